Source: an optimization exercise on an open RTL-to-GDS flow (aim: small area, a short achievable clock period and few clock cycles per item). Production flows keep margins and buffers that such runs may drop. The RTL was checked by simulation tests, not by an equivalence proof against the original design. Order is by start time. A run may have started before the one above it ended, and the first run may already hold edits. Not every run is shown, and edits may drop behaviour that the tests do not exercise. Power and IR drop assume default switching activity.

===== flow/run.sh =====
#!/bin/bash
# synth_recipe.tcl (not shown) runs the flow's synth.tcl, then flattens the netlist and writes it again
# the make line also repeats each setting of config.mk as NAME=value (left out here)
make -C /OpenROAD-flow-scripts/flow DESIGN_CONFIG=/design/flow/config.mk WORK_HOME=/design/flow/orfs CLKGATE_MAP_FILE= SYNTH_SCRIPT=/design/flow/synth_recipe.tcl finish

===== flow/constraint.sdc =====
create_clock -name core_clock -period 7.5 [get_ports {clk}]
set_input_delay 1.5000 -clock core_clock [delete_from_list [all_inputs] [get_ports {clk}]]
set_output_delay 1.5000 -clock core_clock [all_outputs]
set_load 0.01 [all_outputs]

===== flow/design.v =====
module nora_bram_loader #(
    parameter int ADDR_BITS = 9,
    parameter     INIT_FILE = "",
    parameter bit WP_RESET  = 1'b0
) (
    input  logic                 clk,
    input  logic                 reset,
    input  logic [ADDR_BITS-1:0] slv_addr_i,
    input  logic [7:0]           slv_datawr_i,
    input  logic                 slv_datawr_valid,
    output logic [7:0]           slv_datard_o,
    input  logic                 slv_req_i,
    input  logic                 slv_rwn_i,
    input  logic                 wp_set_i,
    output logic                 wp_o,
    input  logic                 ld_start_i,
    input  logic [ADDR_BITS-1:0] ld_addr_i,
    input  logic [ADDR_BITS:0]   ld_len_i,
    input  logic [7:0]           ld_data_i,
    input  logic                 ld_valid_i,
    output logic                 ld_ready_o,
    output logic                 ld_busy_o,
    output logic                 ld_done_o
);
    localparam int DEPTH = 1 << ADDR_BITS;
    typedef enum logic [1:0] {
        IDLE,
        LOAD,
        DONE
    } state_t;
    state_t               state;
    logic [ADDR_BITS-1:0] addr;
    logic [ADDR_BITS:0]   cnt;
    logic [7:0]           mem [DEPTH];
    logic                 beat;
    logic                 slv_we;
    logic                 start_ok;
    assign ld_ready_o = (state == LOAD) & ~slv_req_i;
    assign beat       = ld_valid_i & ld_ready_o & ~reset;
    assign slv_we     = slv_req_i & ~slv_rwn_i & slv_datawr_valid & ~wp_o;
    assign start_ok   = ld_start_i & ~wp_o;
    always_ff @(posedge clk) begin
        if (beat) begin
            mem[addr] <= ld_data_i;
        end else if (slv_we) begin
            mem[slv_addr_i] <= slv_datawr_i;
        end
    end
    always_ff @(posedge clk) begin
        if (reset) begin
            slv_datard_o <= 8'h00;
        end else if (!beat) begin
            slv_datard_o <= mem[slv_addr_i];
        end
    end
    always_ff @(posedge clk) begin
        if (reset) begin
            wp_o <= WP_RESET;
        end else if (wp_set_i) begin
            wp_o <= 1'b1;
        end
    end
    always_ff @(posedge clk) begin
        if (reset) begin
            state     <= IDLE;
            addr      <= '0;
            cnt       <= '0;
            ld_busy_o <= 1'b0;
            ld_done_o <= 1'b0;
        end else begin
            unique case (state)
                IDLE: begin
                    ld_done_o <= 1'b0;
                    if (start_ok) begin
                        addr <= ld_addr_i;
                        cnt  <= ld_len_i;
                        if (ld_len_i == '0) begin
                            state     <= DONE;
                            ld_done_o <= 1'b1;
                        end else begin
                            state     <= LOAD;
                            ld_busy_o <= 1'b1;
                        end
                    end
                end
                LOAD: begin
                    if (beat) begin
                        addr <= addr + ADDR_BITS'(1);
                        cnt  <= cnt - (ADDR_BITS + 1)'(1);
                        if (cnt == (ADDR_BITS + 1)'(1)) begin
                            state     <= DONE;
                            ld_busy_o <= 1'b0;
                            ld_done_o <= 1'b1;
                        end
                    end
                end
                DONE: begin
                    state     <= IDLE;
                    ld_done_o <= 1'b0;
                end
                default: begin
                    state     <= IDLE;
                    ld_busy_o <= 1'b0;
                    ld_done_o <= 1'b0;
                end
            endcase
        end
    end
endmodule

===== flow/config.mk =====
export PLATFORM = sky130hd
export DESIGN_NAME = nora_bram_loader
export DESIGN_NICKNAME = nora_bram_loader
export VERILOG_FILES = /design/flow/design.v
export SDC_FILE = /design/flow/constraint.sdc
export NUM_CORES = 4
export LEC_CHECK = 0
export CAP_MARGIN = 20
export CORE_MARGIN = 2
export CORE_UTILIZATION = 40
export SLEW_MARGIN = 20

==> impl_metrics.ini, run 1 <==
[critical_path]
worstPathCellList = clkdlybuf4s50_1 -> nand4_1 -> nor2_1 -> a21oi_1 -> buf_4 -> nor2_1 -> nand2_1 -> nor2_1
cp_max_fo = 16
crit_required_ns = 8.06
worstRegToRegCells = 8
rrSetupSlack_ns = 3.12
worst_path_largest_cell_delay_ns = 0.86
start_kind = primary input
startpoint = slv_req_i
worstSetupPathType = in2reg
cp_slowest_cell = nor2_1
crit_arrival_ns = 5.66
crit_path_frequent_cell = nor2_1
timing.rr.start = wp_o
r2r-end = mem[334][2]
worstSetupEndpointType = flop

[die]
start_util_pct = 40.2
die_area_um2 = 407000
io_pins = 64
coreArea_um2 = 400000
die_w_um = 638
rows = 232
die_h_um = 638

[clock_tree]
cts_setup_buffers = 0
clkSinkCount = 4128
clk_latency_ns = 0.97
cts_resized = 0
cts_made_buffers = 409
cts_hold_buffers = 0
htree_num_levels = 5
clockBufferDepth = 4
cts_tree = done
clk_pin_slew_ns = 0.06
cts_root_buffer = clkbuf_16

[global_route]
grt_pass1_wl_mm = 606
antenna_found_initial = 24
grt_start_max_net_pins = 162
overflow = 0
grt_pass1_vias = 80500
grt_usage_pct = 20.6

[yosys]
syn-num-nets = 7882
async_flop_share_pct = 0
synth_area_leaders = edfxtp_1 (76%), mux4_2 (12%), mux2i_1 (2.2%)
synth_top_area_share_pct = 76.4
synth_seq_cells = 4128
ys_seq_area_share_pct = 76.8
synth-edff-count = 4096
syn_avg_cell_area_um2 = 20.6
synth_warnings = 1
synth_top_flop_cell = edfxtp_1
yosys.area.top_type = edfxtp_1
synth.most_common_cell = edfxtp_1
synth.distinct_cells = 64
synthCells = 7827
synth.cell_area_um2 = 161000
synthTopCellsByCount = edfxtp_1 (4096), mux4_2 (875), nor2_1 (600)

[hold_path]
hp-class = reg2reg
min_path_cells = 2
hold_end = ld_done_o
hold_start = ld_done_o

[pwr]
leakage_nw = 56.1
swShare_pct = 22.1
ir_drop_uv = 189
power_frac_comb_pct = 5.5
seqPwrFrac_pct = 52.7
p_clk_share_pct = 41.8
internal-power_w = 0.0379
switchingPower_w = 0.0107
power_density_nw_per_um2 = 268

[detailed_routing]
wl_mm = 428
ant_nets = 0
vias_per_cell = 5.88
drtPass1Iterations = 6
drt-initial-drc-count = 10900
wl_per_cell_um = 31.2
vias = 80500
drcViolationCount = 0

[place]
place_ws_ns = 1.44
numPortBuffers = 63
place_area_um2 = 168000
hpwl_mm = 258
gp_congestion = 0.901
placedCellCount = 12900

[timing]
setup_tns_ns = 0
fin_crit_sh_pct = 67.9
worst_pin_slew_ns = 1.23
rsz0062_at_grt = no
fin_skew_ns = 0.0586
min_period_ns = 5.09
slew_viol_final = 0
relSlewSlack_pct = 17.7
max_freq_mhz = 196
worst_slack_ns = 2.41
finalSetupViolCount = 0
finalHoldViolCount = 0

[cells_and_area]
syn2layout_area_growth_pct = 12.9
layout-drive-gt1-share_pct = 21.7
finalNonFillerCells = 13700
fin_area_um2 = 182000
fill_cells = 33100
nets = 8126

[status]
outcome = complete, no violations

[run]
cap_violations = 0
==> metrics by stage <==
stage / power [W] / utilization, % / hold WS, ns
5_1_grt: 0.0499 / 45.4 / 0.502
2_1_floorplan: 0.0278 / - / 0.458
3_5_place_dp: 0.0288 / 42.1 / 0.456
3_3_place_gp: 0.0288 / 42.1 / 0.440
6_report: 0.0486 / 45.4 / 0.464
4_1_cts: 0.0489 / 45.4 / 0.463
==> cells in the final DEF, fill, tap and decap left out, types with 15 or more instances in the layout <==
master,netlist,routed
edfxtp_1,4096,4096
mux4_2,875,875
nor2_1,600,598
clkbuf_16,0,417
mux2i_1,359,359
nand2_1,244,221
buf_4,85,206
a21oi_1,168,168
o221ai_1,153,153
a22oi_1,140,140
o22ai_1,127,127
clkinv_2,0,93
o21ai_0,86,86
clkinv_1,1,78
clkbuf_1,218,78
nor3_1,79,74
clkdlybuf4s50_1,0,57
buf_12,4,51
nand3_1,46,46
a211oi_1,38,38
bufinv_16,0,35
dfxtp_1,32,32
or4_1,27,27
clkinvlp_4,0,22
mux4_1,21,21
and3_1,20,20
nor4_1,25,20
mux2_2,18,18
nand4_1,16,16
or3_1,16,16
a31oi_1,15,15
nand2_4,0,15
==> worst max-delay path by stage <==
stage / end / slack [ns] / cells past startpoint
after floorplan: mem[0][0] / 0.97 / 6
after global placement: slv_datard_o[3] / 1.26 / 10
after detailed placement: mem[369][6] / 1.44 / 8
after CTS: mem[334][6] / 2.49 / 8
after global routing: mem[334][6] / 2.39 / 8
final: mem[334][2] / 2.41 / 8
==> power by group through the flow <==
stage | clock network, W | registers [W] | logic (W)
final | 0.0203 | 0.0256 | 0.00269
after global routing | 0.0214 | 0.0256 | 0.00283
after CTS | 0.0206 | 0.0256 | 0.00271
after detailed placement | 0 | 0.0261 | 0.00271
after global placement | 0 | 0.0261 | 0.00266
after floorplan | 0 | 0.0262 | 0.00156
==> metal layers <==
metal	GRT usage [%]	part of all wire (%)	up-vias
met3	3.53	7.9	666
met4	6.89	3.7	4
met2	33.3	48	3793
met5	0	0.0063	-
met1	28.3	40	42800
li1	-	-	33200
==> worst max-delay path, delay by kind of cell <==
kind / cells / cell delay [ns]
compound gates: 1 / 0.07
buf+inv: 2 / 0.72
simple gates: 5 / 3.31
==> sequential cells by signal (all words and copies together), names as in the netlist <==
name          cells
mem            4096
cnt              10
addr              9
slv_datard_o      8
state             2
ld_busy_o         1
ld_done_o         1
wp_o              1
==> kinds of logic after synthesis <==
logic type	share of synthesized area, %
flip-flops	76.8
AND/OR/NAND/NOR	3.04
buffers and inverters	1.80
adder cells (fa/ha/maj)	0.0233
multiplexers	15.0
AO/OA/AOI/OAI	3.34
==> layout make-up <==
type / count / area [um2] / share of cell area (%)
diodes: 6 / 15.0 / 0.00827
clock inverters: 266 / 2530 / 1.39
flip-flops and latches: 4128 / 124000 / 68.1
well taps: 5265 / 6590 / 3.63
inverters: 13 / 58.8 / 0.0324
multi-input cells: 3198 / 34800 / 19.1
repair buffers: 321 / 3240 / 1.78
clock buffers: 498 / 10800 / 5.93
Testbench counts, summed over its fixed seeds: cycles 20,497, beats 11,470.
==> inputs of run 2 (changes only) <==
==> flow/design.v (replaced) <==
module nora_bram_loader #(
    parameter int ADDR_BITS = 9,
    parameter     INIT_FILE = "",
    parameter bit WP_RESET  = 1'b0
) (
    input  logic                 clk,
    input  logic                 reset,
    input  logic [ADDR_BITS-1:0] slv_addr_i,
    input  logic [7:0]           slv_datawr_i,
    input  logic                 slv_datawr_valid,
    output logic [7:0]           slv_datard_o,
    input  logic                 slv_req_i,
    input  logic                 slv_rwn_i,
    input  logic                 wp_set_i,
    output logic                 wp_o,
    input  logic                 ld_start_i,
    input  logic [ADDR_BITS-1:0] ld_addr_i,
    input  logic [ADDR_BITS:0]   ld_len_i,
    input  logic [7:0]           ld_data_i,
    input  logic                 ld_valid_i,
    output logic                 ld_ready_o,
    output logic                 ld_busy_o,
    output logic                 ld_done_o
);
    localparam int AW   = ADDR_BITS;
    localparam int RW   = AW - 1;             
    localparam int ROWS = 1 << RW;            
    logic [AW-1:0] addr;
    logic [AW:0]   cnt;
    logic          beat;
    logic          slv_we;
    logic          start_ok;
    logic          h_v [2];
    assign slv_we     = slv_req_i & ~slv_rwn_i & slv_datawr_valid & ~wp_o;
    assign ld_ready_o = ld_busy_o & ~(slv_req_i & (addr[0] ? h_v[1] : h_v[0]));
    assign beat       = ld_valid_i & ld_ready_o & ~reset;
    assign start_ok   = ld_start_i & ~ld_busy_o & ~ld_done_o & ~wp_o;
    always_ff @(posedge clk) begin
        if (reset) begin
            wp_o <= WP_RESET;
        end else if (wp_set_i) begin
            wp_o <= 1'b1;
        end
    end
    always_ff @(posedge clk) begin
        if (reset) begin
            ld_busy_o <= 1'b0;
            ld_done_o <= 1'b0;
        end else begin
            ld_done_o <= 1'b0;
            if (start_ok) begin
                if (ld_len_i == '0) ld_done_o <= 1'b1;
                else                ld_busy_o <= 1'b1;
            end else if (beat && cnt == (AW + 1)'(1)) begin
                ld_busy_o <= 1'b0;
                ld_done_o <= 1'b1;
            end
        end
    end
    always_ff @(posedge clk) begin
        if (start_ok) begin
            addr <= ld_addr_i;
            cnt  <= ld_len_i;
        end else if (beat) begin
            addr <= addr + AW'(1);
            cnt  <= cnt - (AW + 1)'(1);
        end
    end
    logic          p_v [2];
    logic [RW-1:0] p_a [2];
    logic [7:0]    p_d [2];
    logic [RW-1:0] h_a [2];
    logic [7:0]    h_d [2];
    for (genvar b = 0; b < 2; b++) begin : g_bank
        logic sb, nb, hb, hk, nk;
        assign sb = slv_we & (slv_addr_i[0] == 1'(b));
        assign nb = beat & (addr[0] == 1'(b));
        assign hb = h_v[b];
        assign hk = hb & ~(sb & (slv_addr_i[AW-1:1] == h_a[b]));
        assign nk = nb & ~(sb & (slv_addr_i == addr));
        always_ff @(posedge clk) begin
            p_v[b] <= sb | hb | nb;
            if (sb) begin
                p_a[b] <= slv_addr_i[AW-1:1];
                p_d[b] <= slv_datawr_i;
            end else if (hb) begin
                p_a[b] <= h_a[b];
                p_d[b] <= h_d[b];
            end else begin
                p_a[b] <= addr[AW-1:1];
                p_d[b] <= ld_data_i;
            end
            h_v[b] <= sb ? (hk | nk) : (hb & nb);
            if (sb ? (~hk & nk) : (hb & nb)) begin
                h_a[b] <= addr[AW-1:1];
                h_d[b] <= ld_data_i;
            end
        end
    end
    logic [ROWS-1:0][7:0] mem0;
    logic [ROWS-1:0][7:0] mem1;
    always_ff @(posedge clk) begin
        for (int r = 0; r < ROWS; r++) begin
            if (p_v[0] && p_a[0] == RW'(r)) mem0[r] <= p_d[0];
            if (p_v[1] && p_a[1] == RW'(r)) mem1[r] <= p_d[1];
        end
    end
    logic [RW-1:0] ra;
    logic          rb;
    logic [7:0]    mrd;
    logic [3:0]    fh;
    logic [7:0]    fd;
    assign rb = slv_addr_i[0];
    assign ra = slv_addr_i[AW-1:1];
    always_comb begin
        mrd = '0;
        for (int r = 0; r < ROWS; r++) begin
            mrd = mrd | (mem0[r] & {8{~rb && ra == RW'(r)}}) | (mem1[r] & {8{rb && ra == RW'(r)}});
        end
    end
    assign fh[0] = p_v[0] & ~rb & (p_a[0] == ra);
    assign fh[1] = p_v[1] &  rb & (p_a[1] == ra);
    assign fh[2] = h_v[0] & ~rb & (h_a[0] == ra);
    assign fh[3] = h_v[1] &  rb & (h_a[1] == ra);
    assign fd = ({8{fh[0]}} & p_d[0]) | ({8{fh[1]}} & p_d[1]) |
                ({8{fh[2]}} & h_d[0]) | ({8{fh[3]}} & h_d[1]);
    always_ff @(posedge clk) begin
        slv_datard_o <= (|fh) ? fd : mrd;
    end
endmodule
--- a/flow/config.mk
+++ b/flow/config.mk
@@ -8,4 +8,4 @@
 export CAP_MARGIN = 20
 export CORE_MARGIN = 2
-export CORE_UTILIZATION = 40
+export CORE_UTILIZATION = 55
 export SLEW_MARGIN = 20
==> run 2 against run 1 <==
The run now fails in global routing. Synthesized cell count increased by 29%. Area after synthesis increased by 0.76%.
==> impl_metrics.ini, run 2 <==
[die]
start_util_pct = 55.2
rows = 199
die_h_um = 547
die_w_um = 547
io_pins = 64

[yosys]
synth.cell_area_um2 = 162000
synthTopCellsByCount = edfxtp_1 (4147), a22oi_1 (895), nor2_1 (661)
synth_warnings = 7
synth_seq_cells = 4194
async_flop_share_pct = 0
synthCells = 10100
synth_top_flop_cell = edfxtp_1
syn-num-nets = 10200
ys_seq_area_share_pct = 77.4
syn_avg_cell_area_um2 = 16.1
yosys.area.top_type = edfxtp_1
synth-edff-count = 4147
synth.distinct_cells = 86
synth_area_leaders = edfxtp_1 (77%), a22oi_1 (4.1%), a32oi_1 (2.0%)
synth_top_area_share_pct = 76.8
synth.most_common_cell = edfxtp_1

[clock_tree]
cts_resized = 0
cts_root_buffer = clkbuf_16
htree_num_levels = 5
cts_hold_buffers = 0
clkSinkCount = 4194
cts_setup_buffers = 0
cts_made_buffers = 426
clockBufferDepth = 4

[global_route]
grt_pass1_vias = 164000
overflow = 15300
grt_pass1_wl_mm = 1960
grt_usage_pct = 100
grt_start_max_net_pins = 120

[place]
gp_congestion = 1.56
hpwl_mm = 951
placedCellCount = 14700
numPortBuffers = 63

[status]
stop_stage = global routing
outcome = stopped before the end
tool.error = [ERROR GRT-0116] Global routing finished with congestion. Check the congestion regions in the DRC Viewer.
## run 2: cell types whose count changed after synthesis, moves of 101 or more
cell      delta
a32oi_1    +373
and3_1     +101
clkbuf_1   +164
a22oi_1    +755
o221ai_1   -143
buf_1      +139
nor3_1     +203
a22o_1     +169
mux2i_1    -266
nor4_1     +106
mux4_2     -875
nand4_1    +387
nand3_1    +398
buf_2      +146
## run 2: layer usage
layer / track usage (%) / overflow
met1: 99.0 / 2760
met2: 107 / 6856
met3: 97.4 / 2507
met4: 97.7 / 2890
met5: 88.0 / 263
## run 2: worst min-delay path by stage
stage | startpoint | end | depth (start not counted)
CTS | wp_o | wp_o | 2
detailed placement | wp_o | wp_o | 2
global placement | h_d[0][5] | p_d[0][5] | 2
floorplan | addr[2] | h_a[0][1] | 0
## run 2: cells by family after synthesis
group	after synthesis	share of synthesized area [%]
muxes	131	0.838
and+or+nand+nor	2594	8.40
DFF	4194	77.4
adders and majority gates	3	0.0232
AOI/OAI and AO/OA	2320	11.0
buffers and inverters	802	2.07
xor gates and xnor gates	55	0.297
## run 2: power by group through the flow
stage	registers, W	logic, W	clock network [W]
after global placement	0.0266	0.00263	0
after CTS	0.0261	0.00266	0.0206
after floorplan	0.0268	0.000656	0
after detailed placement	0.0266	0.00266	0
## run 2: through the flow
step / setup WS, ns / hold WS [ns] / total power (W) / TNS, ns / cell area, um2
2_1_floorplan: 2.80 / 0.443 / 0.0274 / 0 / 162000
3_3_place_gp: -0.319 / 0.553 / 0.0293 / -0.368 / 178000
3_5_place_dp: 0.410 / 0.546 / 0.0293 / 0 / 179000
4_1_cts: 1.42 / 0.557 / 0.0493 / 0 / 192000
Testbench counts for the RTL of run 2, summed over its fixed seeds: cycles 12,647, beats 11,470.
==> inputs of run 3 (changes only) <==
--- a/flow/config.mk
+++ b/flow/config.mk
@@ -9,3 +9,4 @@
 export CORE_MARGIN = 2
 export CORE_UTILIZATION = 55
+export SETUP_SLACK_MARGIN = 4.0
 export SLEW_MARGIN = 20
==> run 3 against run 2 <==
The flow again stops in global routing. Synthesized cell count stayed put. Area after synthesis unchanged.
==> impl_metrics.ini, run 3 <==
[status]
outcome = stopped before the end
stop_stage = global routing
tool.error = [ERROR GRT-0116] Global routing finished with congestion. Check the congestion regions in the DRC Viewer.

[yosys]
synth.distinct_cells = 86
synth-edff-count = 4147
synth.most_common_cell = edfxtp_1
async_flop_share_pct = 0
synth_top_area_share_pct = 76.8
synth_area_leaders = edfxtp_1 (77%), a22oi_1 (4.1%), a32oi_1 (2.0%)
syn_avg_cell_area_um2 = 16.1
synth_top_flop_cell = edfxtp_1
synthCells = 10100
synth_warnings = 7
syn-num-nets = 10200
synth.cell_area_um2 = 162000
ys_seq_area_share_pct = 77.4
synth_seq_cells = 4194
synthTopCellsByCount = edfxtp_1 (4147), a22oi_1 (895), nor2_1 (661)
yosys.area.top_type = edfxtp_1

[place]
gp_congestion = 1.57
numPortBuffers = 63
place_area_um2 = 179000
hpwl_mm = 954

[die]
die_w_um = 547
start_util_pct = 55.2
die_h_um = 547
rows = 199
io_pins = 64

[global_route]
grt_pass1_wl_mm = 2040
grt_usage_pct = 105
overflow = 23300
grt_pass1_vias = 170000
grt_start_max_net_pins = 130

[clock_tree]
htree_num_levels = 5
cts_hold_buffers = 0
cts_root_buffer = clkbuf_16
clockBufferDepth = 4
clkSinkCount = 4194
cts_made_buffers = 423
==> run 3: cell counts after synthesis <==
No cell type changed its count.
==> run 3: per-stage QoR <==
step | setup slack, ns | instances
after global placement | 0.226 | 14600
after floorplan | 3.60 | 10100
after detailed placement | 0.641 | 14700
after CTS | 3.38 | 15800
==> run 3: metal layers <==
metal  overflow  GRT usage, %
met3       3427           100
met1       4769           102
met5        495          94.6
met2      10800           114
met4       3832           103
==> run 3: how the worst max path moves through the flow <==
stage,end,depth (start not counted),slack (ns)
global placement,slv_datard_o[2],11,0.23
CTS,slv_datard_o[1],14,3.38
detailed placement,slv_datard_o[1],12,0.64
floorplan,slv_datard_o[1],11,3.60
==> run 3: power by group through the flow <==
stage | Clock [W] | Sequential [W] | Combinational [W]
after floorplan | 0 | 0.0267 | 0.000687
after global placement | 0 | 0.0266 | 0.00262
after detailed placement | 0 | 0.0266 | 0.00266
after CTS | 0.0215 | 0.0261 | 0.00307
==> run 3: what timing repair did <==
item | 4_1_cts
gates cloned | 66
setup endpoints to repair | 63
resized for setup | 724
setup buffers | 302
pin swaps | 159
==> run 3: logic make-up after synthesis <==
family                   after synthesis  share of synthesized area (%)
XOR/XNOR                              55                          0.297
flip-flops                          4194                           77.4
buffers and inverters                802                           2.07
adder cells (fa/ha/maj)                3                         0.0232
multiplexers                         131                          0.838
AO/OA/AOI/OAI                       2320                           11.0
AND/OR/NAND/NOR                     2594                           8.40
==> inputs of run 4 (changes only) <==
--- a/flow/design.v
+++ b/flow/design.v
@@ -113,10 +113,5 @@
     assign rb = slv_addr_i[0];
     assign ra = slv_addr_i[AW-1:1];
-    always_comb begin
-        mrd = '0;
-        for (int r = 0; r < ROWS; r++) begin
-            mrd = mrd | (mem0[r] & {8{~rb && ra == RW'(r)}}) | (mem1[r] & {8{rb && ra == RW'(r)}});
-        end
-    end
+    assign mrd = rb ? mem1[ra] : mem0[ra];
     assign fh[0] = p_v[0] & ~rb & (p_a[0] == ra);
     assign fh[1] = p_v[1] &  rb & (p_a[1] == ra);
--- a/flow/config.mk
+++ b/flow/config.mk
@@ -8,5 +8,4 @@
 export CAP_MARGIN = 20
 export CORE_MARGIN = 2
-export CORE_UTILIZATION = 55
-export SETUP_SLACK_MARGIN = 4.0
+export CORE_UTILIZATION = 40
 export SLEW_MARGIN = 20
==> run 4 against run 3 <==
The run now finishes clean. Area after synthesis rose by 1.1%. Synthesized cell count shrank 23%.
==> impl_metrics.ini, run 4 <==
[status]
outcome = complete, no violations

[cells_and_area]
syn2layout_area_growth_pct = 12.7
largestRegisters = mem0: 2048 flops, mem1: 2048 flops
final_common_cell = edfxtp_1
nets = 8052
most-common-layout-cells = edfxtp_1 (4147), mux4_2 (1034), nor2_1 (582)
layout-drive-gt1-share_pct = 23.5

[clock_tree]
cts_resized = 0
clkSinkCount = 4194
cts_root_buffer = clkbuf_16
cts_tree = done
cts_made_buffers = 416
clk_latency_ns = 0.99
cts_setup_buffers = 0
htree_num_levels = 5
clk_pin_slew_ns = 0.06
clockBufferDepth = 4
cts_hold_buffers = 0

[yosys]
synthCells = 7754
synth_top_area_share_pct = 76.0
synth.most_common_cell = edfxtp_1
syn-num-nets = 7809
synthXorXnorAreaFrac_pct = 0.294
synth_mux_area_share_pct = 16.5
synth_area_leaders = edfxtp_1 (76%), mux4_2 (14%), mux2i_1 (2.1%)
synth-edff-count = 4147
synth_seq_cells = 4194
syn_avg_cell_area_um2 = 21.1
yosys.area.top_type = edfxtp_1
synth.cell_area_um2 = 164000
synth_comb_area_leader = multiplexers
async_flop_share_pct = 0
synth_warnings = 7
synth-simple-area-share_pct = 2.92
synth.distinct_cells = 73
synthTopCellsByCount = edfxtp_1 (4147), mux4_2 (1034), nor2_1 (588)
ys_seq_area_share_pct = 76.5
synth-adder-area-share_pct = 0.0229
synth_compound_area_share_pct = 2.12
synth_top_flop_cell = edfxtp_1

[timing]
fin_skew_ns = 0.0715
rsz0062_at_grt = no
slew_viol_final = 0
finalHoldViolCount = 0
holdWs_ns = 0.549
worst_pin_slew_ns = 1.38
relSlewSlack_pct = 8.08
finalSetupViolCount = 0
fin_crit_sh_pct = 74.4
min_period_ns = 5.58
max_freq_mhz = 179
setup_tns_ns = 0

[global_route]
grt_usage_pct = 24.0
grt_pass1_wl_mm = 699
overflow = 0
antenna_found_initial = 38
grt_start_max_net_pins = 171
grt_pass1_vias = 84600

[place]
numPortBuffers = 63
gp_congestion = 0.903
hpwl_mm = 294

[critical_path]
crit_required_ns = 8.43
cp_max_fo = 78
start_kind = primary input
worstSetupEndpointType = flop
crit_arrival_ns = 6.51
worstSetupPathType = in2reg

[run]
cap_violations = 0

[die]
die_h_um = 644
start_util_pct = 40.1
die_w_um = 644
die_area_um2 = 415000
io_pins = 64
coreArea_um2 = 409000
rows = 235

[pwr]
power_density_nw_per_um2 = 268
ir_drop_uv = 187
leakage_nw = 56.9

[detailed_routing]
vias = 85400
drcViolationCount = 0
wl_per_cell_um = 36.5
vias_per_cell = 6.18
ant_nets = 0
drtPass1Iterations = 6
drt-initial-drc-count = 12100
wl_mm = 504

[hold_path]
hp-class = reg2reg
## run 4: metal layers
layer | part of all wire, % | GRT usage (%) | vias up
li1 | - | - | 32800
met1 | 38 | 32.3 | 45800
met2 | 47 | 37.2 | 5744
met3 | 12 | 6.31 | 969
met4 | 4.3 | 9.56 | 24
met5 | 0.060 | 0.278 | -
## run 4: area by class of cell
type	count	area, um2
Fill cell	33900	224000
Sequential cell	4194	126000
Multi-Input combinational cell	3080	36100
Clock buffer	513	11000
Tap cell	5451	6820
Timing Repair Buffer	294	2970
Clock inverter	252	2230
Antenna cell	25	62.6
Inverter	11	56.3
## run 4: critical path, cell delays in order
cell and delay [ns]:
buf_16 0.56, buf_12 0.34, buf_4 0.63, nor2b_1 1.15
a22oi_1 0.30, nand4_1 0.30, a41oi_1 0.44, a2111oi_0 0.99
a211o_1 0.18
## run 4: power breakdown
group / leakage [nW] / switching (W) / total [W] / internal, W
sequential: 37.7 / 0.000215 / 0.0261 / 0.0259
clock: 6.42 / 0.00901 / 0.0205 / 0.0115
combinational: 12.8 / 0.00188 / 0.00277 / 0.000883
## run 4: logic make-up after synthesis
logic type | after synthesis
and+or+nand+nor | 1122
adders and majority gates | 3
xor gates and xnor gates | 55
DFF | 4194
muxes | 1402
AOI/OAI and AO/OA | 498
buffers and inverters | 480
## run 4: final timing paths
check                start               to  slack (ns)  cells after the start
max          slv_addr_i[0]  slv_datard_o[2]        1.92                      9
min                   wp_o             wp_o        0.55                      2
max reg2reg      mem0[618]  slv_datard_o[2]        3.27                      7
min reg2reg           wp_o             wp_o        0.55                      2
## run 4: metrics by stage
step / utilization (%) / setup WS [ns] / area (um2) / cells / power, W
floorplan: - / 2.64 / 164000 / 7754 / 0.0281
global placement: 41.9 / 0.810 / 171000 / 13000 / 0.0293
detailed placement: 41.9 / 1.14 / 171000 / 13000 / 0.0293
CTS: 45.1 / 2.18 / 185000 / 13800 / 0.0495
global route: 45.2 / 1.98 / 185000 / 13800 / 0.0505
finish: 45.2 / 1.92 / 185000 / 13800 / 0.0494
Testbench counts for the RTL of run 4, summed over its fixed seeds: cycles 12,647, beats 11,470.
==> inputs of run 5 (changes only) <==
--- a/flow/config.mk
+++ b/flow/config.mk
@@ -9,3 +9,4 @@
 export CORE_MARGIN = 2
 export CORE_UTILIZATION = 40
+export SETUP_SLACK_MARGIN = 4.0
 export SLEW_MARGIN = 20
==> run 5 against run 4 <==
Sequential cell count unchanged. Critical path depth increased by 1. Worst setup slack gained 1.7 ns. Still clean on timing, DRC and antenna. Hold slack improved by 0.00086 ns. Synthesized cell count stayed put. Sequential power barely moved. Maximum frequency rose by 45%. First-iteration DRC count rose by 7.1%. Highest routed layer unchanged.
==> impl_metrics.ini, run 5 <==
[global_route]
grt_pass1_vias = 84600
grtUsageMet1_pct = 32.9
met2_usage_pct = 37.5
grt_busiest_layer = met2
antenna_found_initial = 31
grt_pass1_wl_mm = 715
grt_usage_pct = 24.7
grt_start_max_net_pins = 166
overflow = 0
grtUsageMet3_pct = 7.30

[critical_path]
crit_path_frequent_cell = buf_8
start_kind = primary input
crit_arrival_ns = 4.74
crit_family = compound AO/OA/AOI/OAI gates
worstSetupPathType = in2reg
worstPathCellList = buf_16 -> buf_8 -> buf_8 -> mux4_2 -> mux2i_4 -> o22ai_2 -> a211o_1 -> nor3_2 -> a211oi_1 -> a311o_1
cp_slowest_cell = mux2i_4
worst_path_largest_cell_delay_ns = 0.42
worstSetupEndpointType = flop
cp_max_fo = 30
path_buf_inv = 3
crit_required_ns = 8.38

[pwr]
leakage_nw = 58.2
power_density_nw_per_um2 = 266
power_w = 0.0500
ir_drop_uv = 206

[yosys]
synthTopCellsByCount = edfxtp_1 (4147), mux4_2 (1034), nor2_1 (588)
synthCells = 7754
synth_top_area_share_pct = 76.0
synthXorXnorAreaFrac_pct = 0.294
synth-simple-area-share_pct = 2.92
synth-adder-area-share_pct = 0.0229
yosys.area.top_type = edfxtp_1
syn-num-nets = 7809
synth_top_flop_cell = edfxtp_1
synth.distinct_cells = 73
synth_area_leaders = edfxtp_1 (76%), mux4_2 (14%), mux2i_1 (2.1%)
syn_avg_cell_area_um2 = 21.1
synth.most_common_cell = edfxtp_1
synth_seq_cells = 4194
synth.cell_area_um2 = 164000
ys_seq_area_share_pct = 76.5
synth_mux_area_share_pct = 16.5
async_flop_share_pct = 0
synth_warnings = 7
synth_compound_area_share_pct = 2.12
synth-edff-count = 4147
synth_comb_area_leader = multiplexers

[die]
start_util_pct = 40.1
die_h_um = 644
coreArea_um2 = 409000
io_pins = 64
die_area_um2 = 415000
rows = 235
die_w_um = 644

[cells_and_area]
fin_area_um2 = 188000
multiInputGateArea_um2 = 37500
layout.area.seq_um2 = 126000
nets = 8103
fill_cells = 33600
syn2layout_area_growth_pct = 14.8
layout-drive-gt1-share_pct = 28.6
final_common_cell = edfxtp_1
largestRegisters = mem0: 2048 flops, mem1: 2048 flops
finalNonFillerCells = 13900
most-common-layout-cells = edfxtp_1 (4147), mux4_2 (1034), clkbuf_16 (418)

[timing]
slew_viol_final = 0
fin_crit_sh_pct = 51.4
finalHoldViolCount = 0
setup_tns_ns = 0
max_freq_mhz = 259
rsz0062_at_grt = yes
fin_skew_ns = 0.0678
worst_pin_slew_ns = 1.38
finalSetupViolCount = 0
relSlewSlack_pct = 7.88
min_period_ns = 3.86

[clock_tree]
cts_hold_buffers = 0
cts_tree = done
clk_latency_ns = 1.00
cts_made_buffers = 408
htree_num_levels = 5
cts_root_buffer = clkbuf_16
clockBufferDepth = 4
clk_pin_slew_ns = 0.07
clkSinkCount = 4194

[detailed_routing]
wl_per_cell_um = 37.6
drcViolationCount = 0
drtPass1Iterations = 6
vias_per_cell = 6.22
drt-initial-drc-count = 13000
ant_nets = 0
vias = 86400
wl_mm = 523

[place]
place_area_um2 = 171000
gp_congestion = 0.874
placedCellCount = 13000
hpwl_mm = 295
numPortBuffers = 63

[hold_path]
hp-class = reg2reg

[run]
cap_violations = 0

[status]
outcome = complete, no violations
==> run 5: cell counts after synthesis <==
No cell type changed its count.
==> run 5: cells by family after synthesis <==
| family | after synthesis |
|---|---|
| AO/OA/AOI/OAI | 498 |
| XOR/XNOR | 55 |
| adder cells (fa/ha/maj) | 3 |
| buffers and inverters | 480 |
| flip-flops | 4194 |
| multiplexers | 1402 |
| AND/OR/NAND/NOR | 1122 |
==> run 5: layout make-up <==
type	instances	share of cell area, %
Tap cell	5451	3.62
Multi-Input combinational cell	3081	19.9
Clock inverter	273	1.55
Timing Repair Buffer	351	2.53
Sequential cell	4194	66.7
Antenna cell	39	0.0518
Timing Repair inverter	1	0.00465
Inverter	11	0.0412
Clock buffer	481	5.59
==> run 5: worst paths after layout <==
check,from,end,slack [ns],cells after the start
setup reg to reg,p_a[1][1],mem1[624],3.86,3
hold / removal,wp_o,wp_o,0.55,2
hold reg to reg,wp_o,wp_o,0.55,2
setup / recovery,slv_addr_i[2],slv_datard_o[7],3.64,10
==> run 5: power breakdown <==
part	internal, W	switching [W]	leakage (nW)	total [W]
sequential	0.0259	0.000217	37.7	0.0261
clock	0.0118	0.00907	6.57	0.0209
combinational	0.00101	0.00202	13.9	0.00303
total	0.0387	0.0113	58.2	0.0500
==> run 5: repair_timing <==
| action | CTS | global route |
|---|---|---|
| gates resized for setup | 342 | 218 |
| setup endpoints to repair | 1042 | 1086 |
| pin swaps | 11 | 13 |
| cloned | 30 | 10 |
| setup buffers | 19 | 15 |
==> run 5: per-stage QoR <==
stage	hold slack (ns)	utilization (%)	setup WS (ns)
floorplan	0.443	-	3.60
global placement	0.534	41.8	1.16
detailed placement	0.535	41.8	1.16
CTS	0.546	45.7	3.75
global route	0.609	46.0	3.82
finish	0.550	46.0	3.64
==> run 5: routing by layer <==
layer  up-vias  routed length, um
met3      1075              62800
li1      32900                  -
met5         -                221
met1     46400             194000
met2      5929             240000
met4        18              25000
==> run 5: worst reg2reg max path: stages, from the launching register on <==
cell and delay [ns]:
dfxtp_1 0.87, nor2b_1 0.68, nand2_4 0.81, nor2_2 0.91
==> inputs of run 6 (changes only) <==
--- a/flow/design.v
+++ b/flow/design.v
@@ -70,4 +70,7 @@
     logic [RW-1:0] p_a [2];
     logic [7:0]    p_d [2];
+    logic [7:0]    p_r2 [2];
+    logic [7:0]    p_r1 [2];
+    logic [3:0]    p_r0 [2];
     logic [RW-1:0] h_a [2];
     logic [7:0]    h_d [2];
@@ -79,14 +82,19 @@
         assign hk = hb & ~(sb & (slv_addr_i[AW-1:1] == h_a[b]));
         assign nk = nb & ~(sb & (slv_addr_i == addr));
+        logic [RW-1:0] pa_n;
+        logic          pv_n;
+        assign pv_n = sb | hb | nb;
+        assign pa_n = sb ? slv_addr_i[AW-1:1] : (hb ? h_a[b] : addr[AW-1:1]);
         always_ff @(posedge clk) begin
-            p_v[b] <= sb | hb | nb;
+            p_v[b]  <= pv_n;
+            p_a[b]  <= pa_n;
+            p_r2[b] <= 8'b1 << pa_n[7:5];
+            p_r1[b] <= 8'b1 << pa_n[4:2];
+            p_r0[b] <= pv_n ? (4'b1 << pa_n[1:0]) : 4'b0;
             if (sb) begin
-                p_a[b] <= slv_addr_i[AW-1:1];
                 p_d[b] <= slv_datawr_i;
             end else if (hb) begin
-                p_a[b] <= h_a[b];
                 p_d[b] <= h_d[b];
             end else begin
-                p_a[b] <= addr[AW-1:1];
                 p_d[b] <= ld_data_i;
             end
@@ -102,6 +110,6 @@
     always_ff @(posedge clk) begin
         for (int r = 0; r < ROWS; r++) begin
-            if (p_v[0] && p_a[0] == RW'(r)) mem0[r] <= p_d[0];
-            if (p_v[1] && p_a[1] == RW'(r)) mem1[r] <= p_d[1];
+            if (p_r2[0][r/32] && p_r1[0][(r/4)%8] && p_r0[0][r%4]) mem0[r] <= p_d[0];
+            if (p_r2[1][r/32] && p_r1[1][(r/4)%8] && p_r0[1][r%4]) mem1[r] <= p_d[1];
         end
     end
--- a/flow/config.mk
+++ b/flow/config.mk
@@ -8,5 +8,5 @@
 export CAP_MARGIN = 20
 export CORE_MARGIN = 2
-export CORE_UTILIZATION = 40
-export SETUP_SLACK_MARGIN = 4.0
+export CORE_UTILIZATION = 50
+export SETUP_SLACK_MARGIN = 4.2
 export SLEW_MARGIN = 20
==> run 6 against run 5 <==
Combinational power grew 8.6%. Count of clock-buffer cells in the layout up 56. Sequential power up 2%. Maximum frequency increased by 5.6%. Sequential cell count up 40. Largest cell class unchanged. Largest power group unchanged.
==> impl_metrics.ini, run 6 <==
[yosys]
synth.cell_area_um2 = 166000
synth.most_common_cell = edfxtp_1
synth_area_leaders = edfxtp_1 (75%), mux4_2 (13%), mux2i_1 (2.2%)
synthCells = 7997
ys_seq_area_share_pct = 75.9
synth-edff-count = 4147
syn-num-nets = 8052
synth_top_flop_cell = edfxtp_1
yosys.area.top_type = edfxtp_1
syn_avg_cell_area_um2 = 20.8
synthTopCellsByCount = edfxtp_1 (4147), mux4_2 (956), and3_1 (523)
synth_seq_cells = 4234
synth_top_area_share_pct = 74.8
async_flop_share_pct = 0
synth_warnings = 10
synth.distinct_cells = 80

[pwr]
switchingPower_w = 0.0118
p_clk_share_pct = 41.8
power_frac_comb_pct = 6.4
internal-power_w = 0.0394
swShare_pct = 23.0
seqPwrFrac_pct = 51.7
power_w = 0.0511
power_density_nw_per_um2 = 269
ir_drop_uv = 204
leakage_nw = 62.3

[cells_and_area]
layout.area.seq_um2 = 126000
most-common-layout-cells = edfxtp_1 (4147), mux4_2 (956), and3_1 (523)
layout-drive-gt1-share_pct = 26.3
finalNonFillerCells = 13100
largestRegisters = mem0: 2048 flops, mem1: 2048 flops
final_common_cell = edfxtp_1
fill_cells = 24100
syn2layout_area_growth_pct = 14.4
fin_area_um2 = 190000
multiInputGateArea_um2 = 38200
nets = 8373

[critical_path]
crit_arrival_ns = 4.60
worstSetupPathType = in2reg
worstSetupEndpointType = flop
start_kind = primary input
crit_required_ns = 8.45
cp_max_fo = 13

[global_route]
grt_start_max_net_pins = 151
grt_pass1_wl_mm = 734
antenna_found_initial = 50
grt_pass1_vias = 87500
overflow = 0
grt_usage_pct = 31.5

[clock_tree]
cts_tree = done
cts_root_buffer = clkbuf_16
clk_pin_slew_ns = 0.06
clockBufferDepth = 4
htree_num_levels = 5
cts_made_buffers = 430
clkSinkCount = 4234
clk_latency_ns = 1.01

[place]
numPortBuffers = 63
place_area_um2 = 172000
hpwl_mm = 301
placedCellCount = 12100
gp_congestion = 0.914

[die]
die_w_um = 581
rows = 211
die_area_um2 = 338000
die_h_um = 581
io_pins = 64
coreArea_um2 = 331000
start_util_pct = 50.3

[timing]
rsz0062_at_grt = yes
slew_viol_final = 0
fin_skew_ns = 0.0620
max_freq_mhz = 274
finalHoldViolCount = 0
min_period_ns = 3.65
setup_tns_ns = 0
relSlewSlack_pct = 13.1
fin_crit_sh_pct = 48.7
worst_pin_slew_ns = 1.30
finalSetupViolCount = 0

[detailed_routing]
vias = 90300
ant_nets = 0
drcViolationCount = 0
drtPass1Iterations = 6
vias_per_cell = 6.89
wl_per_cell_um = 41.0
drt-initial-drc-count = 15200
wl_mm = 537

[run]
cap_violations = 0

[hold_path]
hp-class = reg2reg

[status]
outcome = complete, no violations
==> run 6: area by class of cell <==
class | count | share of cell area (%)
inverters | 15 | 0.0467
diodes | 47 | 0.0618
well taps | 4366 | 2.87
clock buffers | 537 | 5.98
clock inverters | 259 | 1.34
flip-flops and latches | 4234 | 66.4
repair buffers | 447 | 3.25
multi-input cells | 3190 | 20.1
==> run 6: cell families after synthesis <==
family	share of synthesized area [%]
compound gates	2.71
xor+xnor	0.295
fa+ha+maj	0.0226
buf+inv	2.16
flops	75.9
mux	15.3
simple gates	3.64
==> run 6: what timing repair did <==
| action | 4_1_cts | 5_1_grt |
|---|---|---|
| pin swaps | 30 | 38 |
| gates resized for setup | 362 | 121 |
| setup buffers | 46 | 44 |
| cloned | 45 | 11 |
| hold buffers | 0 | 0 |
| setup endpoints to repair | 70 | 10 |
| hold endpoints to repair | 0 | 0 |
==> run 6: critical path, cell delays in order <==
cell      delay (ns)
buf_16          0.19
buf_6           0.23
nor2b_4         0.56
buf_4           0.41
a22oi_1         0.12
nand3_1         0.22
o311ai_4        0.19
nor3_1          0.64
a211o_1         0.29
a221o_1         0.16
==> run 6: final timing paths <==
kind | slack [ns] | start | cells past startpoint | endpoint
max | 3.85 | slv_addr_i[2] | 10 | slv_datard_o[7]
min | 0.54 | wp_o | 2 | wp_o
max reg2reg | 4.38 | p_r0[0][2] | 2 | mem0[595]
min reg2reg | 0.54 | wp_o | 2 | wp_o
==> run 6: layer usage <==
metal  global-route usage [%]  routed length, um  vias to the layer above  share of wire, %
met5                        0                 91                        -             0.017
met4                     14.3              27600                       12               5.1
met3                     6.84              65200                     1138                12
met2                     47.2             245000                     6710                46
met1                     44.7             199000                    48200                37
li1                         -                  -                    34200                 -
==> run 6: power by group through the flow <==
stage               Combinational [W]  Clock, W  Sequential, W
CTS                           0.00316    0.0215         0.0264
global placement              0.00283         0         0.0269
global route                  0.00334    0.0224         0.0264
floorplan                     0.00142         0         0.0269
finish                        0.00329    0.0214         0.0265
detailed placement            0.00287         0         0.0269
==> run 6: metrics by stage <==
| step | util [%] | hold WS (ns) | setup slack (ns) |
|---|---|---|---|
| 3_5_place_dp | 51.9 | 0.550 | 1.46 |
| 6_report | 57.6 | 0.541 | 3.85 |
| 5_1_grt | 57.5 | 0.605 | 3.84 |
| 4_1_cts | 57.2 | 0.551 | 3.88 |
| 2_1_floorplan | - | 0.443 | 3.68 |
| 3_3_place_gp | 51.9 | 0.522 | 0.695 |
Testbench counts for the RTL of run 6, summed over its fixed seeds: cycles 12,647, beats 11,470.
==> inputs of run 7 (changes only) <==
--- a/flow/design.v
+++ b/flow/design.v
@@ -32,6 +32,8 @@
     logic          start_ok;
     logic          h_v [2];
+    logic [1:0]    hv_n;
+    logic          danger;
     assign slv_we     = slv_req_i & ~slv_rwn_i & slv_datawr_valid & ~wp_o;
-    assign ld_ready_o = ld_busy_o & ~(slv_req_i & (addr[0] ? h_v[1] : h_v[0]));
+    assign ld_ready_o = ld_busy_o & ~(slv_req_i & danger);
     assign beat       = ld_valid_i & ld_ready_o & ~reset;
     assign start_ok   = ld_start_i & ~ld_busy_o & ~ld_done_o & ~wp_o;
@@ -86,4 +88,5 @@
         assign pv_n = sb | hb | nb;
         assign pa_n = sb ? slv_addr_i[AW-1:1] : (hb ? h_a[b] : addr[AW-1:1]);
+        assign hv_n[b] = sb ? (hk | nk) : (hb & nb);
         always_ff @(posedge clk) begin
             p_v[b]  <= pv_n;
@@ -99,5 +102,5 @@
                 p_d[b] <= ld_data_i;
             end
-            h_v[b] <= sb ? (hk | nk) : (hb & nb);
+            h_v[b] <= hv_n[b];
             if (sb ? (~hk & nk) : (hb & nb)) begin
                 h_a[b] <= addr[AW-1:1];
@@ -105,4 +108,7 @@
             end
         end
+    end
+    always_ff @(posedge clk) begin
+        danger <= (start_ok ? ld_addr_i[0] : (addr[0] ^ beat)) ? hv_n[1] : hv_n[0];
     end
     logic [ROWS-1:0][7:0] mem0;
@@ -128,6 +134,12 @@
     assign fd = ({8{fh[0]}} & p_d[0]) | ({8{fh[1]}} & p_d[1]) |
                 ({8{fh[2]}} & h_d[0]) | ({8{fh[3]}} & h_d[1]);
+    logic       rd_hit;
+    logic [7:0] rd_fwd;
+    logic [7:0] rd_mem;
     always_ff @(posedge clk) begin
-        slv_datard_o <= (|fh) ? fd : mrd;
+        rd_hit <= |fh;
+        rd_fwd <= fd;
+        rd_mem <= mrd;
     end
+    assign slv_datard_o = rd_hit ? rd_fwd : rd_mem;
 endmodule
--- a/flow/config.mk
+++ b/flow/config.mk
@@ -9,4 +9,4 @@
 export CORE_MARGIN = 2
 export CORE_UTILIZATION = 50
-export SETUP_SLACK_MARGIN = 4.2
+export SETUP_SLACK_MARGIN = 4.3
 export SLEW_MARGIN = 20
==> run 7 against run 6 <==
Area after synthesis up 1.4%. Critical endpoint is now rd_mem[6]. Highest routed layer unchanged. Wire length down 0.43%. Global-route usage down 0.52 points. Non-clock buffer count down 22. Final area up 1.5%. Sequential power about the same. Utilization down 0.075 points. Synthesized cell count up 8.5%. Via count up 3.1%.
==> impl_metrics.ini, run 7 <==
[yosys]
synth.distinct_cells = 76
synth_top_area_share_pct = 73.8
yosys.area.top_type = edfxtp_1
synth_top_flop_cell = edfxtp_1
syn_avg_cell_area_um2 = 19.5
synthCells = 8673
synth.cell_area_um2 = 169000
synth_seq_cells = 4244
synth.most_common_cell = edfxtp_1
async_flop_share_pct = 0
synthTopCellsByCount = edfxtp_1 (4147), mux2i_1 (771), mux4_2 (614)
syn-num-nets = 8730
synth_warnings = 10
synth-edff-count = 4147
ys_seq_area_share_pct = 74.9
synth_area_leaders = edfxtp_1 (74%), mux4_2 (8.2%), mux2i_1 (4.6%)

[die]
die_h_um = 585
rows = 213
io_pins = 64
start_util_pct = 50.2
coreArea_um2 = 336000
die_w_um = 585
die_area_um2 = 342000

[timing]
slew_viol_final = 0
rsz0062_at_grt = yes
min_period_ns = 3.69
relSlewSlack_pct = 21.1
worst_pin_slew_ns = 1.18
fin_skew_ns = 0.0419
fin_crit_sh_pct = 49.2
finalSetupViolCount = 0
holdWs_ns = 0.492
setup_tns_ns = 0
finalHoldViolCount = 0
max_freq_mhz = 271

[detailed_routing]
drcViolationCount = 0
drt-initial-drc-count = 14300
vias = 93100
drtPass1Iterations = 6
ant_nets = 0
vias_per_cell = 6.71
wl_per_cell_um = 38.5
wl_mm = 534

[critical_path]
crit_arrival_ns = 4.61
worstSetupPathType = in2reg
worst_path_largest_cell_delay_ns = 0.46
start_kind = primary input
cp_slowest_cell = a2111oi_1
worstSetupEndpointType = flop
cp_max_fo = 45
worstPathCellList = buf_16 -> or2_4 -> buf_12 -> buf_16 -> buf_4 -> o22ai_1 -> o31ai_1 -> a2111oi_1 -> nand3_1 -> nand4_1 -> and3_1
crit_path_frequent_cell = buf_16
crit_required_ns = 8.42

[place]
hpwl_mm = 293
gp_congestion = 0.909
numPortBuffers = 63

[status]
outcome = complete, no violations

[cells_and_area]
most-common-layout-cells = edfxtp_1 (4147), mux2i_1 (767), mux4_2 (620)
layout-drive-gt1-share_pct = 21.7
nets = 8993
largestRegisters = mem0: 2048 flops, mem1: 2048 flops
fill_cells = 24900
multiInputGateArea_um2 = 40400
syn2layout_area_growth_pct = 14.6
layout.area.seq_um2 = 127000
final_common_cell = edfxtp_1

[clock_tree]
cts_root_buffer = clkbuf_16
clk_latency_ns = 0.99
cts_made_buffers = 430
clk_pin_slew_ns = 0.06
htree_num_levels = 5
clockBufferDepth = 4
cts_tree = done
clkSinkCount = 4244

[global_route]
grtUsageMet3_pct = 6.69
grtUsageMet1_pct = 43.1
grt_pass1_wl_mm = 739
overflow = 0
antenna_found_initial = 60
grt_busiest_layer = met2
grt_start_max_net_pins = 138
grt_pass1_vias = 91500
grt_usage_pct = 31.0
met2_usage_pct = 48.0

[hold_path]
hp-class = reg2reg

[pwr]
leakage_nw = 64.4
ir_drop_uv = 246
power_density_nw_per_um2 = 267

[run]
cap_violations = 0
run 7: cell count changes after synthesis, moves of 46 or more:
cell and change:
mux4_1 +84, a21oi_1 +47, mux4_2 -342, o21ai_0 +79
nor2_1 +87, o22ai_1 +96, mux2i_1 +412, a22oi_1 -104
nor3_1 +141, o221ai_1 +166, buf_4 -46
run 7: kinds of logic after synthesis:
| logic type | share of synthesized area (%) |
|---|---|
| AOI/OAI and AO/OA | 3.71 |
| muxes | 14.1 |
| DFF | 74.9 |
| xor gates and xnor gates | 0.285 |
| adders and majority gates | 0.0371 |
| buffers and inverters | 2.54 |
| and+or+nand+nor | 4.36 |
run 7: stage by stage:
| step | cells | power, W | area [um2] | worst slack [ns] | utilization (%) |
|---|---|---|---|---|---|
| floorplan | 8673 | 0.0284 | 169000 | 3.89 | - |
| global placement | 12900 | 0.0298 | 173000 | 0.409 | 51.5 |
| detailed placement | 12900 | 0.0298 | 173000 | 1.24 | 51.6 |
| CTS | 13800 | 0.0517 | 193000 | 4.04 | 57.3 |
| global route | 13800 | 0.0527 | 193000 | 3.96 | 57.4 |
| finish | 13900 | 0.0516 | 193000 | 3.81 | 57.5 |
run 7: where the power goes:
| part | switching (W) | total, W | leakage, nW | internal (W) |
|---|---|---|---|---|
| registers | 0.000282 | 0.0265 | 38.1 | 0.0262 |
| logic | 0.00225 | 0.00329 | 19.4 | 0.00104 |
| clock network | 0.00914 | 0.0219 | 6.90 | 0.0127 |
run 7: repair_timing:
action / 4_1_cts / 5_1_grt
hold buffers: 0 / 0
pin swaps: 94 / 35
setup endpoints to repair: 72 / 46
setup buffers: 81 / 20
resized for setup: 570 / 54
gates cloned: 59 / 4
run 7: final cells by class:
| type | instances | area share, % |
|---|---|---|
| Sequential cell | 4244 | 65.5 |
| Multi-Input combinational cell | 3803 | 20.9 |
| Clock buffer | 532 | 5.93 |
| Timing Repair Buffer | 425 | 3.17 |
| Tap cell | 4515 | 2.92 |
| Clock inverter | 254 | 1.42 |
| Antenna cell | 69 | 0.0893 |
| Inverter | 30 | 0.0770 |
| Timing Repair inverter | 2 | 0.00906 |
run 7: per-layer routing:
metal	part of all wire (%)	vias to the layer above	wire length, um
met5	0.017	-	89
met2	47	6186	251000
met3	11	1043	60000
met1	38	49200	201000
li1	-	36700	-
met4	4.2	14	22200
run 7: final timing paths:
| kind | startpoint | endpoint | slack (ns) | depth (start not counted) |
|---|---|---|---|---|
| setup / recovery | slv_addr_i[1] | rd_mem[6] | 3.81 | 11 |
| hold / removal | h_d[0][4] | rd_fwd[4] | 0.49 | 2 |
| setup reg to reg | p_r0[0][0] | mem0[1121] | 4.43 | 3 |
| hold reg to reg | h_d[0][4] | rd_fwd[4] | 0.49 | 2 |
run 7: worst max-delay path, delay by kind of cell:
kind                   cells  cell delay, ns
AND/OR/NAND/NOR            4            1.03
AO/OA/AOI/OAI              3            1.06
buffers and inverters      4            0.82
Testbench counts for the RTL of run 7, summed over its fixed seeds: cycles 12,647, beats 11,470.
==> inputs of run 8 (changes only) <==
--- a/flow/design.v
+++ b/flow/design.v
@@ -127,5 +127,19 @@
     assign rb = slv_addr_i[0];
     assign ra = slv_addr_i[AW-1:1];
-    assign mrd = rb ? mem1[ra] : mem0[ra];
+    logic [15:0]         rsel;
+    logic [15:0][7:0]    grp0;
+    logic [15:0][7:0]    grp1;
+    assign rsel = 16'b1 << ra[3:0];
+    always_comb begin
+        for (int g = 0; g < 16; g++) begin
+            grp0[g] = '0;
+            grp1[g] = '0;
+            for (int k = 0; k < 16; k++) begin
+                grp0[g] = grp0[g] | (mem0[g*16+k] & {8{rsel[k]}});
+                grp1[g] = grp1[g] | (mem1[g*16+k] & {8{rsel[k]}});
+            end
+        end
+    end
+    assign mrd = rb ? grp1[ra[7:4]] : grp0[ra[7:4]];
     assign fh[0] = p_v[0] & ~rb & (p_a[0] == ra);
     assign fh[1] = p_v[1] &  rb & (p_a[1] == ra);
==> run 8 against run 7 <==
Now fails the layout checks on antenna violations. Critical path depth shrank 4. Utilization up 1.4 points. Final cell count up 3.8%. Worst setup slack worse by 0.50 ns. Total power about the same. Hold slack better by 0.014 ns. Maximum frequency decreased by 12%. Final area shrank 2.9%. Count of clock-buffer cells in the layout down 15. First-iteration DRC count is 76% higher. Largest cell class unchanged.
==> impl_metrics.ini, run 8 <==
[status]
outcome = complete, but fails checks
violatedChecks = antenna violations

[yosys]
synth_top_flop_cell = edfxtp_1
synth_top_area_share_pct = 77.7
synth.cell_area_um2 = 160000
syn-num-nets = 9290
yosys.area.top_type = edfxtp_1
syn_avg_cell_area_um2 = 17.4
synth.most_common_cell = edfxtp_1
synth_area_leaders = edfxtp_1 (78%), a22oi_1 (4.6%), and3_1 (2.1%)
synth.distinct_cells = 94
synth_seq_cells = 4244
synthCells = 9233
async_flop_share_pct = 0
synth-edff-count = 4147
synth_warnings = 10
synthTopCellsByCount = edfxtp_1 (4147), a22oi_1 (972), and3_1 (538)
ys_seq_area_share_pct = 78.9

[detailed_routing]
vias_per_cell = 7.67
wl_per_cell_um = 48.4
drcViolationCount = 0
drt-initial-drc-count = 25200
vias = 110000
ant_nets = 1
drtPass1Iterations = 12
wl_mm = 697

[pwr]
power_density_nw_per_um2 = 275
ir_drop_uv = 224
power_w = 0.0516
leakage_nw = 61.2

[global_route]
grt_pass1_vias = 99000
grt_busiest_layer = met2
grtUsageMet3_pct = 19.4
overflow = 0
met2_usage_pct = 57.2
grt_usage_pct = 42.0
grtUsageMet1_pct = 52.6
grt_start_max_net_pins = 193
antenna_found_initial = 103
grt_pass1_wl_mm = 911

[timing]
max_freq_mhz = 239
min_period_ns = 4.19
finalSetupViolCount = 0
fin_skew_ns = 0.0890
rsz0062_at_grt = yes
holdWs_ns = 0.506
fin_crit_sh_pct = 55.8
relSlewSlack_pct = 6.38
worst_pin_slew_ns = 1.40
slew_viol_final = 0
finalHoldViolCount = 0

[place]
hpwl_mm = 397
numPortBuffers = 63
gp_congestion = 1.00
place_area_um2 = 167000
placedCellCount = 13200

[clock_tree]
clkSinkCount = 4244
cts_hold_buffers = 0
cts_root_buffer = clkbuf_16
clockBufferDepth = 4
cts_tree = done
cts_made_buffers = 429
clk_pin_slew_ns = 0.06
clk_latency_ns = 1.02
htree_num_levels = 5

[die]
start_util_pct = 50.3
coreArea_um2 = 319000
die_area_um2 = 325000
die_h_um = 570
io_pins = 64
rows = 207
die_w_um = 570

[hold_path]
hp-class = reg2reg

[critical_path]
worstSetupPathType = in2reg
cp_max_fo = 14
start_kind = primary input
worstSetupEndpointType = flop
crit_required_ns = 8.44
crit_arrival_ns = 5.13

[cells_and_area]
fin_area_um2 = 188000
finalNonFillerCells = 14400
most-common-layout-cells = edfxtp_1 (4147), a22oi_1 (958), and3_1 (533)
final_common_cell = edfxtp_1
post-route-util_pct = 58.9
nets = 9776
largestRegisters = mem0: 2048 flops, mem1: 2048 flops
layout-drive-gt1-share_pct = 17.7
syn2layout_area_growth_pct = 17.1

[run]
cap_violations = 0
-- run 8: cell count changes after synthesis, sizes merged, moves of 192 or more --
cell	previous run	this run
mux2i	771	193
a22o	0	256
mux4	698	11
a221oi	0	226
a22oi	32	972
o221ai	220	28
-- run 8: cells by family (layout without fill, tap and decap cells) --
| family | Yosys count | count (layout) | synth area share (%) |
|---|---|---|---|
| flops | 4244 | 4244 | 78.9 |
| compound gates | 2390 | 2390 | 11.3 |
| mux | 320 | 320 | 2.17 |
| buf+inv | 734 | 1579 | 2.11 |
| xor+xnor | 56 | 56 | 0.306 |
| fa+ha+maj | 5 | 5 | 0.0390 |
| other cells | 0 | 136 | 0 |
| simple gates | 1484 | 1494 | 5.11 |
-- run 8: cell type report --
class | count | area (um2)
Sequential cell | 4244 | 127000
Clock inverter | 283 | 2820
Clock buffer | 517 | 11200
Antenna cell | 136 | 340
Fill cell | 23400 | 131000
Tap cell | 4180 | 5230
Multi-Input combinational cell | 4265 | 32200
Inverter | 20 | 86.3
Timing Repair Buffer | 759 | 9210
-- run 8: layer usage --
| layer | wire length, um | part of all wire (%) | up-vias |
|---|---|---|---|
| li1 | - | - | 39600 |
| met1 | 226000 | 32 | 55100 |
| met2 | 280000 | 40 | 12500 |
| met3 | 124000 | 18 | 3145 |
| met4 | 64800 | 9.3 | 66 |
| met5 | 1170 | 0.17 | - |
-- run 8: worst paths after layout --
| kind | slack (ns) | cells past startpoint | startpoint | end |
|---|---|---|---|---|
| setup / recovery | 3.31 | 7 | slv_addr_i[5] | rd_mem[0] |
| hold reg to reg | 0.51 | 2 | h_d[0][1] | rd_fwd[1] |
| setup reg to reg | 4.30 | 8 | mem1[987] | rd_mem[3] |
| hold / removal | 0.51 | 2 | h_d[0][1] | rd_fwd[1] |
-- run 8: what timing repair did --
action                     CTS  global route
cloned                      59             2
setup endpoints to repair   66            56
resized for setup          493            53
hold endpoints to repair     0             0
pin swaps                  100            27
setup buffers              220            14
-- run 8: power by group --
| part | leakage [nW] | switching [W] | internal (W) |
|---|---|---|---|
| combinational | 16.3 | 0.00264 | 0.000857 |
| sequential | 38.1 | 0.000224 | 0.0262 |
| clock | 6.84 | 0.00946 | 0.0122 |
| total | 61.2 | 0.0123 | 0.0393 |
-- run 8: metrics by stage --
stage	setup slack [ns]	setup TNS, ns
after floorplan	3.83	0
after global placement	-0.0705	-0.0705
after detailed placement	1.28	0
after CTS	3.82	0
after global routing	3.61	0
final	3.31	0
-- run 8: critical path, cell delays in order --
cell     delay [ns]
buf_4          0.37
buf_4          0.53
nand2_1        0.89
nor3_2         1.17
nor4_4         0.18
o32a_4         0.32
nand3_2        0.09
Testbench counts for the RTL of run 8, summed over its fixed seeds: cycles 12,647, beats 11,470.
==> inputs of run 9 (changes only) <==
--- a/flow/design.v
+++ b/flow/design.v
@@ -92,7 +92,7 @@
             p_v[b]  <= pv_n;
             p_a[b]  <= pa_n;
-            p_r2[b] <= 8'b1 << pa_n[7:5];
-            p_r1[b] <= 8'b1 << pa_n[4:2];
-            p_r0[b] <= pv_n ? (4'b1 << pa_n[1:0]) : 4'b0;
+            p_r2[b] <= ~(8'b1 << pa_n[7:5]);
+            p_r1[b] <= ~(8'b1 << pa_n[4:2]);
+            p_r0[b] <= pv_n ? ~(4'b1 << pa_n[1:0]) : 4'hf;
             if (sb) begin
                 p_d[b] <= slv_datawr_i;
@@ -116,6 +116,6 @@
     always_ff @(posedge clk) begin
         for (int r = 0; r < ROWS; r++) begin
-            if (p_r2[0][r/32] && p_r1[0][(r/4)%8] && p_r0[0][r%4]) mem0[r] <= p_d[0];
-            if (p_r2[1][r/32] && p_r1[1][(r/4)%8] && p_r0[1][r%4]) mem1[r] <= p_d[1];
+            if (!(p_r2[0][r/32] || p_r1[0][(r/4)%8] || p_r0[0][r%4])) mem0[r] <= p_d[0];
+            if (!(p_r2[1][r/32] || p_r1[1][(r/4)%8] || p_r0[1][r%4])) mem1[r] <= p_d[1];
         end
     end
@@ -127,19 +127,5 @@
     assign rb = slv_addr_i[0];
     assign ra = slv_addr_i[AW-1:1];
-    logic [15:0]         rsel;
-    logic [15:0][7:0]    grp0;
-    logic [15:0][7:0]    grp1;
-    assign rsel = 16'b1 << ra[3:0];
-    always_comb begin
-        for (int g = 0; g < 16; g++) begin
-            grp0[g] = '0;
-            grp1[g] = '0;
-            for (int k = 0; k < 16; k++) begin
-                grp0[g] = grp0[g] | (mem0[g*16+k] & {8{rsel[k]}});
-                grp1[g] = grp1[g] | (mem1[g*16+k] & {8{rsel[k]}});
-            end
-        end
-    end
-    assign mrd = rb ? grp1[ra[7:4]] : grp0[ra[7:4]];
+    assign mrd = rb ? mem1[ra] : mem0[ra];
     assign fh[0] = p_v[0] & ~rb & (p_a[0] == ra);
     assign fh[1] = p_v[1] &  rb & (p_a[1] == ra);
--- a/flow/config.mk
+++ b/flow/config.mk
@@ -8,5 +8,7 @@
 export CAP_MARGIN = 20
 export CORE_MARGIN = 2
-export CORE_UTILIZATION = 50
-export SETUP_SLACK_MARGIN = 4.3
+export CORE_UTILIZATION = 45
+export CTS_CLUSTER_DIAMETER = 80
+export CTS_CLUSTER_SIZE = 30
+export SETUP_SLACK_MARGIN = 4.0
 export SLEW_MARGIN = 20
==> run 9 against run 8 <==
The run now finishes clean. Area after synthesis increased by 4.8%. Sequential power barely moved. Final area fell by 2.1%. Non-clock buffer count shrank 288. Utilization shrank 9.5 points. Critical path depth increased by 3. Die area rose by 16%. Count of clock-buffer cells in the layout fell by 302. Clock skew decreased by 0.011 ns. Sequential share of layout area is 1.4 points higher. Critical path type unchanged. Largest power group unchanged.
==> impl_metrics.ini, run 9 <==
[yosys]
synthCells = 8691
synth_top_area_share_pct = 74.2
synth.most_common_cell = edfxtp_1
async_flop_share_pct = 0
synth_seq_cells = 4244
yosys.area.top_type = edfxtp_1
synthTopCellsByCount = edfxtp_1 (4147), mux2i_1 (793), nor2_1 (638)
synth_top_flop_cell = edfxtp_1
syn_avg_cell_area_um2 = 19.3
synth.cell_area_um2 = 168000
synth-edff-count = 4147
synth.distinct_cells = 92
syn-num-nets = 8748
ys_seq_area_share_pct = 75.3
synth_area_leaders = edfxtp_1 (74%), mux4_2 (7.3%), mux2i_1 (4.7%)
synth_warnings = 10

[detailed_routing]
ant_nets = 0
drcViolationCount = 0
wl_mm = 570
wl_per_cell_um = 41.0
drt-initial-drc-count = 14400
vias = 92600
drtPass1Iterations = 6
vias_per_cell = 6.66

[die]
io_pins = 64
rows = 224
die_w_um = 615
coreArea_um2 = 372000
die_area_um2 = 378000
die_h_um = 615
start_util_pct = 45.2

[place]
numPortBuffers = 63
hpwl_mm = 323
placedCellCount = 13400
place_ws_ns = 1.32
gp_congestion = 0.913

[hold_path]
hold_end = rd_fwd[4]
hold_start = h_d[1][4]
hp-class = reg2reg
min_path_cells = 2

[cells_and_area]
finalNonFillerCells = 13900
nets = 8828
most-common-layout-cells = edfxtp_1 (4147), mux2i_1 (789), nor2_1 (630)
syn2layout_area_growth_pct = 9.42
layout-drive-gt1-share_pct = 17.9
final_common_cell = edfxtp_1
largestRegisters = mem0: 2048 flops, mem1: 2048 flops

[critical_path]
worstSetupEndpointType = flop
worstSetupPathType = in2reg
start_kind = primary input
cp_max_fo = 13
worstRegToRegCells = 20
crit_required_ns = 8.40
crit_arrival_ns = 4.71
timing.rr.start = ld_busy_o
rrSetupSlack_ns = 4.27
r2r-end = danger

[clock_tree]
cts_hold_buffers = 0
htree_num_levels = 4
clk_pin_slew_ns = 0.11
cts_root_buffer = clkbuf_16
cts_made_buffers = 182
clockBufferDepth = 4
clkSinkCount = 4244
clk_latency_ns = 0.99
cts_tree = done

[global_route]
grt_pass1_vias = 88300
grt_pass1_wl_mm = 760
grt_start_max_net_pins = 149
antenna_found_initial = 58
overflow = 0
grt_usage_pct = 29.1

[timing]
holdWs_ns = 0.533
rsz0062_at_grt = yes
finalHoldViolCount = 0
worst_slack_ns = 3.69
fin_crit_sh_pct = 50.8
relSlewSlack_pct = 16.9
min_period_ns = 3.81
fin_skew_ns = 0.0782
max_freq_mhz = 262
slew_viol_final = 0
finalSetupViolCount = 0
worst_pin_slew_ns = 1.25

[status]
outcome = complete, no violations

[pwr]
power_density_nw_per_um2 = 231
leakage_nw = 57.4
ir_drop_uv = 183

[run]
cap_violations = 0
-- run 9: cell count changes in the layout (fill, tap and decap cells not counted), sizes merged, moves of 129 or more --
cell,change
nor2,+470
a221oi,-216
mux2i,+600
buf,-305
mux4,+646
clkbuf,-282
nand4,-136
a22o,-252
o22ai,+140
a22oi,-928
o221ai,+280
a222oi,-129
and3,-532
clkinv,-186
-- run 9: stage by stage --
step                power, W  area (um2)  util [%]  TNS, ns
finish                0.0424      184000      49.4        0
global route          0.0432      184000      49.4        0
CTS                   0.0422      182000      48.9        0
detailed placement    0.0297      173000      46.6        0
global placement      0.0296      173000      46.6  -0.0325
floorplan             0.0284      168000         -        0
-- run 9: worst max-delay path, cell delays in order --
cell      delay [ns]
buf_16          0.18
or2_4           0.32
buf_12          0.16
buf_6           0.18
o221ai_1        0.55
o22ai_4         0.21
a22oi_1         0.35
nand4_1         0.38
nand4_1         0.51
and4_1          0.28
-- run 9: kinds of logic after synthesis --
group           share of synthesized area (%)
buf+inv                                  2.53
compound gates                           4.42
fa+ha+maj                              0.0373
mux                                      14.0
simple gates                             3.39
xor+xnor                                0.287
flops                                    75.3
-- run 9: layout make-up --
type,count,area [um2]
timing repair buffer,471,6420
clock buffer,215,4830
multi-input combinational,3857,38500
sequential,4244,127000
inverter,15,85.1
clock inverter,81,1030
fill,30000,188000
tap,4972,6220
antenna,48,120
-- run 9: how the worst max path moves through the flow --
stage | endpoint | from | slack, ns | cells after the start
floorplan | h_a[1][0] | slv_addr_i[0] | 3.94 | 11
global placement | rd_mem[1] | slv_addr_i[0] | -0.03 | 9
detailed placement | rd_mem[3] | slv_addr_i[0] | 1.32 | 10
CTS | rd_mem[3] | slv_addr_i[1] | 3.94 | 12
global route | rd_mem[6] | slv_addr_i[2] | 3.89 | 10
finish | rd_mem[6] | slv_addr_i[2] | 3.69 | 10
-- run 9: where the power goes --
part / total [W] / switching [W] / internal [W] / leakage (nW)
Sequential: 0.0264 / 0.000226 / 0.0262 / 38.1
Combinational: 0.00319 / 0.00218 / 0.00101 / 16.4
Clock: 0.0128 / 0.00767 / 0.00517 / 2.84
Total: 0.0424 / 0.0101 / 0.0323 / 57.4
-- run 9: repair_timing --
item,in CTS,in global routing
gates resized for setup,285,152
setup buffers,55,53
pin swaps,33,49
cloned,37,22
endpoints found under the setup margin,68,46
-- run 9: routing by layer --
| metal | share of wire (%) | track usage (%) | up-vias |
|---|---|---|---|
| met1 | 36 | 38.5 | 49100 |
| met4 | 6.6 | 15.9 | 16 |
| met5 | 0.030 | 0 | - |
| li1 | - | - | 35700 |
| met2 | 45 | 44.1 | 6571 |
| met3 | 12 | 7.62 | 1245 |
Testbench counts for the RTL of run 9, summed over its fixed seeds: cycles 12,647, beats 11,470.
==> inputs of run 10 (changes only) <==
--- a/flow/design.v
+++ b/flow/design.v
@@ -122,24 +122,26 @@
     logic [RW-1:0] ra;
     logic          rb;
-    logic [7:0]    mrd;
     logic [3:0]    fh;
     logic [7:0]    fd;
+    logic          hit;
     assign rb = slv_addr_i[0];
     assign ra = slv_addr_i[AW-1:1];
-    assign mrd = rb ? mem1[ra] : mem0[ra];
     assign fh[0] = p_v[0] & ~rb & (p_a[0] == ra);
     assign fh[1] = p_v[1] &  rb & (p_a[1] == ra);
     assign fh[2] = h_v[0] & ~rb & (h_a[0] == ra);
     assign fh[3] = h_v[1] &  rb & (h_a[1] == ra);
+    assign hit = |fh;
     assign fd = ({8{fh[0]}} & p_d[0]) | ({8{fh[1]}} & p_d[1]) |
                 ({8{fh[2]}} & h_d[0]) | ({8{fh[3]}} & h_d[1]);
-    logic       rd_hit;
-    logic [7:0] rd_fwd;
-    logic [7:0] rd_mem;
+    logic       sel_f, sel_0, sel_1;
+    logic [7:0] rd_nf, rd_n0, rd_n1;
     always_ff @(posedge clk) begin
-        rd_hit <= |fh;
-        rd_fwd <= fd;
-        rd_mem <= mrd;
+        sel_f <= hit;
+        sel_0 <= ~hit & ~rb;
+        sel_1 <= ~hit &  rb;
+        rd_nf <= ~fd;
+        rd_n0 <= ~mem0[ra];
+        rd_n1 <= ~mem1[ra];
     end
-    assign slv_datard_o = rd_hit ? rd_fwd : rd_mem;
+    assign slv_datard_o = ~(({8{sel_f}} & rd_nf) | ({8{sel_0}} & rd_n0) | ({8{sel_1}} & rd_n1));
 endmodule
--- a/flow/config.mk
+++ b/flow/config.mk
@@ -9,6 +9,6 @@
 export CORE_MARGIN = 2
 export CORE_UTILIZATION = 45
-export CTS_CLUSTER_DIAMETER = 80
-export CTS_CLUSTER_SIZE = 30
+export CTS_CLUSTER_DIAMETER = 70
+export CTS_CLUSTER_SIZE = 24
 export SETUP_SLACK_MARGIN = 4.0
 export SLEW_MARGIN = 20
==> run 10 against run 9 <==
Still clean. Worst setup slack lost 0.031 ns. Hold slack lost 0.076 ns. Clock power is essentially flat. Area after synthesis shrank 0.68%. Die area shrank 0.68%. Critical path depth grew 1. Utilization shrank 0.41 points. Via count shrank 7.4%. Clock skew shrank 0.012 ns. Wire length shrank 17%. Final cell count shrank 1.7%. Critical path type unchanged. Largest power group unchanged.
==> impl_metrics.ini, run 10 <==
[status]
outcome = complete, no violations

[pwr]
ir_drop_uv = 189
power_density_nw_per_um2 = 234
leakage_nw = 55.9
power_w = 0.0423

[detailed_routing]
drt-initial-drc-count = 11000
ant_nets = 0
drcViolationCount = 0
drtPass1Iterations = 6
vias_per_cell = 6.28
vias = 85800
wl_per_cell_um = 34.4
wl_mm = 470

[clock_tree]
cts_tree = done
cts_made_buffers = 212
clk_pin_slew_ns = 0.10
clkSinkCount = 4254
clockBufferDepth = 4
htree_num_levels = 4
cts_hold_buffers = 0
clk_latency_ns = 0.96
cts_root_buffer = clkbuf_16

[hold_path]
min_path_cells = 1
hp-class = reg2reg

[yosys]
synth_top_area_share_pct = 74.7
syn_avg_cell_area_um2 = 19.4
syn-num-nets = 8671
synthCells = 8614
yosys.area.top_type = edfxtp_1
ys_seq_area_share_pct = 75.9
synth_warnings = 10
synth.distinct_cells = 87
synth_area_leaders = edfxtp_1 (75%), mux4_2 (9.4%), mux2i_1 (4.3%)
async_flop_share_pct = 0
synth_top_flop_cell = edfxtp_1
synth.cell_area_um2 = 167000
synth-edff-count = 4147
synthTopCellsByCount = edfxtp_1 (4147), mux2i_1 (712), mux4_2 (698)
synth_seq_cells = 4254
synth.most_common_cell = edfxtp_1

[critical_path]
cp.depth = 11
cp_slowest_cell = a221oi_1
crit_required_ns = 8.31
worstSetupEndpointType = flop
worstPathCellList = buf_16 -> buf_4 -> nor2_4 -> buf_12 -> buf_12 -> buf_12 -> a221oi_1 -> o31ai_1 -> or3_1 -> a21oi_2 -> nor4_2
crit_path_frequent_cell = buf_12
start_kind = primary input
worstSetupPathType = in2reg
path_buf_inv = 5
worstRegToRegCells = 2
crit_family = compound AO/OA/AOI/OAI gates
worst_path_largest_cell_delay_ns = 0.79
crit_arrival_ns = 4.65
cp_max_fo = 51

[place]
place_area_um2 = 173000
hpwl_mm = 287
numPortBuffers = 63
gp_congestion = 0.868

[timing]
min_period_ns = 3.84
worst_pin_slew_ns = 1.26
slew_viol_final = 0
relSlewSlack_pct = 16.0
finalHoldViolCount = 0
max_freq_mhz = 260
fin_skew_ns = 0.0662
setup_tns_ns = 0
finalSetupViolCount = 0
rsz0062_at_grt = yes
fin_crit_sh_pct = 51.2
holdWs_ns = 0.457

[die]
die_area_um2 = 376000
rows = 223
die_h_um = 613
io_pins = 64
coreArea_um2 = 369000
die_w_um = 613
start_util_pct = 45.2

[global_route]
grt_start_max_net_pins = 197
overflow = 0
grt_usage_pct = 24.5
antenna_found_initial = 28
grt_pass1_vias = 83800
grt_pass1_wl_mm = 650

[cells_and_area]
fill_cells = 30000
final_common_cell = edfxtp_1
largestRegisters = mem0: 2048 flops, mem1: 2048 flops
fin_area_um2 = 181000
most-common-layout-cells = edfxtp_1 (4147), mux2i_1 (712), mux4_2 (698)
syn2layout_area_growth_pct = 8.37
nets = 8634
layout-drive-gt1-share_pct = 17.2

[run]
cap_violations = 0
==> run 10: cell count changes after synthesis, moves of 64 or more <==
cell	previous run	this run
a221o_1	1	86
a221oi_1	10	238
mux2i_1	793	712
mux4_1	115	0
mux4_2	542	698
nor3_1	103	39
o221ai_1	296	1
o22ai_1	194	73
==> run 10: cells by family after synthesis <==
| group | Yosys count | synth area share [%] |
|---|---|---|
| xor+xnor | 56 | 0.294 |
| flops | 4254 | 75.9 |
| simple gates | 1218 | 3.26 |
| fa+ha+maj | 5 | 0.0375 |
| compound gates | 1010 | 4.41 |
| buf+inv | 596 | 1.92 |
| mux | 1475 | 14.1 |
==> run 10: area by class of cell <==
cell class	instances	area [um2]	share of cell area, %
Clock inverter	63	683	0.378
Timing Repair Buffer	327	3910	2.16
Antenna cell	12	30.0	0.0166
Tap cell	4950	6190	3.43
Multi-Input combinational cell	3767	37400	20.7
Clock buffer	281	5660	3.13
Inverter	15	82.6	0.0457
Sequential cell	4254	127000	70.1
==> run 10: per-layer routing <==
layer / up-vias / wire length [um] / GRT usage, %
met1: 46100 / 191000 / 34.7
met3: 657 / 41800 / 4.26
li1: 34900 / - / -
met2: 4142 / 219000 / 38.5
met4: 6 / 18700 / 8.51
met5: - / 47 / 0
==> run 10: power breakdown <==
group / internal, W / switching, W / total (W)
clock network: 0.00570 / 0.00744 / 0.0131
logic: 0.000916 / 0.00188 / 0.00279
registers: 0.0262 / 0.000198 / 0.0264
==> run 10: what timing repair did <==
action / 4_1_cts / 5_1_grt
setup buffers: 16 / 11
setup endpoints to repair: 48 / 38
cloned: 10 / 11
pin swaps: 12 / 13
resized for setup: 155 / 62
==> run 10: worst paths after layout <==
path                               startpoint         end  slack (ns)
worst max-delay path            slv_addr_i[2]    rd_n0[4]        3.66
worst min-delay path                h_d[0][0]    rd_nf[0]        0.46
worst max register to register      p_d[1][3]  mem1[1627]        4.63
worst min register to register      h_d[0][0]    rd_nf[0]        0.46
==> run 10: through the flow <==
step,setup WS (ns),utilization [%],cells
floorplan,4.00,-,8614
global placement,1.83,46.8,13300
detailed placement,1.82,46.8,13300
CTS,3.84,48.8,13600
global route,3.81,49.0,13700
finish,3.66,49.0,13700
Testbench counts for the RTL of run 10, summed over its fixed seeds: cycles 12,647, beats 11,470.
==> inputs of run 11 (changes only) <==
--- a/flow/design.v
+++ b/flow/design.v
@@ -134,4 +134,18 @@
     assign fd = ({8{fh[0]}} & p_d[0]) | ({8{fh[1]}} & p_d[1]) |
                 ({8{fh[2]}} & h_d[0]) | ({8{fh[3]}} & h_d[1]);
+    logic [15:0]         rsel;
+    logic [15:0][7:0]    grp0;
+    logic [15:0][7:0]    grp1;
+    assign rsel = 16'b1 << ra[3:0];
+    always_comb begin
+        for (int g = 0; g < 16; g++) begin
+            grp0[g] = '0;
+            grp1[g] = '0;
+            for (int k = 0; k < 16; k++) begin
+                grp0[g] = grp0[g] | (mem0[g*16+k] & {8{rsel[k]}});
+                grp1[g] = grp1[g] | (mem1[g*16+k] & {8{rsel[k]}});
+            end
+        end
+    end
     logic       sel_f, sel_0, sel_1;
     logic [7:0] rd_nf, rd_n0, rd_n1;
@@ -141,6 +155,6 @@
         sel_1 <= ~hit &  rb;
         rd_nf <= ~fd;
-        rd_n0 <= ~mem0[ra];
-        rd_n1 <= ~mem1[ra];
+        rd_n0 <= ~grp0[ra[7:4]];
+        rd_n1 <= ~grp1[ra[7:4]];
     end
     assign slv_datard_o = ~(({8{sel_f}} & rd_nf) | ({8{sel_0}} & rd_n0) | ({8{sel_1}} & rd_n1));
--- a/flow/config.mk
+++ b/flow/config.mk
@@ -8,5 +8,5 @@
 export CAP_MARGIN = 20
 export CORE_MARGIN = 2
-export CORE_UTILIZATION = 45
+export CORE_UTILIZATION = 40
 export CTS_CLUSTER_DIAMETER = 70
 export CTS_CLUSTER_SIZE = 24
==> run 11 against run 10 <==
Combinational power is 13% higher. Worst setup slack worse by 0.059 ns. Count of clock-buffer cells in the layout is 45 higher. Still clean on timing, DRC and antenna. Maximum frequency is 1.5% lower. Sequential share of layout area is 1.0 points higher. Highest routed layer unchanged. Non-clock buffer count is 292 higher.
==> impl_metrics.ini, run 11 <==
[place]
gp_congestion = 0.978
place_ws_ns = 1.47
hpwl_mm = 392
numPortBuffers = 63

[global_route]
grt_start_max_net_pins = 190
antenna_found_initial = 81
grt_pass1_wl_mm = 873
grt_pass1_vias = 94600
overflow = 0
grt_usage_pct = 31.8

[die]
die_area_um2 = 404000
rows = 231
io_pins = 64
die_w_um = 636
start_util_pct = 40.2
die_h_um = 636
coreArea_um2 = 397000

[timing]
worst_pin_slew_ns = 1.40
setup_tns_ns = 0
finalSetupViolCount = 0
slew_viol_final = 0
fin_skew_ns = 0.0917
finalHoldViolCount = 0
fin_crit_sh_pct = 52.0
relSlewSlack_pct = 6.92
min_period_ns = 3.90
max_freq_mhz = 256
rsz0062_at_grt = yes
worst_slack_ns = 3.60

[pwr]
internal-power_w = 0.0326
p_clk_share_pct = 31.0
seqPwrFrac_pct = 61.7
ir_drop_uv = 218
power_frac_comb_pct = 7.3
leakage_nw = 53.3
power_density_nw_per_um2 = 241
swShare_pct = 24.1
switchingPower_w = 0.0103

[yosys]
synth.cell_area_um2 = 160000
synth_seq_cells = 4254
synth_warnings = 10
synth_area_leaders = edfxtp_1 (78%), a22oi_1 (5.1%), nor2_1 (1.5%)
synth_top_flop_cell = edfxtp_1
yosys.area.top_type = edfxtp_1
synthCells = 9267
synth_top_area_share_pct = 78.1
async_flop_share_pct = 0
ys_seq_area_share_pct = 79.4
synth.distinct_cells = 97
synth-edff-count = 4147
synthTopCellsByCount = edfxtp_1 (4147), a22oi_1 (1083), nor2_1 (639)
syn-num-nets = 9324
syn_avg_cell_area_um2 = 17.2
synth.most_common_cell = edfxtp_1

[detailed_routing]
vias = 106000
wl_mm = 677
drtPass1Iterations = 9
drt-initial-drc-count = 24100
met2WireLength_mm = 283
top_layer_used = met5
m1WireLength_mm = 223
drcViolationCount = 0
met3WireLength_mm = 117
vias_per_cell = 7.14
ant_nets = 0
wl_per_cell_um = 45.4

[hold_path]
hp-class = reg2reg

[critical_path]
crit_required_ns = 8.33
cp_max_fo = 15
crit_arrival_ns = 4.73
worstSetupEndpointType = flop
start_kind = primary input
worstSetupPathType = in2reg

[cells_and_area]
layout-drive-gt1-share_pct = 14.2
largestRegisters = mem0: 2048 flops, mem1: 2048 flops
nets = 9476
final_common_cell = edfxtp_1
fill_cells = 33800
most-common-layout-cells = edfxtp_1 (4147), a22oi_1 (1078), nor2_1 (551)
syn2layout_area_growth_pct = 11.7

[run]
cap_violations = 0

[clock_tree]
clk_latency_ns = 1.01
clockBufferDepth = 4
cts_root_buffer = clkbuf_16
clkSinkCount = 4254
clk_pin_slew_ns = 0.10
htree_num_levels = 4
cts_made_buffers = 208
cts_tree = done

[status]
outcome = complete, no violations
run 11: changes by cell type after synthesis, sizes merged, moves of 41 or more:
| cell | delta |
|---|---|
| a21oi | +75 |
| a222oi | +123 |
| nand4 | +155 |
| a221oi | -41 |
| nand2 | +102 |
| a22oi | +1014 |
| a221o | -79 |
| buf | +121 |
| nor2 | -45 |
| a22o | +225 |
| o2111ai | +50 |
| mux2i | -568 |
| nand3 | +60 |
| mux4 | -684 |
run 11: stage by stage:
step	std cells	hold slack, ns	power (W)	util [%]	area (um2)
2_1_floorplan	9267	0.440	0.0280	-	160000
3_3_place_gp	14300	0.497	0.0296	42.2	167000
3_5_place_dp	14300	0.507	0.0296	42.3	168000
4_1_cts	14700	0.512	0.0424	44.5	176000
5_1_grt	14800	0.532	0.0434	44.9	178000
6_report	14900	0.517	0.0429	44.9	178000
run 11: cell type report:
| cell class | instances | area (um2) | share of cell area, % |
|---|---|---|---|
| Clock inverter | 31 | 402 | 0.225 |
| Tap cell | 5242 | 6560 | 3.68 |
| Multi-Input combinational cell | 4317 | 31100 | 17.5 |
| Antenna cell | 98 | 245 | 0.138 |
| Clock buffer | 326 | 5840 | 3.27 |
| Sequential cell | 4254 | 127000 | 71.1 |
| Timing Repair Buffer | 619 | 7200 | 4.04 |
| Inverter | 19 | 80.1 | 0.0449 |
run 11: path summary, 6_finish.rpt:
path                       from          to  slack, ns  depth (start not counted)
setup / recovery  slv_addr_i[1]    rd_n1[3]       3.60                         10
hold / removal        h_d[0][0]    rd_nf[0]       0.52                          1
setup reg to reg      p_d[0][5]  mem0[1805]       4.54                          2
hold reg to reg       h_d[0][0]    rd_nf[0]       0.52                          1
run 11: logic make-up (layout without fill, tap and decap cells):
| kind of cell | count (synthesis) | in the layout | synth area share (%) |
|---|---|---|---|
| flip-flops | 4254 | 4254 | 79.4 |
| XOR/XNOR | 55 | 55 | 0.302 |
| buffers and inverters | 704 | 995 | 2.10 |
| AO/OA/AOI/OAI | 2464 | 2464 | 11.7 |
| multiplexers | 261 | 261 | 1.83 |
| other | 0 | 98 | 0 |
| adder cells (fa/ha/maj) | 5 | 5 | 0.0392 |
| AND/OR/NAND/NOR | 1524 | 1532 | 4.58 |
run 11: metal layers:
| metal | vias to the layer above | GRT usage [%] |
|---|---|---|
| li1 | 38300 | - |
| met1 | 53900 | 39.7 |
| met2 | 11400 | 45.1 |
| met3 | 2616 | 13.8 |
| met4 | 52 | 20.5 |
| met5 | - | 0 |
run 11: power by group through the flow:
stage / Sequential [W] / Clock [W] / Combinational (W)
floorplan: 0.0270 / 0 / 0.00100
global placement: 0.0270 / 0 / 0.00257
detailed placement: 0.0270 / 0 / 0.00260
CTS: 0.0265 / 0.0131 / 0.00280
global route: 0.0265 / 0.0139 / 0.00304
finish: 0.0265 / 0.0133 / 0.00314
run 11: critical path, cell delays in order:
cell and delay (ns):
buf_16 0.17, clkinv_2 0.11, buf_4 0.48, nand2_2 0.57
buf_4 0.39, o21ai_0 0.34, a2111oi_4 0.12, o311ai_1 0.64
buf_4 0.22, nand4_1 0.11
run 11: what timing repair did:
item                                    4_1_cts  5_1_grt
hold buffers                                  0        0
gates cloned                                 30       19
setup buffers                                81       47
pin swaps                                    42       50
resized for setup                           266      127
endpoints found under the setup margin       80       42
Testbench counts for the RTL of run 11, summed over its fixed seeds: cycles 12,647, beats 11,470.
==> inputs of run 12 (changes only) <==
--- a/flow/design.v
+++ b/flow/design.v
@@ -134,18 +134,4 @@
     assign fd = ({8{fh[0]}} & p_d[0]) | ({8{fh[1]}} & p_d[1]) |
                 ({8{fh[2]}} & h_d[0]) | ({8{fh[3]}} & h_d[1]);
-    logic [15:0]         rsel;
-    logic [15:0][7:0]    grp0;
-    logic [15:0][7:0]    grp1;
-    assign rsel = 16'b1 << ra[3:0];
-    always_comb begin
-        for (int g = 0; g < 16; g++) begin
-            grp0[g] = '0;
-            grp1[g] = '0;
-            for (int k = 0; k < 16; k++) begin
-                grp0[g] = grp0[g] | (mem0[g*16+k] & {8{rsel[k]}});
-                grp1[g] = grp1[g] | (mem1[g*16+k] & {8{rsel[k]}});
-            end
-        end
-    end
     logic       sel_f, sel_0, sel_1;
     logic [7:0] rd_nf, rd_n0, rd_n1;
@@ -155,6 +141,6 @@
         sel_1 <= ~hit &  rb;
         rd_nf <= ~fd;
-        rd_n0 <= ~grp0[ra[7:4]];
-        rd_n1 <= ~grp1[ra[7:4]];
+        rd_n0 <= ~mem0[ra];
+        rd_n1 <= ~mem1[ra];
     end
     assign slv_datard_o = ~(({8{sel_f}} & rd_nf) | ({8{sel_0}} & rd_n0) | ({8{sel_1}} & rd_n1));
--- a/flow/config.mk
+++ b/flow/config.mk
@@ -8,7 +8,7 @@
 export CAP_MARGIN = 20
 export CORE_MARGIN = 2
-export CORE_UTILIZATION = 40
+export CORE_UTILIZATION = 45
 export CTS_CLUSTER_DIAMETER = 70
 export CTS_CLUSTER_SIZE = 24
-export SETUP_SLACK_MARGIN = 4.0
+export SETUP_SLACK_MARGIN = 4.25
 export SLEW_MARGIN = 20
==> run 12 against run 11 <==
Total power down 0.77%. Via count is 18% lower. Critical path depth is 4 lower. Area after synthesis rose by 4.5%. First-iteration DRC count shrank 49%. Sequential cell count stayed put. Register-to-register slack better by 0.21 ns. Sequential power hardly changed. Clock power hardly changed. Worst setup slack got worse by 0.20 ns. Synthesized cell count shrank 7.0%.
==> impl_metrics.ini, run 12 <==
[hold_path]
min_path_cells = 1
hold_end = rd_nf[2]
hold_start = h_d[0][2]
hp-class = reg2reg

[yosys]
synth.distinct_cells = 87
synth-edff-count = 4147
async_flop_share_pct = 0
synth_warnings = 10
yosys.area.top_type = edfxtp_1
synthTopCellsByCount = edfxtp_1 (4147), mux2i_1 (712), mux4_2 (698)
synth_top_area_share_pct = 74.7
syn_avg_cell_area_um2 = 19.4
synth_area_leaders = edfxtp_1 (75%), mux4_2 (9.4%), mux2i_1 (4.3%)
synth_seq_cells = 4254
syn-num-nets = 8671
synthCells = 8614
synth.most_common_cell = edfxtp_1
synth_top_flop_cell = edfxtp_1
ys_seq_area_share_pct = 75.9
synth.cell_area_um2 = 167000

[detailed_routing]
drcViolationCount = 0
vias_per_cell = 6.33
drt-initial-drc-count = 12400
ant_nets = 0
drtPass1Iterations = 6
wl_per_cell_um = 35.4
vias = 87500
wl_mm = 489

[die]
die_h_um = 613
rows = 223
die_w_um = 613
io_pins = 64
die_area_um2 = 376000
coreArea_um2 = 369000
start_util_pct = 45.2

[cells_and_area]
syn2layout_area_growth_pct = 10.2
nets = 8774
largestRegisters = mem0: 2048 flops, mem1: 2048 flops
most-common-layout-cells = edfxtp_1 (4147), mux2i_1 (711), mux4_2 (698)
layout-drive-gt1-share_pct = 19.6
final_common_cell = edfxtp_1
finalNonFillerCells = 13800
post-route-util_pct = 49.8

[run]
cap_violations = 0

[timing]
finalHoldViolCount = 0
fin_skew_ns = 0.0826
setup_tns_ns = 0
slew_viol_final = 0
fin_crit_sh_pct = 54.6
max_freq_mhz = 244
rsz0062_at_grt = yes
finalSetupViolCount = 0
relSlewSlack_pct = 11.2
min_period_ns = 4.10
worst_pin_slew_ns = 1.33
worst_slack_ns = 3.40

[clock_tree]
clk_latency_ns = 0.97
cts_root_buffer = clkbuf_16
clkSinkCount = 4254
cts_made_buffers = 210
clockBufferDepth = 4
cts_hold_buffers = 0
cts_tree = done
clk_pin_slew_ns = 0.10
htree_num_levels = 4

[critical_path]
timing.rr.start = p_d[1][2]
crit_arrival_ns = 2.60
startpoint = sel_f
cp_max_fo = 2
rrSetupSlack_ns = 4.75
r2r-end = mem1[826]
worstRegToRegCells = 2
start_kind = flop
crit_required_ns = 6.00
worstSetupPathType = reg2out
worstSetupEndpointType = primary output

[pwr]
leakage_nw = 57.3
ir_drop_uv = 221
power_density_nw_per_um2 = 232

[global_route]
grt_start_max_net_pins = 209
grt_usage_pct = 25.5
overflow = 0
antenna_found_initial = 41
grt_pass1_wl_mm = 673
grt_pass1_vias = 84700

[place]
hpwl_mm = 288
numPortBuffers = 63
gp_congestion = 0.876
place_ws_ns = 1.84
placedCellCount = 13300

[status]
outcome = complete, no violations
==> run 12: worst max-delay path by stage <==
stage	endpoint	slack (ns)	cells past startpoint
final	slv_datard_o[5]	3.40	6
after global routing	slv_datard_o[5]	3.37	6
after CTS	slv_datard_o[7]	3.28	2
after detailed placement	rd_n1[3]	1.84	8
after global placement	rd_n1[1]	1.65	9
after floorplan	h_a[0][0]	3.98	10
==> run 12: through the flow <==
stage                     hold WS, ns  instance area [um2]  total power (W)
final                           0.480               184000           0.0426
after global routing            0.510               184000           0.0435
after CTS                       0.487               182000           0.0425
after detailed placement        0.474               173000           0.0296
after global placement          0.465               173000           0.0296
after floorplan                 0.439               167000           0.0285
==> run 12: critical path, stage by stage, from the launching register on <==
cell,delay [ns]
dfxtp_4,0.35
buf_6,0.11
buf_6,0.11
buf_6,0.10
a222oi_1,0.51
buf_4,0.30
buf_6,0.13
==> run 12: routing by layer <==
metal | global-route usage [%] | vias to the layer above | wire length (um)
met5 | 0 | - | 80
met1 | 36.2 | 46900 | 195000
li1 | - | 35200 | -
met2 | 40.2 | 4623 | 229000
met3 | 4.32 | 727 | 46100
met4 | 8.97 | 12 | 19300
==> run 12: cells by family (layout without fill, tap and decap cells) <==
kind of cell,after synthesis,count (layout),synth area share [%]
flip-flops,4254,4254,75.9
AND/OR/NAND/NOR,1218,1220,3.26
other,0,19,0
AO/OA/AOI/OAI,1010,1010,4.41
XOR/XNOR,56,56,0.294
adder cells (fa/ha/maj),5,5,0.0375
buffers and inverters,596,822,1.92
multiplexers,1475,1475,14.1
==> run 12: repair_timing <==
| item | in CTS | in global routing |
|---|---|---|
| setup endpoints to repair | 81 | 62 |
| resized for setup | 343 | 132 |
| pin swaps | 41 | 47 |
| setup buffers | 62 | 65 |
| cloned | 37 | 13 |
==> run 12: area by class of cell <==
type	count	area [um2]
antenna	19	47.5
clock buffer	292	5800
clock inverter	45	438
fill	29800	185000
inverter	15	81.3
multi-input combinational	3766	38100
sequential	4254	127000
tap	4950	6190
timing repair buffer	470	6340
==> run 12: report_power, final <==
part           internal [W]  leakage (nW)  switching [W]  total (W)
clock network       0.00557          3.02        0.00751     0.0131
logic               0.00106          16.1        0.00201    0.00306
registers            0.0262          38.2       0.000194     0.0264
Testbench counts for the RTL of run 12, summed over its fixed seeds: cycles 12,647, beats 11,470.
==> inputs of run 13 (changes only) <==
--- a/flow/design.v
+++ b/flow/design.v
@@ -134,4 +134,18 @@
     assign fd = ({8{fh[0]}} & p_d[0]) | ({8{fh[1]}} & p_d[1]) |
                 ({8{fh[2]}} & h_d[0]) | ({8{fh[3]}} & h_d[1]);
+    logic [15:0]         rsel;
+    logic [15:0][7:0]    grp0;
+    logic [15:0][7:0]    grp1;
+    assign rsel = 16'b1 << ra[3:0];
+    always_comb begin
+        for (int g = 0; g < 16; g++) begin
+            grp0[g] = '0;
+            grp1[g] = '0;
+            for (int k = 0; k < 16; k++) begin
+                grp0[g] = grp0[g] | (mem0[g*16+k] & {8{rsel[k]}});
+                grp1[g] = grp1[g] | (mem1[g*16+k] & {8{rsel[k]}});
+            end
+        end
+    end
     logic       sel_f, sel_0, sel_1;
     logic [7:0] rd_nf, rd_n0, rd_n1;
@@ -141,6 +155,6 @@
         sel_1 <= ~hit &  rb;
         rd_nf <= ~fd;
-        rd_n0 <= ~mem0[ra];
-        rd_n1 <= ~mem1[ra];
+        rd_n0 <= ~grp0[ra[7:4]];
+        rd_n1 <= ~grp1[ra[7:4]];
     end
     assign slv_datard_o = ~(({8{sel_f}} & rd_nf) | ({8{sel_0}} & rd_n0) | ({8{sel_1}} & rd_n1));
--- a/flow/config.mk
+++ b/flow/config.mk
@@ -8,7 +8,7 @@
 export CAP_MARGIN = 20
 export CORE_MARGIN = 2
-export CORE_UTILIZATION = 45
+export CORE_UTILIZATION = 40
 export CTS_CLUSTER_DIAMETER = 70
 export CTS_CLUSTER_SIZE = 24
-export SETUP_SLACK_MARGIN = 4.25
+export SETUP_SLACK_MARGIN = 3.7
 export SLEW_MARGIN = 20
==> run 13 against run 12 <==
Critical endpoint is now rd_n0[1]. Still clean. Sequential cell count stayed put. Largest cell class unchanged. First-iteration DRC count is 77% higher. Utilization is 5.6 points lower. Critical path type is now in2reg. Count of clock-buffer cells in the layout is 8 higher. Total power is 0.17% lower.
==> impl_metrics.ini, run 13 <==
[cells_and_area]
post-route-util_pct = 44.2
largestRegisters = mem0: 2048 flops, mem1: 2048 flops
syn2layout_area_growth_pct = 9.81
most-common-layout-cells = edfxtp_1 (4147), a22oi_1 (1083), nor2_1 (536)
layout-drive-gt1-share_pct = 12.3
nets = 9342
final_common_cell = edfxtp_1

[yosys]
synth_top_flop_cell = edfxtp_1
synthTopCellsByCount = edfxtp_1 (4147), a22oi_1 (1083), nor2_1 (639)
synth.distinct_cells = 97
syn_avg_cell_area_um2 = 17.2
syn-num-nets = 9324
synth-edff-count = 4147
yosys.area.top_type = edfxtp_1
synth.cell_area_um2 = 160000
async_flop_share_pct = 0
synth_top_area_share_pct = 78.1
synth_seq_cells = 4254
synthCells = 9267
synth_area_leaders = edfxtp_1 (78%), a22oi_1 (5.1%), nor2_1 (1.5%)
ys_seq_area_share_pct = 79.4
synth.most_common_cell = edfxtp_1
synth_warnings = 10

[detailed_routing]
drcViolationCount = 0
vias = 103000
ant_nets = 0
drtPass1Iterations = 10
vias_per_cell = 6.98
wl_mm = 643
drt-initial-drc-count = 22000
wl_per_cell_um = 43.7

[die]
die_h_um = 636
coreArea_um2 = 397000
start_util_pct = 40.2
die_area_um2 = 404000
io_pins = 64
die_w_um = 636
rows = 231

[pwr]
swShare_pct = 23.8
power_density_nw_per_um2 = 243
seqPwrFrac_pct = 62.2
power_frac_comb_pct = 6.8
ir_drop_uv = 210
p_clk_share_pct = 31.0
switchingPower_w = 0.0101
leakage_nw = 52.0
internal-power_w = 0.0324

[global_route]
overflow = 0
antenna_found_initial = 77
grt_pass1_wl_mm = 851
grt_usage_pct = 30.8
grt_pass1_vias = 94300
grt_start_max_net_pins = 243

[hold_path]
hold_end = rd_nf[2]
hold_start = h_d[0][2]
min_path_cells = 1
hp-class = reg2reg

[timing]
setup_tns_ns = 0
fin_skew_ns = 0.103
worst_pin_slew_ns = 1.36
rsz0062_at_grt = yes
max_freq_mhz = 244
finalHoldViolCount = 0
min_period_ns = 4.09
fin_crit_sh_pct = 54.5
relSlewSlack_pct = 8.70
finalSetupViolCount = 0
slew_viol_final = 0

[place]
hpwl_mm = 387
gp_congestion = 1.01
numPortBuffers = 63

[critical_path]
r2r-end = p_r2[0][7]
worstRegToRegCells = 8
worstSetupPathType = in2reg
worst_path_largest_cell_delay_ns = 0.62
cp_max_fo = 33
crit_arrival_ns = 4.99
worstPathCellList = buf_16 -> buf_8 -> nor2_4 -> buf_4 -> a22o_1 -> a221oi_1 -> a31oi_1 -> o21ai_0 -> a211o_1 -> o211a_1
timing.rr.start = wp_o
crit_required_ns = 8.40
start_kind = primary input
worstSetupEndpointType = flop
cp_slowest_cell = nor2_4
rrSetupSlack_ns = 4.57

[clock_tree]
clkSinkCount = 4254
clk_latency_ns = 0.97
htree_num_levels = 4
cts_root_buffer = clkbuf_16
cts_tree = done
clk_pin_slew_ns = 0.10
clockBufferDepth = 4
cts_made_buffers = 213
cts_hold_buffers = 0

[status]
outcome = complete, no violations

[run]
cap_violations = 0
-- run 13: cell type report --
cell class              count  area [um2]
clock inverters            35         430
well taps                5242        6560
repair buffers            482        4880
diodes                     78         195
inverters                  19        77.6
clock buffers             300        5750
fillers                 34100      221000
multi-input cells        4315       30500
flip-flops and latches   4254      127000
-- run 13: worst max path at each step --
| stage | from | end | slack [ns] | depth (start not counted) |
|---|---|---|---|---|
| after global placement | slv_addr_i[4] | rd_n1[3] | 1.52 | 10 |
| after detailed placement | slv_addr_i[4] | rd_n0[2] | 1.79 | 10 |
| after global routing | slv_addr_i[1] | rd_n1[1] | 3.61 | 11 |
| after floorplan | slv_addr_i[4] | h_a[0][0] | 3.70 | 10 |
| final | slv_addr_i[4] | rd_n0[1] | 3.41 | 10 |
| after CTS | slv_addr_i[3] | rd_n0[5] | 3.53 | 10 |
-- run 13: per-stage QoR --
| step | area (um2) | setup WS [ns] | total power, W | instances | hold slack (ns) |
|---|---|---|---|---|---|
| 6_report | 175000 | 3.41 | 0.0425 | 14700 | 0.486 |
| 5_1_grt | 175000 | 3.61 | 0.0430 | 14700 | 0.512 |
| 4_1_cts | 175000 | 3.53 | 0.0421 | 14600 | 0.485 |
| 3_5_place_dp | 167000 | 1.79 | 0.0296 | 14200 | 0.474 |
| 3_3_place_gp | 167000 | 1.52 | 0.0295 | 14200 | 0.465 |
| 2_1_floorplan | 160000 | 3.70 | 0.0280 | 9267 | 0.440 |
-- run 13: power by group through the flow --
stage	registers, W	logic (W)	clock network, W
2_1_floorplan	0.0270	0.000995	0
3_3_place_gp	0.0270	0.00256	0
3_5_place_dp	0.0270	0.00259	0
4_1_cts	0.0264	0.00266	0.0130
5_1_grt	0.0264	0.00281	0.0138
6_report	0.0264	0.00287	0.0132
-- run 13: kinds of logic after synthesis --
logic type,synth area share [%]
mux,1.83
buf+inv,2.10
fa+ha+maj,0.0392
flops,79.4
xor+xnor,0.302
compound gates,11.7
simple gates,4.58
-- run 13: critical path: cells and delay by family --
kind	cells	cell delay, ns
AND/OR/NAND/NOR	1	0.62
AO/OA/AOI/OAI	6	1.59
buffers and inverters	3	1.07
-- run 13: timing repair --
| item | in CTS | in global routing |
|---|---|---|
| endpoints found under the setup margin | 68 | 24 |
| resized for setup | 118 | 40 |
| pin swaps | 23 | 12 |
| setup buffers | 55 | 2 |
| cloned | 9 | 1 |
-- run 13: per-layer routing --
layer / vias to the layer above / wire length (um) / track usage (%)
met3: 2306 / 108000 / 12.6
li1: 38000 / - / -
met5: - / 862 / 0.319
met4: 68 / 52500 / 19.8
met2: 10300 / 268000 / 44.0
met1: 52100 / 214000 / 38.7
Testbench counts for the RTL of run 13, summed over its fixed seeds: cycles 12,647, beats 11,470.

## what the ideal ports hide
No port has a modelled driver above. Below, the same layouts with a new extraction and two added sets of constraints.
Step 1, drivers: a clkbuf_16 drives clk and a buf_2 each remaining input, both assumed.
Step 2 moves the port delays by t, midway between the first and last clock arrival at a register: inputs arrive t later, outputs are due t later. That takes back most of the time a late clock gives input paths.
a / b / c = no drivers / after step 1 / after step 2; a / b = the first two.
| run | t, ns | setup slack, ns | hold WS [ns] | pins driven straight from the clock port |
|---|---|---|---|---|
| run 1 | 1.046 | 2.407 / 2.490 / 1.444 | 0.464 / 0.464 / 0.464 | 1 |
| run 4 | 1.070 | 1.921 / 1.947 / 0.877 | 0.549 / 0.549 / 0.549 | 1 |
| run 5 | 1.079 | 3.642 / 3.396 / 2.317 | 0.550 / 0.550 / 0.550 | 1 |
| run 6 | 1.082 | 3.847 / 3.540 / 2.458 | 0.541 / 0.541 / 0.541 | 1 |
| run 7 | 1.085 | 3.813 / 3.696 / 2.611 | 0.492 / 0.492 / 0.492 | 1 |
| run 8 | 1.083 | 3.312 / 3.069 / 1.985 | 0.506 / 0.506 / 0.506 | 1 |
| run 9 | 1.062 | 3.690 / 3.334 / 2.272 | 0.533 / 0.533 / 0.533 | 1 |
| run 10 | 1.036 | 3.659 / 3.677 / 2.640 | 0.457 / 0.457 / 0.457 | 1 |
| run 11 | 1.075 | 3.600 / 3.313 / 2.237 | 0.517 / 0.517 / 0.517 | 1 |
| run 12 | 1.042 | 3.402 / 3.296 / 2.715 | 0.480 / 0.480 / 0.480 | 1 |
| run 13 | 1.051 | 3.409 / 3.184 / 2.133 | 0.486 / 0.486 / 0.486 | 1 |
For run 9, which loses most, drivers alone change the setup slack by -0.356 ns; drivers and shift together by -1.418 ns.
